Source: an optimization exercise on an open RTL-to-GDS flow (aim: small area and a short achievable clock period). Production flows keep margins and buffers that such runs may drop.
The RTL was checked by simulation tests, not by an equivalence proof against the original design.
Order is by start time. A run may have started before the one above it ended, and the first run may already hold edits.
The series may have gaps, and a smaller design here may also do less where the tests do not look.
Power and IR drop assume default switching activity.

**flow/run.sh**
```bash
#!/bin/bash
# synth_recipe.tcl (not shown) runs the flow's synth.tcl, then flattens the netlist and writes it again
# the make line also repeats each setting of config.mk as NAME=value (left out here)
make -C /OpenROAD-flow-scripts/flow DESIGN_CONFIG=/design/flow/config.mk WORK_HOME=/design/flow/orfs CLKGATE_MAP_FILE= SYNTH_SCRIPT=/design/flow/synth_recipe.tcl finish
```
**flow/config.mk**
```make
export PLATFORM = sky130hd
export DESIGN_NAME = frame_processor
export DESIGN_NICKNAME = frame_processor
export VERILOG_FILES = /design/flow/design.v
export SDC_FILE = /design/flow/constraint.sdc
export NUM_CORES = 4
export LEC_CHECK = 0
export CAP_MARGIN = 20
export CORE_MARGIN = 2
export CORE_UTILIZATION = 40
export SETUP_SLACK_MARGIN = 0.3
export SLEW_MARGIN = 20
```
**flow/constraint.sdc**
```tcl
create_clock -name core_clock -period 5.0 [get_ports {clk}]
set_input_delay 1.0000 -clock core_clock [delete_from_list [all_inputs] [get_ports {clk}]]
set_output_delay 1.0000 -clock core_clock [all_outputs]
set_load 0.01 [all_outputs]
```
**flow/design.v**
```verilog
`default_nettype none
package frame_pkg;
    localparam int PSN_W  = 24;
    localparam int DATA_W = 256;
    typedef enum logic [1:0] {
        TYPE_HEAD = 2'd0,
        TYPE_BODY = 2'd1,
        TYPE_TAIL = 2'd2,
        TYPE_ERR  = 2'd3
    } frame_type_e;
    typedef struct packed {
        logic [PSN_W-1:0] psn;
        frame_type_e      ftype;
    } frame_meta_t;
    typedef struct packed {
        frame_meta_t       meta;
        logic [DATA_W-1:0] data;
    } frame_t;
    typedef struct packed {
        logic   correct;
        frame_t frame;
    } fifo_entry_t;
endpackage
`default_nettype wire
`default_nettype none
package proc_pkg;
    localparam int DEF_CORRECT_DELAY = 5;
    localparam int DEF_ERROR_DELAY   = 2;
    localparam int DEF_REPORT_DELAY  = 4;
    localparam int DELAY_W = 3;
    localparam int DEF_MAIN_DEPTH = 8;
    localparam int DEF_RPT_DEPTH  = 4;
    typedef enum logic [1:0] {
        IDLE,
        PROCESS,
        OUTPUT
    } stage_state_e;
endpackage
`default_nettype wire
`timescale 1ns/1ps
`default_nettype none
module frame_processor (
    input  wire logic                   clk,
    input  wire logic                   rst_n,
    input  wire logic                   i_valid_1,
    output logic                        o_ready_1,
    input  wire logic [281:0]           i_frame_1,
    output logic                        o_valid_2,
    input  wire logic                   i_ready_2,
    output logic      [281:0]           o_frame_2,
    output logic                        o_valid_3,
    input  wire logic                   i_ready_3,
    output logic      [281:0]           o_frame_3,
    output logic                        o_valid_4,
    input  wire logic                   i_ready_4,
    output logic      [25:0]            o_meta_4
);
    localparam int FW = 282;    
    localparam int MW = 26;     
    localparam int NS = 7;      
    localparam int RS = 3;      
    localparam logic [1:0] T_HEAD = 2'd0;
    localparam logic [1:0] T_TAIL = 2'd2;
    localparam logic [1:0] T_ERR  = 2'd3;
    localparam logic [1:0] S_IDLE = 2'd0;
    localparam logic [1:0] S_PROC = 2'd1;
    localparam logic [1:0] S_OUT  = 2'd2;
    logic [FW-1:0] mem [NS];
    logic [NS-1:0] wr_oh, rd_oh, we_r;
    logic [2:0]    mem_cnt;
    logic [3:0]    n_cnt;
    logic          rdy_r;
    logic          ov, pend;
    logic [FW-1:0] oreg;
    logic          verdict;
    logic          in_frame;
    logic [23:0]   exp_psn;
    logic [1:0]    ds;
    logic [2:0]    dcnt;
    logic          v2_r, v3_r;
    logic          accept, load, pop;
    logic [FW-1:0] mem_rd;
    assign accept = i_valid_1 && rdy_r;
    assign load   = !ov && (mem_cnt != 3'd0);
    assign pop    = (v2_r && i_ready_2) || (v3_r && i_ready_3);
    for (genvar k = 0; k < NS; k++) begin : g_mem
        always_ff @(posedge clk) begin
            if (we_r[k]) mem[k] <= i_frame_1;
        end
    end
    always_comb begin
        mem_rd = '0;
        for (int k = 0; k < NS; k++) begin
            mem_rd = mem_rd | (mem[k] & {FW{rd_oh[k]}});
        end
    end
    logic [NS-1:0] wr_oh_nxt;
    logic [3:0]    n_nxt;
    logic          rdy_nxt;
    assign wr_oh_nxt = accept ? {wr_oh[NS-2:0], wr_oh[NS-1]} : wr_oh;
    assign n_nxt     = n_cnt + {3'd0, accept} - {3'd0, pop};
    assign rdy_nxt   = (n_nxt != 4'd8);
    always_ff @(posedge clk) begin
        if (!rst_n) begin
            wr_oh   <= NS'(1);
            rd_oh   <= NS'(1);
            we_r    <= NS'(1);
            mem_cnt <= '0;
            n_cnt   <= '0;
            rdy_r   <= 1'b1;
            ov      <= 1'b0;
            pend    <= 1'b0;
        end else begin
            wr_oh   <= wr_oh_nxt;
            we_r    <= wr_oh_nxt & {NS{rdy_nxt}};
            if (load) rd_oh <= {rd_oh[NS-2:0], rd_oh[NS-1]};
            mem_cnt <= mem_cnt + {2'd0, accept} - {2'd0, load};
            n_cnt   <= n_nxt;
            rdy_r   <= rdy_nxt;
            ov      <= load || (ov && !pop);
            pend    <= load;
        end
    end
    logic [23:0]  o_psn;
    logic [1:0]   o_type;
    logic [255:0] o_data;
    logic         correct;
    assign o_psn  = oreg[281:258];
    assign o_type = oreg[257:256];
    assign o_data = oreg[255:0];
    assign correct = ((o_type == T_HEAD) || in_frame) && (o_psn == exp_psn) && (o_type != T_ERR);
    always_ff @(posedge clk) begin
        if (load) begin
            oreg <= mem_rd;
        end else begin
            oreg[255:0] <= o_data + {232'd0, (o_psn & {24{pend}})};
        end
    end
    always_ff @(posedge clk) begin
        if (!rst_n) begin
            in_frame <= 1'b0;
            exp_psn  <= '0;
        end else if (pend) begin
            if (o_type == T_HEAD) in_frame <= 1'b1;
            else if (o_type == T_TAIL) in_frame <= 1'b0;
            if (correct) exp_psn <= exp_psn + 1'b1;
        end
    end
    always_ff @(posedge clk) begin
        if (pend) verdict <= correct;
    end
    logic [1:0] ds_nxt;
    logic       rfull_r;
    always_comb begin
        ds_nxt = ds;
        case (ds)
            S_IDLE: if (n_cnt != 4'd0 && !rfull_r) ds_nxt = S_PROC;
            S_PROC: if (dcnt == (verdict ? 3'd4 : 3'd1)) ds_nxt = S_OUT;
            S_OUT:  if (pop) ds_nxt = S_IDLE;
            default: ds_nxt = S_IDLE;
        endcase
    end
    always_ff @(posedge clk) begin
        if (!rst_n) begin
            ds   <= S_IDLE;
            dcnt <= '0;
            v2_r <= 1'b0;
            v3_r <= 1'b0;
        end else begin
            ds   <= ds_nxt;
            dcnt <= (ds == S_PROC) ? dcnt + 1'b1 : 3'd0;
            v2_r <= (ds_nxt == S_OUT) && verdict;
            v3_r <= (ds_nxt == S_OUT) && !verdict;
        end
    end
    assign o_ready_1 = rdy_r;
    assign o_valid_2 = v2_r;
    assign o_valid_3 = v3_r;
    assign o_frame_2 = oreg;
    assign o_frame_3 = {oreg[281:256], 256'd0};
    logic [MW-1:0] rmem [RS];
    logic [RS-1:0] rwr_oh, rrd_oh, rwe_r;
    logic [1:0]    rmem_cnt;
    logic [2:0]    rc;
    logic          rov;
    logic [MW-1:0] rreg;
    logic [MW-1:0] rmem_rd;
    logic [1:0]    rs;
    logic [1:0]    rcnt;
    logic          v4_r;
    logic          rload, rpop;
    assign rload = !rov && (rmem_cnt != 2'd0);
    assign rpop  = v4_r && i_ready_4;
    for (genvar k = 0; k < RS; k++) begin : g_rmem
        always_ff @(posedge clk) begin
            if (rwe_r[k]) rmem[k] <= oreg[281:256];
        end
    end
    always_comb begin
        rmem_rd = '0;
        for (int k = 0; k < RS; k++) begin
            rmem_rd = rmem_rd | (rmem[k] & {MW{rrd_oh[k]}});
        end
    end
    always_ff @(posedge clk) begin
        if (rload) rreg <= rmem_rd;
    end
    logic [RS-1:0] rwr_oh_nxt;
    logic [2:0]    rc_nxt;
    logic          rfull_nxt;
    assign rwr_oh_nxt = pop ? {rwr_oh[RS-2:0], rwr_oh[RS-1]} : rwr_oh;
    assign rc_nxt     = rc + {2'd0, pop} - {2'd0, rpop};
    assign rfull_nxt  = (rc_nxt == 3'd4);
    logic [1:0] rs_nxt;
    always_comb begin
        rs_nxt = rs;
        case (rs)
            S_IDLE: if (rc != 3'd0) rs_nxt = S_PROC;
            S_PROC: if (rcnt == 2'd3) rs_nxt = S_OUT;
            S_OUT:  if (i_ready_4) rs_nxt = S_IDLE;
            default: rs_nxt = S_IDLE;
        endcase
    end
    always_ff @(posedge clk) begin
        if (!rst_n) begin
            rwr_oh   <= RS'(1);
            rrd_oh   <= RS'(1);
            rwe_r    <= RS'(1);
            rmem_cnt <= '0;
            rc       <= '0;
            rfull_r  <= 1'b0;
            rov      <= 1'b0;
            rs       <= S_IDLE;
            rcnt     <= '0;
            v4_r     <= 1'b0;
        end else begin
            rwr_oh   <= rwr_oh_nxt;
            rwe_r    <= rwr_oh_nxt & {RS{!rfull_nxt}};
            if (rload) rrd_oh <= {rrd_oh[RS-2:0], rrd_oh[RS-1]};
            rmem_cnt <= rmem_cnt + {1'b0, pop} - {1'b0, rload};
            rc       <= rc_nxt;
            rfull_r  <= rfull_nxt;
            rov      <= rload || (rov && !rpop);
            rs       <= rs_nxt;
            rcnt     <= (rs == S_PROC) ? rcnt + 1'b1 : 2'd0;
            v4_r     <= (rs_nxt == S_OUT);
        end
    end
    assign o_valid_4 = v4_r;
    assign o_meta_4  = rreg;
endmodule
`default_nettype wire
```
==> impl_metrics.toml, run 1 <==
[run_status]
status = "complete, no violations"

[floorplan]
fp.dieW_um = 494.8
die_h_um = 494.8
rows = 180
die-area_um2 = 244800
io_pins = 882
start_util = 0.4013
core_area_um2 = 240100

[min_path]
min-delay-start = "rcnt[0]"
holdPathStages = 1
worstHoldEndpoint = "rcnt[0]"
holdCritPathClass = "flop to flop"

[critical_path]
cp-end-kind = "flop"
worstPathArrival_ps = 5040
worst-setup-path-type = "flop to flop"
cp.required_ps = 5820
r2r-start = "oreg[280]"
startpoint = "oreg[280]"
startpoint_type = "flop"
reg2reg_depth = 10
r2r_slack_ps = 780
r2r-end = "oreg[214]"
cp_max_fo = 15

[sta]
holdWs_ps = 446.2
finalMaxSlewViolations = 0
fin_crit_ps = 4221
setup_viol = 0
fmax_mhz = 236.9
fin_crit_sh = 0.8441
rsz0062_at_grt = "no"
hold_violations = 0
worst_clock_skew_ps = 95.86
max_slew_margin = 0.2555
worstMarginPinSlew_ps = 1117

[synthesis]
synth_warnings = 3
ys_ff_latch = 2445
synth_compound_area_frac = 0.1184
seq_area_frac_synth = 0.7267
synth_comb_area_leader = "compound AO/OA/AOI/OAI gates"
synthSimpleGateAreaFrac = 0.09565
synth-edff-count = 2105
ys.flop_type = "edfxtp_1"
synthMuxAreaShare = 0.001974
ys_types = 77
syn_avg_cell_area_um2 = 14.58
synthAdderAreaFrac = 0.005766
async_flop_share = 0
netlist_area_um2 = 96350
synthXorXnorAreaFrac = 0.01100
postSynthCellCount = 6609

[drt]
viasPerCell = 6.147
drt_wl_total_um = 358100
drc = 0
wl_per_cell_um = 33.34
initialDrtViolationCount = 8409
ant_nets = 0
vias = 66020
drt_pass1_iterations = 9

[clocking]
cts_setup_buffers = 0
cts_root_buffer = "clkbuf_16"
cts_tree = "done"
clk_latency_ps = 940
cts_num_sinks = 2445
htree_levels = 5
clkSlewWorstSetupHoldPaths_ps = 60
cts_buffers = 277
cts_resized = 0
clockBufferDepth = 4
ctsHoldBuffers = 0

[layout]
fill_cells = 20630
fin_nets = 7661
design_area_um2 = 114900
syn_to_final_growth_pct = 19.30
layout-drive-gt1-share = 0.08900
final_cells = 10740

[power]
ir_worst_vdd_mv = 0.4665
pwr-share-seq = 0.432
power.internal_mw = 43.66
p_sw_mw = 24.08
combPwrFrac = 0.283
leakagePower_nw = 37.22
power.density_nw_per_um2 = 589.4
finalPower_mw = 67.75
swShare = 0.3555
clockPowerShare = 0.286

[global_routing]
grt_use_total = 0.2837
grt_pass1_vias = 61310
antenna_found_initial = 79
grt-ovfl-total = 0
grt_pass1_wl_um = 492900
grt_max_degree = 168

[placement]
port_buffers = 625
dpl-instance-area_um2 = 106400
hpwl_um = 241400
dp.cells = 10240
gp_congestion = 1.014

[run]
max_cap_viol_count = 0
[critical path, cell delays in order (launching register included)]
cell	delay [ps]
edfxtp_1	590
and2_1	280
ha_1	450
nand2_1	170
nor2_1	310
nand3_1	150
and4bb_1	910
o21ai_0	310
buf_4	250
or4_1	500
a31oi_1	180
[stage by stage]
| step | setup TNS (ps) | util | setup slack [ps] |
|---|---|---|---|
| after floorplan | -1199690 | - | -2127 |
| after global routing | 0 | 0.4786 | 582.5 |
| after CTS | 0 | 0.4785 | 810.0 |
| final | 0 | 0.4788 | 779.3 |
| after global placement | 0 | 0.4430 | 948.7 |
| after detailed placement | 0 | 0.4430 | 828.0 |
[area by class of cell]
cell class,instances,area (um^2),area share
repair buffers,865,8546,0.07435
diodes,27,67.56,0.0005878
well taps,3185,3985,0.03467
inverters,78,300.3,0.002612
multi-input cells,3664,23470,0.2042
clock buffers,360,7523,0.06545
flip-flops and latches,2445,70070,0.6096
clock inverters,116,987.2,0.008588
[flip-flops by register name, summed over array words and instances (netlist names), 4 cells and up]
register / cells
wr_oh: 7
rd_oh: 7
n_cnt: 4
oreg: 282
rreg: 26
rmem: 78
we_r: 7
mem: 1974
exp_psn: 24
[cell usage after synthesis (61+ instances only)]
| cell type | instances | area share |
|---|---|---|
| a21oi_1 | 82 | 0.0043 |
| a222oi_1 | 308 | 0.032 |
| a22oi_1 | 548 | 0.043 |
| a31oi_1 | 174 | 0.011 |
| and2_1 | 61 | 0.0040 |
| and3_1 | 66 | 0.0043 |
| buf_4 | 282 | 0.022 |
| clkbuf_1 | 360 | 0.014 |
| dfxtp_1 | 340 | 0.071 |
| edfxtp_1 | 2105 | 0.66 |
| inv_1 | 78 | 0.0030 |
| nand2_1 | 243 | 0.0095 |
| nand3_1 | 412 | 0.021 |
| nand4_1 | 163 | 0.011 |
| nor2_1 | 341 | 0.013 |
| nor3_1 | 80 | 0.0042 |
| nor4_1 | 69 | 0.0045 |
| o21ai_0 | 106 | 0.0055 |
| o31ai_1 | 103 | 0.0080 |
| or3_1 | 73 | 0.0047 |
| or4_1 | 127 | 0.0099 |
| xor2_1 | 61 | 0.0055 |
[placed cells by master, fill, tap and decap left out, types with 38 or more instances in the layout]
cell type and count:
or4_1 127, a31oi_1 173, conb_1 256, xnor2_1 60, nand2_1 242, nand3_1 412, nor4_1 69, a222oi_1 308
clkbuf_1 64, clkbuf_16 285, xor2_1 61, a21oi_1 80, clkdlybuf4s50_1 625, nor2_1 340, ha_1 38, dfxtp_1 326
nor3_1 79, clkinv_1 44, buf_12 39, and2_1 61, or3_1 73, edfxtp_1 2105, nand4_1 163, inv_1 76
a22oi_1 548, o21ai_0 105, and3_1 66, clkinv_2 38, buf_4 201, o31ai_1 103
[worst max path at each step]
stage / endpoint / cells past startpoint
2_1_floorplan: mem[5][0] / 0
3_3_place_gp: oreg[214] / 10
3_5_place_dp: oreg[214] / 10
4_1_cts: oreg[214] / 10
5_1_grt: oreg[214] / 10
6_report: oreg[214] / 10
[routing by layer]
metal | global-route usage | wire length (um) | vias up
met2 | 0.4432 | 164300 | 3673
met1 | 0.3704 | 139400 | 33690
li1 | - | - | 27870
met3 | 0.07226 | 34670 | 739
met5 | 0 | 358 | -
met4 | 0.1331 | 19420 | 56
[power groups by stage]
| stage | sequential (mW) | combinational, mW | clock, mW |
|---|---|---|---|
| detailed placement | 29.5 | 18.9 | 0 |
| floorplan | 29.2 | 7.94 | 0 |
| finish | 29.2 | 19.1 | 19.4 |
| global placement | 29.4 | 18.9 | 0 |
| global route | 29.4 | 20.0 | 20.4 |
| CTS | 29.1 | 19.0 | 19.6 |
[cells by family after synthesis]
logic type | after synthesis
multiplexers | 19
AO/OA/AOI/OAI | 1488
AND/OR/NAND/NOR | 1738
flip-flops | 2445
XOR/XNOR | 121
buffers and inverters | 755
adder cells (fa/ha/maj) | 42
other | 1
==> run 2: changes to the inputs <==
--- a/flow/design.v
+++ b/flow/design.v
@@ -65,33 +65,55 @@
     localparam logic [1:0] S_IDLE = 2'd0;
     localparam logic [1:0] S_PROC = 2'd1;
     localparam logic [1:0] S_OUT  = 2'd2;
-    logic [FW-1:0] mem [NS];
+    localparam int SW = 2 + 1 + 256;
+    logic          in_frame;
+    logic [23:0]   exp_psn;
+    logic [23:0]   i_psn;
+    logic [1:0]    i_type;
+    logic          i_correct;
+    logic [SW-1:0] i_word;
+    assign i_psn     = i_frame_1[281:258];
+    assign i_type    = i_frame_1[257:256];
+    assign i_correct = ((i_type == T_HEAD) || in_frame) && (i_psn == exp_psn) && (i_type != T_ERR);
+    assign i_word    = {i_type, i_correct, i_frame_1[255:24],
+                        i_correct ? i_frame_1[23:0] : i_psn};
+    logic [SW-1:0] mem [NS];
     logic [NS-1:0] wr_oh, rd_oh, we_r;
     logic [2:0]    mem_cnt;
     logic [3:0]    n_cnt;
     logic          rdy_r;
     logic          ov, pend;
-    logic [FW-1:0] oreg;
+    logic [255:0]  o_data;
+    logic [1:0]    o_type;
+    logic [23:0]   cur_psn;
     logic          verdict;
-    logic          in_frame;
-    logic [23:0]   exp_psn;
     logic [1:0]    ds;
     logic [2:0]    dcnt;
     logic          v2_r, v3_r;
     logic          accept, load, pop;
-    logic [FW-1:0] mem_rd;
+    logic [SW-1:0] mem_rd;
     assign accept = i_valid_1 && rdy_r;
     assign load   = !ov && (mem_cnt != 3'd0);
     assign pop    = (v2_r && i_ready_2) || (v3_r && i_ready_3);
+    always_ff @(posedge clk) begin
+        if (!rst_n) begin
+            in_frame <= 1'b0;
+            exp_psn  <= '0;
+        end else if (accept) begin
+            if (i_type == T_HEAD) in_frame <= 1'b1;
+            else if (i_type == T_TAIL) in_frame <= 1'b0;
+            if (i_correct) exp_psn <= exp_psn + 1'b1;
+        end
+    end
     for (genvar k = 0; k < NS; k++) begin : g_mem
         always_ff @(posedge clk) begin
-            if (we_r[k]) mem[k] <= i_frame_1;
+            if (we_r[k]) mem[k] <= i_word;
         end
     end
     always_comb begin
         mem_rd = '0;
         for (int k = 0; k < NS; k++) begin
-            mem_rd = mem_rd | (mem[k] & {FW{rd_oh[k]}});
+            mem_rd = mem_rd | (mem[k] & {SW{rd_oh[k]}});
         end
     end
     logic [NS-1:0] wr_oh_nxt;
@@ -121,34 +143,67 @@
             pend    <= load;
         end
     end
-    logic [23:0]  o_psn;
-    logic [1:0]   o_type;
-    logic [255:0] o_data;
-    logic         correct;
-    assign o_psn  = oreg[281:258];
-    assign o_type = oreg[257:256];
-    assign o_data = oreg[255:0];
-    assign correct = ((o_type == T_HEAD) || in_frame) && (o_psn == exp_psn) && (o_type != T_ERR);
+    logic cnt_inc;
+    assign cnt_inc = load && mem_rd[256];
+    always_ff @(posedge clk) begin
+        if (!rst_n) begin
+            cur_psn <= '1;
+        end else begin
+            cur_psn <= cur_psn + {23'd0, cnt_inc};
+        end
+    end
     always_ff @(posedge clk) begin
         if (load) begin
-            oreg <= mem_rd;
-        end else begin
-            oreg[255:0] <= o_data + {232'd0, (o_psn & {24{pend}})};
-        end
-    end
-    always_ff @(posedge clk) begin
-        if (!rst_n) begin
-            in_frame <= 1'b0;
-            exp_psn  <= '0;
-        end else if (pend) begin
-            if (o_type == T_HEAD) in_frame <= 1'b1;
-            else if (o_type == T_TAIL) in_frame <= 1'b0;
-            if (correct) exp_psn <= exp_psn + 1'b1;
-        end
-    end
-    always_ff @(posedge clk) begin
-        if (pend) verdict <= correct;
-    end
+            o_type  <= mem_rd[258:257];
+            verdict <= mem_rd[256];
+        end
+    end
+    localparam int NB = 29;
+    logic [24:0]   lo_sum;
+    logic          lo_carry;
+    logic [NB-1:0] blk_ones;
+    logic [NB-1:0] blk_pre;      
+    logic [NB-1:0] blk_cin;      
+    logic [231:0]  bit_pre;      
+    logic [231:0]  hi_inc;
+    assign lo_sum = {1'b0, o_data[23:0]} + {1'b0, (cur_psn & {24{pend && verdict}})};
+    logic [6:0]  bp [NB];
+    logic [NB-1:0] blk_pp;
+    always_comb begin
+        for (int b = 0; b < NB; b++) begin
+            bp[b] = o_data[24+b*8 +: 7];
+            for (int k = 0; k < 3; k++) begin
+                for (int i = 0; i < 7; i++) begin
+                    if ((i >> k) & 1) bp[b][i] = bp[b][i] & bp[b][((i >> k) << k) - 1];
+                end
+            end
+            bit_pre[b*8 +: 8] = {bp[b], 1'b1};
+            blk_ones[b] = bp[b][6] & o_data[24+b*8+7];
+        end
+        blk_pp = blk_ones;
+        for (int k = 0; k < 5; k++) begin
+            for (int i = 0; i < NB; i++) begin
+                if ((i >> k) & 1) blk_pp[i] = blk_pp[i] & blk_pp[((i >> k) << k) - 1];
+            end
+        end
+        blk_pre = {blk_pp[NB-2:0], 1'b1};
+    end
+    always_ff @(posedge clk) begin
+        lo_carry <= lo_sum[24];
+        blk_cin  <= blk_pre & {NB{lo_carry}};
+    end
+    for (genvar b = 0; b < NB; b++) begin : g_inc
+        assign hi_inc[b*8 +: 8] = o_data[24+b*8 +: 8] ^ (bit_pre[b*8 +: 8] & {8{blk_cin[b]}});
+    end
+    always_ff @(posedge clk) begin
+        if (load) begin
+            o_data <= mem_rd[255:0];
+        end else begin
+            o_data <= {hi_inc, lo_sum[23:0]};
+        end
+    end
+    logic [23:0] o_psn;
+    assign o_psn = verdict ? cur_psn : o_data[23:0];
     logic [1:0] ds_nxt;
     logic       rfull_r;
     always_comb begin
@@ -176,8 +231,8 @@
     assign o_ready_1 = rdy_r;
     assign o_valid_2 = v2_r;
     assign o_valid_3 = v3_r;
-    assign o_frame_2 = oreg;
-    assign o_frame_3 = {oreg[281:256], 256'd0};
+    assign o_frame_2 = {cur_psn, o_type, o_data};
+    assign o_frame_3 = {o_data[23:0], o_type, 256'd0};
     logic [MW-1:0] rmem [RS];
     logic [RS-1:0] rwr_oh, rrd_oh, rwe_r;
     logic [1:0]    rmem_cnt;
@@ -193,7 +248,7 @@
     assign rpop  = v4_r && i_ready_4;
     for (genvar k = 0; k < RS; k++) begin : g_rmem
         always_ff @(posedge clk) begin
-            if (rwe_r[k]) rmem[k] <= oreg[281:256];
+            if (rwe_r[k]) rmem[k] <= {o_psn, o_type};
         end
     end
     always_comb begin
--- a/flow/config.mk
+++ b/flow/config.mk
@@ -7,6 +7,6 @@
 export LEC_CHECK = 0
 export CAP_MARGIN = 20
 export CORE_MARGIN = 2
-export CORE_UTILIZATION = 40
-export SETUP_SLACK_MARGIN = 0.3
+export CORE_UTILIZATION = 50
+export SETUP_SLACK_MARGIN = 2.4
 export SLEW_MARGIN = 20
==> run 2 against run 1 <==
Net effect: still clean on timing, DRC and antenna; flip-flop and latch count is 131 lower; die area decreased by 27%; sequential power is 7.5% lower; clock skew decreased by 67 ps; cell area down 8.8%; core utilization rose by 13 points; first-iteration DRC count down 34%; highest routed layer unchanged.
==> impl_metrics.toml, run 2 <==
[run_status]
status = "complete, no violations"

[sta]
fin_setup_tns_ps = 0
fin_ws_ps = 2155
holdWs_ps = 375.3
setup_viol = 0
rsz0062_at_grt = "yes"
fin_crit_sh = 0.5690
finalMaxSlewViolations = 0
max_slew_margin = 0.2529
hold_violations = 0
fmax_mhz = 351.5
fin_crit_ps = 2845
worstMarginPinSlew_ps = 1121
worst_clock_skew_ps = 28.89

[power]
swShare = 0.3136
combPwrFrac = 0.254
p_sw_mw = 18.64
leakagePower_nw = 35.95
clockPowerShare = 0.292
finalPower_mw = 59.43
pwr-share-seq = 0.454
power.internal_mw = 40.79
ir_worst_vdd_mv = 0.4869
power.density_nw_per_um2 = 566.7

[synthesis]
synth_warnings = 4
netlist_area_um2 = 87200
ys_types = 66
seq_area_frac_synth = 0.7517
yosysMostFrequentCell = "edfxtp_1"
syn_avg_cell_area_um2 = 15.62
synth.largest_area_cell = "edfxtp_1"
synth_commonest_cells = "1920 x edfxtp_1, 394 x dfxtp_1, 327 x nor2_1, 297 x nand2_1, 287 x clkbuf_1"
postSynthCellCount = 5583
synth-edff-count = 1920
async_flop_share = 0
ys.flop_type = "edfxtp_1"
ys_top_cells_by_area = "edfxtp_1 66%, dfxtp_1 9.0%, a222oi_1 3.3%"
ys_ff_latch = 2314
yosysTopAreaCellShare = 0.6612

[global_routing]
grt-ovfl-total = 0
grt_use_total = 0.2646
grt_pass1_vias = 50790
grt_max_degree = 176
antenna_found_initial = 61
grt_pass1_wl_um = 348100

[layout]
design_area_um2 = 104900
layout-drive-gt1-share = 0.1567
final_cell_mix = "1920 x edfxtp_1, 325 x nor2_1, 285 x a222oi_1"
fill_cells = 13170
final_common_cell = "edfxtp_1"
regMostFlops = "mem"
syn_to_final_growth_pct = 20.26
fin_nets = 6635
largest_reg_flops = 1813
reg_top3 = "mem x1813, o_data x256, rmem x78"

[placement]
hpwl_um = 132600
dpl-instance-area_um2 = 95010
pre_cts_ws_ps = 863.1
gp_congestion = 0.8753
port_buffers = 625

[floorplan]
fp.dieW_um = 421.6
core_area_um2 = 173600
start_util = 0.5022
io_pins = 882
die-area_um2 = 177700
die_h_um = 421.6
rows = 153

[drt]
drt_wl_total_um = 240700
initialDrtViolationCount = 5562
vias = 52300
drc = 0
wl_per_cell_um = 27.23
drt_pass1_iterations = 6
viasPerCell = 5.916
ant_nets = 0

[clocking]
clkSlewWorstSetupHoldPaths_ps = 60
cts_root_buffer = "clkbuf_16"
clockBufferDepth = 3
clk_latency_ps = 860
cts_num_sinks = 2314
htree_levels = 4
cts_buffers = 231
cts_tree = "done"

[critical_path]
r2r_slack_ps = 2160
worst-setup-path-type = "flop to flop"
cp.required_ps = 5780
worstPathArrival_ps = 3630
cp_max_fo = 6
startpoint_type = "flop"
cp-end-kind = "flop"

[run]
max_cap_viol_count = 0

[min_path]
holdCritPathClass = "flop to flop"
[run 2: cell count changes in the layout (fill, tap and decap cells not counted), moves of 110 or more]
cell / previous run / this run
a22oi_1: 548 / 139
clkdlybuf4s50_1: 625 / 277
nand3_1: 412 / 161
edfxtp_1: 2105 / 1920
a221oi_1: 10 / 191
a22o_1: 9 / 190
dfxtp_2: 0 / 129
dfxtp_1: 326 / 201
or4_1: 127 / 3
nand4_1: 163 / 45
dlygate4sd2_1: 0 / 116
buf_4: 201 / 91
[run 2: cell families (layout without fill, tap and decap cells)]
group | Yosys count | in the layout | share of synthesized area
DFF | 2314 | 2314 | 0.7517
AOI/OAI and AO/OA | 1170 | 1170 | 0.1083
and+or+nand+nor | 1025 | 1026 | 0.05441
buffers and inverters | 677 | 1321 | 0.04140
xor gates and xnor gates | 286 | 286 | 0.02873
adders and majority gates | 73 | 73 | 0.01082
muxes | 37 | 37 | 0.004592
other | 1 | 287 | 0.00004301
[run 2: repair_timing]
| item | in CTS | in global routing |
|---|---|---|
| pin swaps | 28 | 51 |
| hold buffers | 0 | 0 |
| endpoints found under the setup margin | 802 | 260 |
| gates cloned | 2 | 1 |
| gates resized for setup | 1057 | 126 |
| setup buffers | 71 | 18 |
[run 2: path summary, 6_finish.rpt]
check,from,end,depth (start not counted)
setup / recovery,verdict,lo_carry,12
hold / removal,lo_carry,blk_cin[0],0
setup reg to reg,verdict,lo_carry,12
hold reg to reg,lo_carry,blk_cin[0],0
[run 2: stage by stage]
| step | utilization | instances |
|---|---|---|
| after CTS | 0.6001 | 8789 |
| after global routing | 0.6039 | 8836 |
| after global placement | 0.5471 | 8273 |
| final | 0.6040 | 8839 |
| after floorplan | - | 5838 |
| after detailed placement | 0.5472 | 8274 |
[run 2: layout make-up]
| class | count | area (um^2) | share of cell area |
|---|---|---|---|
| clock buffers | 326 | 6553 | 0.06248 |
| flip-flops and latches | 2314 | 65940 | 0.6288 |
| repair buffers | 784 | 8013 | 0.07641 |
| well taps | 2325 | 2909 | 0.02774 |
| clock inverters | 116 | 1142 | 0.01089 |
| inverters | 95 | 371.6 | 0.003544 |
| diodes | 31 | 77.57 | 0.0007397 |
| multi-input cells | 2848 | 19860 | 0.1893 |
[run 2: worst max-delay path, stage by stage, from the launching register on]
cell and delay, ps:
edfxtp_1 460, buf_6 170, buf_16 120, and3_4 180, ha_4 280, nand4_1 160, o41ai_2 280, a21oi_2 90
o21ai_2 190, nand2_1 100, a31o_2 240, o41ai_2 290, buf_4 210
[run 2: power by group through the flow]
stage / clock network (mW) / logic (mW) / registers, mW
final: 17.4 / 15.1 / 27.0
after global placement: 0 / 14.3 / 27.3
after detailed placement: 0 / 14.4 / 27.3
after CTS: 17.6 / 14.9 / 27.0
after floorplan: 0 / 7.31 / 27.3
after global routing: 18.4 / 16.3 / 27.3
[run 2: per-layer routing]
| metal | track usage | share of wire | vias up |
|---|---|---|---|
| li1 | - | - | 23090 |
| met1 | 0.3446 | 0.40 | 26710 |
| met2 | 0.4395 | 0.49 | 2084 |
| met3 | 0.05434 | 0.071 | 371 |
| met4 | 0.09755 | 0.031 | 32 |
| met5 | 0 | 0.00083 | - |
==> run 3: changes to the inputs <==
--- a/flow/design.v
+++ b/flow/design.v
@@ -145,11 +145,16 @@
     end
     logic cnt_inc;
     assign cnt_inc = load && mem_rd[256];
+    logic [23:0] psn_carry;
+    always_comb begin
+        psn_carry[0] = 1'b1;
+        for (int i = 1; i < 24; i++) psn_carry[i] = psn_carry[i-1] & cur_psn[i-1];
+    end
     always_ff @(posedge clk) begin
         if (!rst_n) begin
             cur_psn <= '1;
         end else begin
-            cur_psn <= cur_psn + {23'd0, cnt_inc};
+            cur_psn <= cur_psn ^ (psn_carry & {24{cnt_inc}});
         end
     end
     always_ff @(posedge clk) begin
@@ -159,14 +164,18 @@
         end
     end
     localparam int NB = 29;
-    logic [24:0]   lo_sum;
+    logic          add1, add2;   
+    logic [12:0]   lo_sum_a;
+    logic [12:0]   lo_sum_b;
+    logic          lo_carry_a;
     logic          lo_carry;
     logic [NB-1:0] blk_ones;
     logic [NB-1:0] blk_pre;      
     logic [NB-1:0] blk_cin;      
     logic [231:0]  bit_pre;      
     logic [231:0]  hi_inc;
-    assign lo_sum = {1'b0, o_data[23:0]} + {1'b0, (cur_psn & {24{pend && verdict}})};
+    assign lo_sum_a = {1'b0, o_data[11:0]} + {1'b0, (cur_psn[11:0] & {12{add1}})};
+    assign lo_sum_b = {1'b0, o_data[23:12]} + {1'b0, (cur_psn[23:12] & {12{add2}})} + {12'd0, lo_carry_a};
     logic [6:0]  bp [NB];
     logic [NB-1:0] blk_pp;
     always_comb begin
@@ -189,8 +198,19 @@
         blk_pre = {blk_pp[NB-2:0], 1'b1};
     end
     always_ff @(posedge clk) begin
-        lo_carry <= lo_sum[24];
-        blk_cin  <= blk_pre & {NB{lo_carry}};
+        if (!rst_n) begin
+            add1       <= 1'b0;
+            add2       <= 1'b0;
+            lo_carry_a <= 1'b0;
+            lo_carry   <= 1'b0;
+            blk_cin    <= '0;
+        end else begin
+            add1       <= cnt_inc;
+            add2       <= add1;
+            lo_carry_a <= lo_sum_a[12];
+            lo_carry   <= lo_sum_b[12];
+            blk_cin    <= blk_pre & {NB{lo_carry}};
+        end
     end
     for (genvar b = 0; b < NB; b++) begin : g_inc
         assign hi_inc[b*8 +: 8] = o_data[24+b*8 +: 8] ^ (bit_pre[b*8 +: 8] & {8{blk_cin[b]}});
@@ -199,7 +219,7 @@
         if (load) begin
             o_data <= mem_rd[255:0];
         end else begin
-            o_data <= {hi_inc, lo_sum[23:0]};
+            o_data <= {hi_inc, lo_sum_b[11:0], lo_sum_a[11:0]};
         end
     end
     logic [23:0] o_psn;
==> flow/flow/run.sh (new file) <==
#!/bin/bash
# Layout flow: the standard flow (standard.sh, unchanged synthesis) with
# three settings changed:
#  - ports are buffered with buf_2 instead of the default delay-buffer cell
#  - the resizer may change a cell's footprint (MATCH_CELL_FOOTPRINT=0)
#  - clock tree: sink clusters of up to 25 sinks within 60 um, no dummy loads
# Each tool's full output stays in orfs/logs/; make's own output goes to
# standard_flow.log in this folder.
set -euo pipefail
bash standard.sh \
  "BUFFER_PORTS_ARGS=-buffer_cell sky130_fd_sc_hd__buf_2" \
  MATCH_CELL_FOOTPRINT=0 \
  "CTS_ARGS=-sink_clustering_enable -repair_clock_nets -dont_use_dummy_load -sink_clustering_size 25 -sink_clustering_max_diameter 60" \
  finish > standard_flow.log 2>&1
==> flow/standard.sh (new file) <==
#!/bin/bash
# synth_recipe.tcl (not shown) runs the flow's synth.tcl, then flattens the netlist and writes it again
# the make line also repeats each setting of config.mk as NAME=value (left out here)
make -C /OpenROAD-flow-scripts/flow DESIGN_CONFIG=/design/flow/config.mk WORK_HOME=/design/flow/orfs CLKGATE_MAP_FILE= SYNTH_SCRIPT=/design/flow/synth_recipe.tcl "${@:-finish}"
--- a/flow/config.mk
+++ b/flow/config.mk
@@ -7,6 +7,6 @@
 export LEC_CHECK = 0
 export CAP_MARGIN = 20
 export CORE_MARGIN = 2
-export CORE_UTILIZATION = 50
-export SETUP_SLACK_MARGIN = 2.4
+export CORE_UTILIZATION = 65
+export SETUP_SLACK_MARGIN = 2.5
 export SLEW_MARGIN = 20
removed: flow/run.sh
==> run 3 against run 2 <==
Net effect: sequential share of layout area is 6.0 points higher; clock-buffer cell count is 182 lower; worst hold slack better by 51 ps; critical endpoint is now o_meta_4[9]; power down 14%; maximum frequency grew 14%; sequential power hardly changed; wire length shrank 4.8%.
==> impl_metrics.toml, run 3 <==
[run_status]
status = "complete, no violations"

[drt]
ant_nets = 0
initialDrtViolationCount = 6404
drt_pass1_iterations = 9
viasPerCell = 6.599
vias = 51510
drc = 0
wl_per_cell_um = 29.35
drt_wl_total_um = 229100

[min_path]
holdCritPathClass = "flop to flop"

[layout]
final_cell_mix = "1920 x edfxtp_1, 625 x buf_2, 336 x nor2_1"
reg_top3 = "mem x1813, o_data x256, rmem x78"
fill_cells = 8726
layout-drive-gt1-share = 0.1722
fin_nets = 6361
largest_reg_flops = 1813
design_area_um2 = 95390
syn_to_final_growth_pct = 9.610
final_common_cell = "edfxtp_1"
regMostFlops = "mem"
final_cells = 7806

[floorplan]
rows = 134
die-area_um2 = 136800
start_util = 0.6537
io_pins = 882
die_h_um = 369.9
core_area_um2 = 133100
fp.dieW_um = 369.9

[power]
power.density_nw_per_um2 = 535.2
ir_worst_vdd_mv = 0.4356
leakagePower_nw = 32.47

[sta]
max_slew_margin = 0.2155
worstMarginPinSlew_ps = 1177
rsz0062_at_grt = "yes"
fmax_mhz = 399.8
hold_violations = 0
fin_crit_sh = 0.5003
worst_clock_skew_ps = 44.07
setup_viol = 0
finalMaxSlewViolations = 0
fin_setup_tns_ps = 0
fin_crit_ps = 2501
holdWs_ps = 426.0

[global_routing]
busiest_layer = "met2"
met2_usage = 0.5269
grt_use_total = 0.3276
use_met3 = 0.07299
grt_pass1_vias = 48240
antenna_found_initial = 89
grtUsageMet1 = 0.4364
grt_max_degree = 155
grt-ovfl-total = 0
grt_pass1_wl_um = 327000

[critical_path]
worst-setup-path-type = "flop to output pin"
max_stage_delay_ps = 540
slowest_stage = "edfxtp_1"
r2r_slack_ps = 2530
cp.required_ps = 4000
critPathBufInv = 1
cp_max_fo = 1
crit_family = "flip-flops"
startpoint_type = "flop"
cp-end-kind = "output pin"
path_cells = "buf_2"
worstPathArrival_ps = 1500

[synthesis]
synth_comb_area_leader = "compound AO/OA/AOI/OAI gates"
async_flop_share = 0
postSynthCellCount = 5452
synth_compound_area_frac = 0.1105
syn_avg_cell_area_um2 = 15.96
synth.largest_area_cell = "edfxtp_1"
yosysMostFrequentCell = "edfxtp_1"
synthAdderAreaFrac = 0.01101
ys_types = 64
yosysTopAreaCellShare = 0.6625
synth_commonest_cells = "1920 x edfxtp_1, 396 x dfxtp_1, 337 x nor2_1, 285 x a222oi_1, 282 x buf_4"
netlist_area_um2 = 87030
synthXorXnorAreaFrac = 0.02707
synth-edff-count = 1920
ys_top_cells_by_area = "edfxtp_1 66%, dfxtp_1 9.1%, a222oi_1 3.3%"
synthMuxAreaShare = 0.007692
synth_warnings = 4
ys.flop_type = "edfxtp_1"
seq_area_frac_synth = 0.7536
ys_ff_latch = 2316
synthSimpleGateAreaFrac = 0.04904

[clocking]
cts_buffers = 144
cts_num_sinks = 2316
clockBufferDepth = 3
cts_root_buffer = "clkbuf_16"
clk_latency_ps = 780
clkSlewWorstSetupHoldPaths_ps = 80
cts_tree = "done"
htree_levels = 4

[placement]
dpl-instance-area_um2 = 90970
hpwl_um = 131100
port_buffers = 625
gp_congestion = 0.8958
dp.cells = 7583

[run]
max_cap_viol_count = 0
run 3: changes by cell type after synthesis, moves of 36 or more:
cell      previous run  this run
a22o_1             190       227
a221oi_1           191       227
a22oi_1            140        67
nand2_1            297       142
xor2_1             142       100
nand3_1            165       116
run 3: final timing paths:
kind                                 start          end  cells after the start
worst max-delay path               rreg[9]  o_meta_4[9]                      1
worst min-delay path               rcnt[0]      rcnt[0]                      1
worst min register to register     rcnt[0]      rcnt[0]                      1
worst max register to register  cur_psn[0]   o_data[10]                     12
run 3: per-layer routing:
layer / vias up / share of wire
met5: - / 0.0017
met2: 2609 / 0.49
li1: 22340 / -
met4: 62 / 0.040
met3: 455 / 0.095
met1: 26040 / 0.38
run 3: power breakdown:
part	leakage, nW	internal, mW	total [mW]	switching [mW]
registers	21.0	24.3	27.1	2.74
clock network	1.77	5.11	10.8	5.72
logic	9.73	4.93	13.2	8.24
run 3: per-stage QoR:
stage,setup WS (ps),power (mW),util
after CTS,2455,50.98,0.7138
after floorplan,1197,34.59,-
after detailed placement,1252,40.09,0.6833
after global routing,2465,53.15,0.7164
final,2499,51.06,0.7166
after global placement,1272,39.86,0.6833
run 3: cells by family after synthesis:
kind of cell / count (synthesis)
muxes: 61
adders and majority gates: 73
xor gates and xnor gates: 269
other: 1
AOI/OAI and AO/OA: 1178
buffers and inverters: 670
DFF: 2316
and+or+nand+nor: 884
run 3: timing repair:
item                                    4_1_cts  5_1_grt
endpoints found under the setup margin      374      131
setup buffers                                21       15
resized for setup                            63       39
pin swaps                                     8       19
hold buffers                                  0        0
cloned                                        1        2
run 3: final cells by class:
type,instances,area [um^2],area share
repair buffers,726,4385,0.04597
clock buffers,144,3603,0.03778
multi-input cells,2722,19010,0.1993
flip-flops and latches,2316,65710,0.6888
diodes,40,100.1,0.001049
repair inverters,2,17.52,0.0001836
inverters,88,349.1,0.003659
well taps,1768,2212,0.02319
==> run 4: changes to the inputs <==
--- a/flow/design.v
+++ b/flow/design.v
@@ -121,7 +121,7 @@
     logic          rdy_nxt;
     assign wr_oh_nxt = accept ? {wr_oh[NS-2:0], wr_oh[NS-1]} : wr_oh;
     assign n_nxt     = n_cnt + {3'd0, accept} - {3'd0, pop};
-    assign rdy_nxt   = (n_nxt != 4'd8);
+    assign rdy_nxt   = pop || !(n_cnt[3] || (n_cnt == 4'd7 && i_valid_1));
     always_ff @(posedge clk) begin
         if (!rst_n) begin
             wr_oh   <= NS'(1);
@@ -144,7 +144,10 @@
         end
     end
     logic cnt_inc;
-    assign cnt_inc = load && mem_rd[256];
+    always_ff @(posedge clk) begin
+        if (!rst_n) cnt_inc <= 1'b0;
+        else        cnt_inc <= load && mem_rd[256];
+    end
     logic [23:0] psn_carry;
     always_comb begin
         psn_carry[0] = 1'b1;
--- a/flow/config.mk
+++ b/flow/config.mk
@@ -8,5 +8,5 @@
 export CAP_MARGIN = 20
 export CORE_MARGIN = 2
 export CORE_UTILIZATION = 65
-export SETUP_SLACK_MARGIN = 2.5
+export SETUP_SLACK_MARGIN = 2.6
 export SLEW_MARGIN = 20
==> run 4 against run 3 <==
Net effect: still clean on timing, DRC and antenna; combinational power down 9.8%; synthesized area about the same; clock-buffer cell count down 1.
==> impl_metrics.toml, run 4 <==
[clocking]
clockBufferDepth = 3
cts_num_sinks = 2317
cts_buffers = 143
htree_levels = 4
clk_latency_ps = 790
clkSlewWorstSetupHoldPaths_ps = 70
cts_tree = "done"
ctsHoldBuffers = 0
cts_root_buffer = "clkbuf_16"

[global_routing]
antenna_found_initial = 84
grt_max_degree = 172
grt_use_total = 0.3185
grt-ovfl-total = 0
grt_pass1_wl_um = 321100
grt_pass1_vias = 49370

[critical_path]
startpoint_type = "flop"
cp-end-kind = "output pin"
max_stage_delay_ps = 530
cp.depth = 1
worstPathArrival_ps = 1480
worst-setup-path-type = "flop to output pin"
reg2reg_depth = 10
crit_path_end = "o_meta_4[25]"
cp.required_ps = 4000
path_cells = "buf_2"
critPathBufInv = 1
startpoint = "rreg[25]"
r2r-end = "o_data[10]"
r2r-start = "add1"
crit_family = "flip-flops"
slowest_stage = "edfxtp_1"
r2r_slack_ps = 2540
cp_max_fo = 1

[sta]
fmax_mhz = 403.8
max_slew_margin = 0.2098
fin_setup_tns_ps = 0
rsz0062_at_grt = "yes"
worst_clock_skew_ps = 59.31
finalMaxSlewViolations = 0
fin_crit_sh = 0.4953
setup_viol = 0
hold_violations = 0
worstMarginPinSlew_ps = 1176
fin_crit_ps = 2477

[layout]
layout-drive-gt1-share = 0.2074
largest_reg_flops = 1813
final_cells = 7861
design_area_um2 = 96220
fill_cells = 8669
regArea_um2 = 66030
fin_nets = 6424
regMostFlops = "mem"
final_cell_mix = "1920 x edfxtp_1, 596 x buf_2, 346 x nor2_1"
multi_input_area_um2 = 19200
syn_to_final_growth_pct = 10.63
reg_top3 = "mem x1813, o_data x256, rmem x78"
final_common_cell = "edfxtp_1"

[floorplan]
io_pins = 882
start_util = 0.6533
core_area_um2 = 133100
fp.dieW_um = 369.8
rows = 134
die_h_um = 369.8
die-area_um2 = 136700

[drt]
drc = 0
initialDrtViolationCount = 6285
drt_wl_total_um = 222400
vias = 51300
wl_per_cell_um = 28.30
ant_nets = 0
viasPerCell = 6.526
drt_pass1_iterations = 10

[placement]
gp_congestion = 0.9398
hpwl_um = 127000
port_buffers = 625
dp.cells = 7618
dpl-instance-area_um2 = 91000

[power]
combPwrFrac = 0.245
power.density_nw_per_um2 = 504.5
swShare = 0.3145
power.internal_mw = 33.28
pwr-share-seq = 0.532
ir_worst_vdd_mv = 0.4157
leakagePower_nw = 32.85
p_sw_mw = 15.26
finalPower_mw = 48.54
clockPowerShare = 0.223

[synthesis]
yosysMostFrequentCell = "edfxtp_1"
synth_comb_area_leader = "compound AO/OA/AOI/OAI gates"
postSynthCellCount = 5483
synthXorXnorAreaFrac = 0.02800
yosysTopAreaCellShare = 0.6629
ys_top_cells_by_area = "edfxtp_1 66%, dfxtp_1 9.1%, a222oi_1 3.3%"
ys.flop_type = "edfxtp_1"
synth_commonest_cells = "1920 x edfxtp_1, 397 x dfxtp_1, 350 x nor2_1, 287 x clkbuf_1, 285 x a222oi_1"
synthSimpleGateAreaFrac = 0.05168
synth_warnings = 4
netlist_area_um2 = 86970
synthMuxAreaShare = 0.004704
ys_types = 76
synth_compound_area_frac = 0.1090
seq_area_frac_synth = 0.7543
async_flop_share = 0
syn_avg_cell_area_um2 = 15.86
synth-edff-count = 1920
ys_ff_latch = 2317
synth.largest_area_cell = "edfxtp_1"
synthAdderAreaFrac = 0.01116

[min_path]
holdCritPathClass = "flop to flop"

[run_status]
status = "complete, no violations"

[run]
max_cap_viol_count = 0
-- run 4: changes by cell type after synthesis, sizes merged, moves of 12 or more --
| cell | previous run | this run |
|---|---|---|
| xnor2 | 169 | 182 |
| nor2 | 337 | 350 |
| mux2 | 47 | 23 |
| a21oi | 54 | 39 |
| nand2 | 143 | 229 |
| nand4 | 79 | 67 |
-- run 4: area by class of cell --
| class | count | share of cell area |
|---|---|---|
| Timing Repair Buffer | 760 | 0.04922 |
| Sequential cell | 2317 | 0.6863 |
| Timing Repair inverter | 2 | 0.0002341 |
| Tap cell | 1768 | 0.02299 |
| Antenna cell | 33 | 0.0008582 |
| Multi-Input combinational cell | 2752 | 0.1996 |
| Inverter | 86 | 0.003654 |
| Clock buffer | 143 | 0.03719 |
-- run 4: per-layer routing --
metal | track usage | up-vias | share of wire
met2 | 0.5165 | 2448 | 0.48
li1 | - | 22350 | -
met4 | 0.1073 | 70 | 0.030
met3 | 0.07593 | 419 | 0.098
met1 | 0.4282 | 26010 | 0.39
met5 | 0 | - | 0.0020
-- run 4: timing repair --
action / in CTS / in global routing
pin swaps: 29 / 45
resized for setup: 280 / 127
gates cloned: 2 / 2
setup buffers: 31 / 32
endpoints found under the setup margin: 484 / 168
-- run 4: worst min path at each step --
stage | from | depth (start not counted) | slack (ps) | endpoint
floorplan | rcnt[0] | 1 | 410 | rcnt[0]
global placement | rcnt[0] | 1 | 420 | rcnt[0]
detailed placement | rcnt[0] | 1 | 430 | rcnt[0]
CTS | i_frame_1[242] | 1 | 410 | mem[1][242]
global route | i_frame_1[242] | 1 | 430 | mem[1][242]
finish | rcnt[0] | 1 | 430 | rcnt[0]
-- run 4: stage by stage --
| step | hold WS [ps] | setup slack (ps) | utilization |
|---|---|---|---|
| after floorplan | 406.9 | 2173 | - |
| after global placement | 417.4 | 1283 | 0.6836 |
| after detailed placement | 428.5 | 1230 | 0.6836 |
| after CTS | 407.0 | 2496 | 0.7173 |
| after global routing | 434.6 | 2454 | 0.7226 |
| final | 431.4 | 2523 | 0.7228 |
-- run 4: power by group through the flow --
stage	Sequential [mW]	Clock, mW	Combinational [mW]
2_1_floorplan	26.0	0	6.57
3_3_place_gp	25.9	0	11.2
3_5_place_dp	26.0	0	11.3
4_1_cts	25.7	10.9	11.7
5_1_grt	26.1	11.6	12.9
6_report	25.8	10.8	11.9
-- run 4: cell families after synthesis --
| kind of cell | count (synthesis) |
|---|---|
| muxes | 38 |
| adders and majority gates | 74 |
| AOI/OAI and AO/OA | 1154 |
| other | 1 |
| xor gates and xnor gates | 278 |
| DFF | 2317 |
| and+or+nand+nor | 951 |
| buffers and inverters | 670 |
==> run 5: changes to the inputs <==
--- a/flow/design.v
+++ b/flow/design.v
@@ -177,8 +177,28 @@
     logic [NB-1:0] blk_cin;      
     logic [231:0]  bit_pre;      
     logic [231:0]  hi_inc;
-    assign lo_sum_a = {1'b0, o_data[11:0]} + {1'b0, (cur_psn[11:0] & {12{add1}})};
-    assign lo_sum_b = {1'b0, o_data[23:12]} + {1'b0, (cur_psn[23:12] & {12{add2}})} + {12'd0, lo_carry_a};
+    function automatic logic [12:0] add12(input logic [11:0] a, input logic [11:0] b,
+                                          input logic cin);
+        logic [11:0] g, p, gg, pp;
+        logic [11:0] c;
+        g  = a & b;
+        p  = a ^ b;
+        gg = g;
+        pp = p;
+        gg[0] = g[0] | (p[0] & cin);
+        for (int k = 0; k < 4; k++) begin
+            for (int i = 0; i < 12; i++) begin
+                if ((i >> k) & 1) begin
+                    gg[i] = gg[i] | (pp[i] & gg[((i >> k) << k) - 1]);
+                    pp[i] = pp[i] & pp[((i >> k) << k) - 1];
+                end
+            end
+        end
+        c = {gg[10:0], cin};
+        add12 = {gg[11], p ^ c};
+    endfunction
+    assign lo_sum_a = add12(o_data[11:0], cur_psn[11:0] & {12{add1}}, 1'b0);
+    assign lo_sum_b = add12(o_data[23:12], cur_psn[23:12] & {12{add2}}, lo_carry_a);
     logic [6:0]  bp [NB];
     logic [NB-1:0] blk_pp;
     always_comb begin
@@ -254,8 +274,10 @@
     assign o_ready_1 = rdy_r;
     assign o_valid_2 = v2_r;
     assign o_valid_3 = v3_r;
-    assign o_frame_2 = {cur_psn, o_type, o_data};
-    assign o_frame_3 = {o_data[23:0], o_type, 256'd0};
+    logic [1:0] o_type_q;
+    always_ff @(posedge clk) o_type_q <= o_type;
+    assign o_frame_2 = {cur_psn, o_type_q, o_data};
+    assign o_frame_3 = {o_data[23:0], o_type_q, 256'd0};
     logic [MW-1:0] rmem [RS];
     logic [RS-1:0] rwr_oh, rrd_oh, rwe_r;
     logic [1:0]    rmem_cnt;
@@ -325,6 +347,8 @@
         end
     end
     assign o_valid_4 = v4_r;
-    assign o_meta_4  = rreg;
+    logic [MW-1:0] rreg_q;
+    always_ff @(posedge clk) rreg_q <= rreg;
+    assign o_meta_4  = rreg_q;
 endmodule
 `default_nettype wire
--- a/flow/config.mk
+++ b/flow/config.mk
@@ -8,5 +8,5 @@
 export CAP_MARGIN = 20
 export CORE_MARGIN = 2
 export CORE_UTILIZATION = 65
-export SETUP_SLACK_MARGIN = 2.6
+export SETUP_SLACK_MARGIN = 2.8
 export SLEW_MARGIN = 20
==> run 5 against run 4 <==
Net effect: critical path type is now flop to flop; first-iteration DRC count grew 7.4%; sequential power is 2% higher; critical endpoint is now o_data[9]; via count increased by 4.1%.
==> impl_metrics.toml, run 5 <==
[placement]
hpwl_um = 126500
gp_congestion = 0.8481
dp.cells = 7580
port_buffers = 625

[drt]
drc = 0
drt_pass1_iterations = 7
viasPerCell = 6.552
initialDrtViolationCount = 6752
ant_nets = 0
drt_wl_total_um = 236600
vias = 53390
wl_per_cell_um = 29.04

[sta]
fin_crit_sh = 0.4825
max_slew_margin = 0.2847
finalMaxSlewViolations = 0
worst_clock_skew_ps = 45.42
setup_viol = 0
fin_crit_ps = 2412
fin_setup_tns_ps = 0
hold_violations = 0
fmax_mhz = 414.5
worstMarginPinSlew_ps = 1073
rsz0062_at_grt = "yes"

[global_routing]
grt_use_total = 0.3364
grt-ovfl-total = 0
antenna_found_initial = 88
grt_max_degree = 163
grt_pass1_wl_um = 338100
grt_pass1_vias = 50580

[run]
max_cap_viol_count = 0

[layout]
fin_nets = 6712
regMostFlops = "mem"
reg_top3 = "mem x1813, o_data x256, rmem x78"
largest_reg_flops = 1813
final_common_cell = "edfxtp_1"
syn_to_final_growth_pct = 16.53
final_cells = 8149
final_cell_mix = "1920 x edfxtp_1, 383 x buf_4, 337 x buf_6"
layout-drive-gt1-share = 0.2702

[synthesis]
synth-edff-count = 1920
ys_ff_latch = 2345
netlist_area_um2 = 87470
postSynthCellCount = 5449
ys_top_cells_by_area = "edfxtp_1 66%, dfxtp_1 9.7%, a222oi_1 3.3%"
syn_avg_cell_area_um2 = 16.05
seq_area_frac_synth = 0.7564
synth_commonest_cells = "1920 x edfxtp_1, 425 x dfxtp_1, 336 x nor2_1, 285 x a222oi_1, 285 x buf_4"
synth.largest_area_cell = "edfxtp_1"
async_flop_share = 0
ys_types = 63
yosysMostFrequentCell = "edfxtp_1"
synth_warnings = 4
ys.flop_type = "edfxtp_1"
yosysTopAreaCellShare = 0.6592

[critical_path]
startpoint = "cur_psn[6]"
r2r-start = "cur_psn[6]"
cp_max_fo = 3
cp-end-kind = "flop"
worstPathArrival_ps = 3010
startpoint_type = "flop"
worst-setup-path-type = "flop to flop"
cp.required_ps = 5590

[floorplan]
fp.dieW_um = 370.8
die-area_um2 = 137500
core_area_um2 = 133500
io_pins = 882
die_h_um = 370.8
rows = 134
start_util = 0.6554

[power]
ir_worst_vdd_mv = 0.5209
leakagePower_nw = 35.41
power.density_nw_per_um2 = 524.0
finalPower_mw = 53.41

[clocking]
clk_latency_ps = 790
cts_num_sinks = 2345
cts_root_buffer = "clkbuf_16"
clkSlewWorstSetupHoldPaths_ps = 80
cts_buffers = 145
htree_levels = 4
cts_tree = "done"
clockBufferDepth = 3

[run_status]
status = "complete, no violations"

[min_path]
holdCritPathClass = "flop to flop"
min-delay-start = "rreg[21]"
==> run 5: cell type report <==
type	count	area [um^2]
Tap cell	1768	2212
Inverter	95	400.4
Antenna cell	37	92.59
Fill cell	7920	31540
Clock buffer	145	3628
Multi-Input combinational cell	2688	19350
Timing Repair inverter	6	75.07
Timing Repair Buffer	1065	9140
Sequential cell	2345	67030
==> run 5: metal layers <==
layer	routed length, um	track usage
met5	436	0
met4	9467	0.1336
met3	24100	0.07995
met2	115400	0.5381
met1	87220	0.4505
==> run 5: timing repair <==
action	in CTS	in global routing
setup endpoints to repair	820	587
hold buffers	0	0
gates resized for setup	988	115
gates cloned	8	1
pin swaps	35	35
setup buffers	298	78
==> run 5: logic make-up (layout without fill, tap and decap cells) <==
group / Yosys count / in the layout / synth area share
compound gates: 1126 / 1126 / 0.1062
xor+xnor: 271 / 271 / 0.02714
fa+ha+maj: 78 / 78 / 0.01219
buf+inv: 672 / 1311 / 0.04108
flops: 2345 / 2345 / 0.7564
mux: 70 / 70 / 0.008669
other cells: 1 / 293 / 0.00004287
simple gates: 886 / 887 / 0.04819
==> run 5: worst max-delay path: stages, from the launching register on <==
cell	delay, ps
dfxtp_4	360
and2_1	150
ha_1	330
or2_2	340
a21oi_4	160
a31oi_4	60
fa_2	400
xor2_1	170
nor2_1	210
a31oi_1	70
==> run 5: final timing paths <==
kind | to | depth (start not counted) | slack (ps)
setup / recovery | o_data[9] | 9 | 2590
hold / removal | rreg_q[21] | 0 | 330
setup reg to reg | o_data[9] | 9 | 2590
hold reg to reg | rreg_q[21] | 0 | 330
==> run 5: power breakdown <==
part / internal [mW] / switching (mW) / leakage, nW
combinational: 7.48 / 8.81 / 12.4
sequential: 24.2 / 1.95 / 21.2
clock: 5.14 / 5.82 / 1.79
total: 36.8 / 16.6 / 35.4
==> run 5: per-stage QoR <==
| stage | util | setup WS, ps | instance area [um^2] | hold WS [ps] |
|---|---|---|---|---|
| 2_1_floorplan | - | 2255 | 88570 | 323.3 |
| 3_3_place_gp | 0.6862 | 1279 | 91580 | 324.3 |
| 3_5_place_dp | 0.6862 | 1144 | 91580 | 326.9 |
| 4_1_cts | 0.7544 | 2616 | 100700 | 331.5 |
| 5_1_grt | 0.7636 | 2531 | 101900 | 342.6 |
| 6_report | 0.7637 | 2588 | 101900 | 332.8 |
==> run 6: changes to the inputs <==
--- a/flow/design.v
+++ b/flow/design.v
@@ -167,38 +167,41 @@
         end
     end
     localparam int NB = 29;
-    logic          add1, add2;   
-    logic [12:0]   lo_sum_a;
-    logic [12:0]   lo_sum_b;
+    logic          add1, add2, add3;   
+    logic [8:0]    lo_sum_a;
+    logic [8:0]    lo_sum_b;
+    logic [8:0]    lo_sum_c;
     logic          lo_carry_a;
+    logic          lo_carry_b;
     logic          lo_carry;
     logic [NB-1:0] blk_ones;
     logic [NB-1:0] blk_pre;      
-    logic [NB-1:0] blk_cin;      
+    logic [NB-1:0] blk_pre_r;    
     logic [231:0]  bit_pre;      
     logic [231:0]  hi_inc;
-    function automatic logic [12:0] add12(input logic [11:0] a, input logic [11:0] b,
-                                          input logic cin);
-        logic [11:0] g, p, gg, pp;
-        logic [11:0] c;
+    function automatic logic [8:0] add8(input logic [7:0] a, input logic [7:0] b,
+                                        input logic cin);
+        logic [7:0] g, p, gg, pp;
+        logic [7:0] c;
         g  = a & b;
         p  = a ^ b;
         gg = g;
         pp = p;
         gg[0] = g[0] | (p[0] & cin);
-        for (int k = 0; k < 4; k++) begin
-            for (int i = 0; i < 12; i++) begin
+        for (int k = 0; k < 3; k++) begin
+            for (int i = 0; i < 8; i++) begin
                 if ((i >> k) & 1) begin
                     gg[i] = gg[i] | (pp[i] & gg[((i >> k) << k) - 1]);
                     pp[i] = pp[i] & pp[((i >> k) << k) - 1];
                 end
             end
         end
-        c = {gg[10:0], cin};
-        add12 = {gg[11], p ^ c};
+        c = {gg[6:0], cin};
+        add8 = {gg[7], p ^ c};
     endfunction
-    assign lo_sum_a = add12(o_data[11:0], cur_psn[11:0] & {12{add1}}, 1'b0);
-    assign lo_sum_b = add12(o_data[23:12], cur_psn[23:12] & {12{add2}}, lo_carry_a);
+    assign lo_sum_a = add8(o_data[7:0], cur_psn[7:0] & {8{add1}}, 1'b0);
+    assign lo_sum_b = add8(o_data[15:8], cur_psn[15:8] & {8{add2}}, lo_carry_a);
+    assign lo_sum_c = add8(o_data[23:16], cur_psn[23:16] & {8{add3}}, lo_carry_b);
     logic [6:0]  bp [NB];
     logic [NB-1:0] blk_pp;
     always_comb begin
@@ -224,25 +227,31 @@
         if (!rst_n) begin
             add1       <= 1'b0;
             add2       <= 1'b0;
+            add3       <= 1'b0;
             lo_carry_a <= 1'b0;
+            lo_carry_b <= 1'b0;
             lo_carry   <= 1'b0;
-            blk_cin    <= '0;
         end else begin
             add1       <= cnt_inc;
             add2       <= add1;
-            lo_carry_a <= lo_sum_a[12];
-            lo_carry   <= lo_sum_b[12];
-            blk_cin    <= blk_pre & {NB{lo_carry}};
+            add3       <= add2;
+            lo_carry_a <= lo_sum_a[8];
+            lo_carry_b <= lo_sum_b[8];
+            lo_carry   <= lo_sum_c[8];
         end
     end
+    always_ff @(posedge clk) begin
+        blk_pre_r <= blk_pre;
+    end
     for (genvar b = 0; b < NB; b++) begin : g_inc
-        assign hi_inc[b*8 +: 8] = o_data[24+b*8 +: 8] ^ (bit_pre[b*8 +: 8] & {8{blk_cin[b]}});
+        assign hi_inc[b*8 +: 8] = o_data[24+b*8 +: 8]
+                                ^ (bit_pre[b*8 +: 8] & {8{blk_pre_r[b] & lo_carry}});
     end
     always_ff @(posedge clk) begin
         if (load) begin
             o_data <= mem_rd[255:0];
         end else begin
-            o_data <= {hi_inc, lo_sum_b[11:0], lo_sum_a[11:0]};
+            o_data <= {hi_inc, lo_sum_c[7:0], lo_sum_b[7:0], lo_sum_a[7:0]};
         end
     end
     logic [23:0] o_psn;
==> run 6 against run 5 <==
Net effect: critical path type is now flop to output pin; die area up 0.14%; wire length fell by 2.3%; largest power group unchanged; still clean on timing, DRC and antenna; cell area decreased by 0.27%; synthesized cell count grew 0.68%.
==> impl_metrics.toml, run 6 <==
[synthesis]
seq_area_frac_synth = 0.7556
ys_types = 59
yosysTopAreaCellShare = 0.6582
netlist_area_um2 = 87590
synth.largest_area_cell = "edfxtp_1"
async_flop_share = 0
postSynthCellCount = 5486
ys_top_cells_by_area = "edfxtp_1 66%, dfxtp_1 9.7%, a222oi_1 3.3%"
synth_commonest_cells = "1920 x edfxtp_1, 426 x dfxtp_1, 335 x nor2_1, 287 x clkbuf_1, 285 x a222oi_1"
yosysMostFrequentCell = "edfxtp_1"
syn_avg_cell_area_um2 = 15.97
synth_warnings = 4
ys.flop_type = "edfxtp_1"
synth-edff-count = 1920
ys_ff_latch = 2346

[clocking]
ctsHoldBuffers = 0
cts_tree = "done"
cts_num_sinks = 2346
cts_buffers = 142
clockBufferDepth = 3
clkSlewWorstSetupHoldPaths_ps = 90
cts_root_buffer = "clkbuf_16"
htree_levels = 4
clk_latency_ps = 800

[floorplan]
core_area_um2 = 133600
die_h_um = 371.1
io_pins = 882
die-area_um2 = 137700
rows = 134
fp.dieW_um = 371.1
start_util = 0.6555

[drt]
drt_wl_total_um = 231100
vias = 52670
ant_nets = 0
drc = 0
wl_per_cell_um = 28.25
initialDrtViolationCount = 6630
drt_pass1_iterations = 7
viasPerCell = 6.438

[power]
leakagePower_nw = 35.38
ir_worst_vdd_mv = 0.4455
power.density_nw_per_um2 = 518.1

[min_path]
holdCritPathClass = "flop to flop"
holdPathStages = 0

[global_routing]
grt_max_degree = 190
grt_pass1_wl_um = 328900
grt_pass1_vias = 51090
antenna_found_initial = 98
grt-ovfl-total = 0
grt_use_total = 0.3254

[critical_path]
startpoint_type = "flop"
worstPathArrival_ps = 1360
cp-end-kind = "output pin"
worst-setup-path-type = "flop to output pin"
reg2reg_depth = 8
cp.required_ps = 4000
cp_max_fo = 3

[sta]
worstMarginPinSlew_ps = 1021
rsz0062_at_grt = "yes"
setup_viol = 0
hold_violations = 0
max_slew_margin = 0.3196
holdWs_ps = 342.8
fin_setup_tns_ps = 0
fin_crit_ps = 2356
finalMaxSlewViolations = 0
worst_clock_skew_ps = 54.21
fin_crit_sh = 0.4711
fmax_mhz = 424.5

[layout]
regMostFlops = "mem"
syn_to_final_growth_pct = 16.05
regArea_um2 = 67010
largest_reg_flops = 1813
fin_nets = 6727
reg_top3 = "mem x1813, o_data x256, rmem x78"
multi_input_area_um2 = 19200
layout-drive-gt1-share = 0.2667
final_common_cell = "edfxtp_1"
final_cell_mix = "1920 x edfxtp_1, 381 x buf_4, 339 x buf_6"
fill_cells = 7960

[placement]
gp_congestion = 0.8475
port_buffers = 625
hpwl_um = 125200

[run_status]
status = "complete, no violations"

[run]
max_cap_viol_count = 0
-- run 6: cell types whose count changed after synthesis, sizes merged, moves of 8 or more --
cell / previous run / this run
and2: 38 / 60
nand3: 142 / 131
clkbuf: 277 / 287
nand2b: 13 / 4
a21oi: 31 / 39
a22oi: 69 / 61
-- run 6: final cells by class --
class	count	share of cell area
diodes	54	0.001329
repair inverters	2	0.0001969
inverters	100	0.004037
multi-input cells	2706	0.1889
repair buffers	1063	0.08955
flip-flops and latches	2346	0.6592
well taps	1768	0.02176
clock buffers	142	0.03496
-- run 6: where the power goes --
group	total (mW)	switching (mW)	leakage [nW]	internal [mW]
clock network	10.8	5.76	1.75	5.04
registers	26.0	1.79	21.2	24.2
logic	15.9	8.56	12.4	7.32
-- run 6: layer usage --
| metal | GRT usage | wire length [um] | part of all wire | vias up |
|---|---|---|---|---|
| li1 | - | - | - | 22970 |
| met1 | 0.4189 | 85860 | 0.37 | 26480 |
| met2 | 0.5242 | 112000 | 0.48 | 2663 |
| met3 | 0.08249 | 22880 | 0.099 | 498 |
| met4 | 0.1512 | 9936 | 0.043 | 62 |
| met5 | 0 | 413 | 0.0018 | - |
-- run 6: worst max-delay path: stages, from the launching register on --
cell and delay (ps):
dfxtp_2 350, buf_6 120, buf_6 120
-- run 6: kinds of logic after synthesis --
family,Yosys count,share of synthesized area
mux,62,0.007728
buf+inv,690,0.04177
xor+xnor,265,0.02650
compound gates,1151,0.1079
simple gates,893,0.04819
fa+ha+maj,78,0.01234
flops,2346,0.7556
other cells,1,0.00004281
-- run 6: path summary, 6_finish.rpt --
| kind | to | slack (ps) | start |
|---|---|---|---|
| hold reg to reg | rreg_q[9] | 340 | rreg[9] |
| setup reg to reg | blk_pre_r[24] | 2660 | o_data[25] |
| setup / recovery | o_frame_2[26] | 2640 | o_data[26] |
| hold / removal | rreg_q[9] | 340 | rreg[9] |
-- run 6: timing repair --
action,in CTS,in global routing
gates resized for setup,958,139
endpoints found under the setup margin,804,515
pin swaps,32,43
setup buffers,292,78
gates cloned,3,2
-- run 6: through the flow --
step	instances	cell area, um^2	util	total power [mW]	setup WS [ps]
2_1_floorplan	5741	88620	-	32.75	2317
3_3_place_gp	7610	91660	0.6859	37.08	1278
3_5_place_dp	7610	91660	0.6859	37.30	1308
4_1_cts	8047	100400	0.7513	51.76	2600
5_1_grt	8169	101600	0.7605	54.73	2594
6_report	8181	101700	0.7607	52.66	2644
==> run 7: changes to the inputs <==
--- a/flow/config.mk
+++ b/flow/config.mk
@@ -8,5 +8,5 @@
 export CAP_MARGIN = 20
 export CORE_MARGIN = 2
 export CORE_UTILIZATION = 65
-export SETUP_SLACK_MARGIN = 2.8
+export SETUP_SLACK_MARGIN = 2.6
 export SLEW_MARGIN = 20
==> run 7 against run 6 <==
Net effect: cell count decreased by 4.2%; via count decreased by 2.2%; power decreased by 6.9%; worst hold slack got worse by 13 ps; die area unchanged; synthesized area unchanged; wire length decreased by 1.9%; largest cell class unchanged; highest routed layer unchanged.
==> impl_metrics.toml, run 7 <==
[sta]
fmax_mhz = 413.2
max_slew_margin = 0.3222
fin_crit_sh = 0.4841
rsz0062_at_grt = "yes"
finalMaxSlewViolations = 0
worst_clock_skew_ps = 52.71
worstMarginPinSlew_ps = 1017
holdWs_ps = 330.1
hold_violations = 0
setup_viol = 0
fin_crit_ps = 2420
fin_setup_tns_ps = 0

[synthesis]
async_flop_share = 0
yosysMostFrequentCell = "edfxtp_1"
synthSimpleGateAreaFrac = 0.04819
synth_comb_area_leader = "compound AO/OA/AOI/OAI gates"
seq_area_frac_synth = 0.7556
syn_avg_cell_area_um2 = 15.97
synth_compound_area_frac = 0.1079
synthAdderAreaFrac = 0.01234
yosysTopAreaCellShare = 0.6582
postSynthCellCount = 5486
ys_top_cells_by_area = "edfxtp_1 66%, dfxtp_1 9.7%, a222oi_1 3.3%"
synth_warnings = 4
ys.flop_type = "edfxtp_1"
ys_types = 59
synth-edff-count = 1920
netlist_area_um2 = 87590
synthXorXnorAreaFrac = 0.02650
synth.largest_area_cell = "edfxtp_1"
synth_commonest_cells = "1920 x edfxtp_1, 426 x dfxtp_1, 335 x nor2_1, 287 x clkbuf_1, 285 x a222oi_1"
synthMuxAreaShare = 0.007728
ys_ff_latch = 2346

[global_routing]
grt-ovfl-total = 0
grt_max_degree = 154
grt_use_total = 0.3204
grt_pass1_vias = 49220
antenna_found_initial = 82
grt_pass1_wl_um = 323900

[layout]
fin_nets = 6404
final_common_cell = "edfxtp_1"
largest_reg_flops = 1813
final_cell_mix = "1920 x edfxtp_1, 553 x buf_2, 331 x nor2_1"
reg_top3 = "mem x1813, o_data x256, rmem x78"
syn_to_final_growth_pct = 10.47
regMostFlops = "mem"
layout-drive-gt1-share = 0.2034
fill_cells = 8669

[clocking]
cts_tree = "done"
clk_latency_ps = 800
cts_root_buffer = "clkbuf_16"
clkSlewWorstSetupHoldPaths_ps = 80
htree_levels = 4
cts_buffers = 145
clockBufferDepth = 3
cts_num_sinks = 2346

[drt]
drt_wl_total_um = 226700
ant_nets = 0
highest_layer = "met5"
drc = 0
dr_wl_met2_um = 109300
drt_pass1_iterations = 9
viasPerCell = 6.570
met1Wirelength_um = 86210
initialDrtViolationCount = 6779
vias = 51490
wl_met3_um = 22470
wl_per_cell_um = 28.93

[critical_path]
cp.required_ps = 4000
worstPathArrival_ps = 1420
startpoint = "o_data[16]"
cp-end-kind = "output pin"
startpoint_type = "flop"
r2r_slack_ps = 2580
worst-setup-path-type = "flop to output pin"
r2r-start = "o_data[26]"
cp_max_fo = 2

[floorplan]
start_util = 0.6555
die-area_um2 = 137700
core_area_um2 = 133600
die_h_um = 371.1
rows = 134
io_pins = 882
fp.dieW_um = 371.1

[run_status]
status = "complete, no violations"

[power]
power.density_nw_per_um2 = 506.6
pwr-share-seq = 0.534
power.internal_mw = 33.69
clockPowerShare = 0.223
ir_worst_vdd_mv = 0.4985
combPwrFrac = 0.243
leakagePower_nw = 33.06
p_sw_mw = 15.33
swShare = 0.3127

[min_path]
min-delay-start = "rreg[8]"
holdCritPathClass = "flop to flop"

[run]
max_cap_viol_count = 0

[placement]
port_buffers = 625
gp_congestion = 0.8633
hpwl_um = 128500
## run 7: cell count changes in the layout (fill, tap and decap cells not counted), moves of 13 or more
cell     delta
buf_6     -332
buf_2     +257
buf_4     -254
dfxtp_1   +102
dfxtp_4    -89
diode_2    -21
dfxtp_2    -13
## run 7: path summary, 6_finish.rpt
path                    to  depth (start not counted)
max          o_frame_2[16]                          2
min reg2reg      rreg_q[8]                          0
max reg2reg  blk_pre_r[24]                          6
min              rreg_q[8]                          0
## run 7: per-stage QoR
stage | utilization | area [um^2] | total power, mW | setup slack [ps] | cells
after floorplan | - | 88580 | 32.74 | 2189 | 5741
after global placement | 0.6856 | 91610 | 37.25 | 1516 | 7606
after detailed placement | 0.6856 | 91610 | 37.50 | 1397 | 7606
after CTS | 0.7199 | 96200 | 48.85 | 2345 | 7777
after global routing | 0.7241 | 96760 | 50.97 | 2512 | 7832
final | 0.7242 | 96770 | 49.02 | 2580 | 7837
## run 7: worst max-delay path: stages, from the launching register on
cell	delay, ps
dfxtp_4	360
buf_4	140
buf_2	130
## run 7: power by group through the flow
stage / combinational [mW] / sequential, mW / clock (mW)
after floorplan: 6.43 / 26.3 / 0
after global placement: 11.0 / 26.2 / 0
after detailed placement: 11.2 / 26.3 / 0
after CTS: 11.7 / 26.1 / 11.1
after global routing: 12.9 / 26.4 / 11.7
final: 11.9 / 26.2 / 10.9
## run 7: kinds of logic after synthesis
| group | after synthesis |
|---|---|
| compound gates | 1151 |
| xor+xnor | 265 |
| fa+ha+maj | 78 |
| buf+inv | 690 |
| flops | 2346 |
| mux | 62 |
| other cells | 1 |
| simple gates | 893 |
## run 7: final cells by class
class	instances	area (um^2)	area share
Tap cell	1768	2212	0.02286
Antenna cell	33	82.58	0.0008534
Timing Repair inverter	3	33.78	0.0003491
Multi-Input combinational cell	2706	19000	0.1964
Inverter	100	407.9	0.004215
Sequential cell	2346	66660	0.6889
Clock buffer	145	3628	0.03750
Timing Repair Buffer	736	4738	0.04897
## run 7: metal layers
metal	vias up	track usage
met2	2613	0.5162
met5	-	0
met1	26080	0.4270
met4	60	0.1258
li1	22300	-
met3	433	0.07504
## run 7: what timing repair did
action / in CTS / in global routing
gates cloned: 1 / 4
gates resized for setup: 368 / 70
setup buffers: 25 / 23
hold buffers: 0 / 0
setup endpoints to repair: 643 / 214
pin swaps: 13 / 19
==> run 8: changes to the inputs <==
==> flow/flow/run.sh (replaced) <==
#!/bin/bash
# Layout flow: the standard flow (standard.sh, unchanged synthesis) with
# three settings changed:
#  - ports are buffered with buf_1 instead of the default delay-buffer cell
#  - the resizer may change a cell's footprint (MATCH_CELL_FOOTPRINT=0)
#  - clock tree: sink clusters of up to 25 sinks within 60 um, no dummy loads
# Each tool's full output stays in orfs/logs/; make's own output goes to
# standard_flow.log in this folder.
set -euo pipefail
bash standard.sh \
  "BUFFER_PORTS_ARGS=-buffer_cell sky130_fd_sc_hd__buf_1" \
  MATCH_CELL_FOOTPRINT=0 \
  "CTS_ARGS=-sink_clustering_enable -repair_clock_nets -dont_use_dummy_load -sink_clustering_size 25 -sink_clustering_max_diameter 60" \
  finish > standard_flow.log 2>&1
--- a/flow/config.mk
+++ b/flow/config.mk
@@ -8,5 +8,5 @@
 export CAP_MARGIN = 20
 export CORE_MARGIN = 2
 export CORE_UTILIZATION = 65
-export SETUP_SLACK_MARGIN = 2.6
+export SETUP_SLACK_MARGIN = 2.7
 export SLEW_MARGIN = 20
==> run 8 against run 7 <==
Net effect: setup slack gained 65 ps; largest power group unchanged; maximum frequency grew 2.8%; sequential share of layout area shrank 1.7 points; wire length grew 2.3%; register-to-register slack gained 60 ps; still clean; critical path depth grew 9; first-iteration DRC count shrank 2.6%; sequential power is essentially flat; cell count grew 3.1%.
==> impl_metrics.toml, run 8 <==
[power]
ir_worst_vdd_mv = 0.4150
power.density_nw_per_um2 = 517.6
leakagePower_nw = 33.92
finalPower_mw = 51.60

[sta]
finalMaxSlewViolations = 0
rsz0062_at_grt = "yes"
worst_clock_skew_ps = 44.61
fin_setup_tns_ps = 0
fin_crit_ps = 2355
fin_ws_ps = 2645
fmax_mhz = 424.5
max_slew_margin = 0.2585
setup_viol = 0
holdWs_ps = 313.7
worstMarginPinSlew_ps = 1112
fin_crit_sh = 0.4711
hold_violations = 0

[clocking]
clockBufferDepth = 3
htree_levels = 4
cts_tree = "done"
clkSlewWorstSetupHoldPaths_ps = 90
cts_root_buffer = "clkbuf_16"
cts_buffers = 145
clk_latency_ps = 790
ctsHoldBuffers = 0
cts_num_sinks = 2346

[global_routing]
grt_use_total = 0.3304
antenna_found_initial = 70
grt_pass1_vias = 50670
grt_max_degree = 176
use_met3 = 0.07560
busiest_layer = "met2"
met2_usage = 0.5318
grt_pass1_wl_um = 332900
grt-ovfl-total = 0
grtUsageMet1 = 0.4377

[floorplan]
io_pins = 882
die-area_um2 = 137700
fp.dieW_um = 371.1
core_area_um2 = 133600
start_util = 0.6555
rows = 134
die_h_um = 371.1

[synthesis]
netlist_area_um2 = 87590
ys_top_cells_by_area = "edfxtp_1 66%, dfxtp_1 9.7%, a222oi_1 3.3%"
ys.flop_type = "edfxtp_1"
ys_types = 59
synth_warnings = 4
synth-edff-count = 1920
synth.largest_area_cell = "edfxtp_1"
synth_commonest_cells = "1920 x edfxtp_1, 426 x dfxtp_1, 335 x nor2_1, 287 x clkbuf_1, 285 x a222oi_1"
yosysMostFrequentCell = "edfxtp_1"
yosysTopAreaCellShare = 0.6582
postSynthCellCount = 5486
seq_area_frac_synth = 0.7556
syn_avg_cell_area_um2 = 15.97
async_flop_share = 0
ys_ff_latch = 2346

[placement]
hpwl_um = 128600
dpl-instance-area_um2 = 90860
pre_cts_ws_ps = 1133
dp.cells = 7615
gp_congestion = 0.8470
port_buffers = 625

[drt]
drt_pass1_iterations = 10
initialDrtViolationCount = 6601
viasPerCell = 6.532
wl_per_cell_um = 28.70
drt_wl_total_um = 232000
drc = 0
ant_nets = 0
vias = 52800

[min_path]
holdPathStages = 0
holdCritPathClass = "flop to flop"

[layout]
final_cells = 8083
syn_to_final_growth_pct = 13.81
postLayoutCoreUtil = 0.7461
reg_top3 = "mem x1813, o_data x256, rmem x78"
fill_cells = 8232
layout-drive-gt1-share = 0.2034
final_common_cell = "edfxtp_1"
largest_reg_flops = 1813
final_cell_mix = "1920 x edfxtp_1, 353 x buf_4, 330 x nor2_1"
design_area_um2 = 99690
regMostFlops = "mem"
fin_nets = 6646

[run_status]
status = "complete, no violations"

[critical_path]
slowest_stage = "fa_2"
reg2reg_depth = 11
max_stage_delay_ps = 380
cp.required_ps = 5620
path_cells = "nand2_2 > fa_2 > inv_2 > fa_2 > a21o_1 > a21oi_2 > inv_1 > fa_2 > xor2_1 > nor2_1 > a31oi_1"
worst-setup-path-type = "flop to flop"
worstPathArrival_ps = 2980
cp_max_fo = 4
crit_top_cell = "fa_2"
cp-end-kind = "flop"
startpoint_type = "flop"

[run]
max_cap_viol_count = 0
run 8: cell counts after synthesis:
Identical to the previous run, type by type.
run 8: cell families after synthesis:
logic type | Yosys count | share of synthesized area
flip-flops | 2346 | 0.7556
multiplexers | 62 | 0.007728
adder cells (fa/ha/maj) | 78 | 0.01234
other | 1 | 0.00004281
buffers and inverters | 690 | 0.04177
AND/OR/NAND/NOR | 893 | 0.04819
XOR/XNOR | 265 | 0.02650
AO/OA/AOI/OAI | 1151 | 0.1079
run 8: where the power goes:
part | internal (mW) | total, mW | switching, mW | leakage (nW)
registers | 24.2 | 26.0 | 1.83 | 21.2
logic | 6.37 | 14.7 | 8.29 | 10.9
clock network | 5.14 | 10.9 | 5.80 | 1.79
run 8: area by class of cell:
class / instances / area (um^2) / area share
timing repair buffer: 978 / 7320 / 0.07342
inverter: 100 / 409.1 / 0.004104
tap: 1768 / 2212 / 0.02219
clock buffer: 145 / 3628 / 0.03640
multi-input combinational: 2706 / 19040 / 0.1910
sequential: 2346 / 66960 / 0.6716
timing repair inverter: 3 / 33.78 / 0.0003389
antenna: 37 / 92.59 / 0.0009287
run 8: final timing paths:
kind                     end         from  slack (ps)
setup / recovery  o_data[21]  cur_psn[16]        2640
hold / removal     rreg_q[4]      rreg[4]         310
setup reg to reg  o_data[21]  cur_psn[16]        2640
hold reg to reg    rreg_q[4]      rreg[4]         310
run 8: timing repair:
action	in CTS	in global routing
cloned	4	0
endpoints found under the setup margin	708	263
pin swaps	18	27
setup buffers	251	31
resized for setup	1388	98
run 8: critical path: cells and delay by family, from the launching register on:
family	cells	cell delay, ps
XOR/XNOR	1	160
flip-flops	1	370
adder cells (fa/ha/maj)	3	940
buffers and inverters	2	130
AO/OA/AOI/OAI	3	390
AND/OR/NAND/NOR	2	200
run 8: metal layers:
layer / wire length [um] / share of wire / vias up
met5: 331 / 0.0014 / -
met2: 111700 / 0.48 / 2755
li1: - / - / 22790
met4: 9939 / 0.043 / 54
met3: 22920 / 0.099 / 431
met1: 87050 / 0.38 / 26770
==> run 9: changes to the inputs <==
--- a/flow/design.v
+++ b/flow/design.v
@@ -79,7 +79,7 @@
                         i_correct ? i_frame_1[23:0] : i_psn};
     logic [SW-1:0] mem [NS];
     logic [NS-1:0] wr_oh, rd_oh, we_r;
-    logic [2:0]    mem_cnt;
+    logic [NS-1:0] mem_cnt;     
     logic [3:0]    n_cnt;
     logic          rdy_r;
     logic          ov, pend;
@@ -93,7 +93,7 @@
     logic          accept, load, pop;
     logic [SW-1:0] mem_rd;
     assign accept = i_valid_1 && rdy_r;
-    assign load   = !ov && (mem_cnt != 3'd0);
+    assign load   = !ov && mem_cnt[0];
     assign pop    = (v2_r && i_ready_2) || (v3_r && i_ready_3);
     always_ff @(posedge clk) begin
         if (!rst_n) begin
@@ -136,7 +136,8 @@
             wr_oh   <= wr_oh_nxt;
             we_r    <= wr_oh_nxt & {NS{rdy_nxt}};
             if (load) rd_oh <= {rd_oh[NS-2:0], rd_oh[NS-1]};
-            mem_cnt <= mem_cnt + {2'd0, accept} - {2'd0, load};
+            if (accept && !load)      mem_cnt <= {mem_cnt[NS-2:0], 1'b1};
+            else if (load && !accept) mem_cnt <= {1'b0, mem_cnt[NS-1:1]};
             n_cnt   <= n_nxt;
             rdy_r   <= rdy_nxt;
             ov      <= load || (ov && !pop);
@@ -176,6 +177,7 @@
     logic          lo_carry;
     logic [NB-1:0] blk_ones;
     logic [NB-1:0] blk_pre;      
+    logic [NB-1:0] blk_ones_r;   
     logic [NB-1:0] blk_pre_r;    
     logic [231:0]  bit_pre;      
     logic [231:0]  hi_inc;
@@ -213,9 +215,9 @@
                 end
             end
             bit_pre[b*8 +: 8] = {bp[b], 1'b1};
-            blk_ones[b] = bp[b][6] & o_data[24+b*8+7];
+            blk_ones[b] = &o_data[24+b*8 +: 8];
         end
-        blk_pp = blk_ones;
+        blk_pp = blk_ones_r;
         for (int k = 0; k < 5; k++) begin
             for (int i = 0; i < NB; i++) begin
                 if ((i >> k) & 1) blk_pp[i] = blk_pp[i] & blk_pp[((i >> k) << k) - 1];
@@ -241,7 +243,8 @@
         end
     end
     always_ff @(posedge clk) begin
-        blk_pre_r <= blk_pre;
+        blk_ones_r <= blk_ones;
+        blk_pre_r  <= blk_pre;
     end
     for (genvar b = 0; b < NB; b++) begin : g_inc
         assign hi_inc[b*8 +: 8] = o_data[24+b*8 +: 8]
==> flow/flow/run.sh (replaced) <==
#!/bin/bash
# Layout flow: the standard flow (standard.sh, unchanged synthesis) with
# three settings changed:
#  - ports are buffered with buf_2 instead of the default delay-buffer cell
#  - the resizer may change a cell's footprint (MATCH_CELL_FOOTPRINT=0)
#  - clock tree: sink clusters of up to 25 sinks within 60 um, no dummy loads
# Each tool's full output stays in orfs/logs/; make's own output goes to
# standard_flow.log in this folder.
set -euo pipefail
bash standard.sh \
  "BUFFER_PORTS_ARGS=-buffer_cell sky130_fd_sc_hd__buf_2" \
  MATCH_CELL_FOOTPRINT=0 \
  "CTS_ARGS=-sink_clustering_enable -repair_clock_nets -dont_use_dummy_load -sink_clustering_size 25 -sink_clustering_max_diameter 60" \
  finish > standard_flow.log 2>&1
--- a/flow/config.mk
+++ b/flow/config.mk
@@ -8,5 +8,5 @@
 export CAP_MARGIN = 20
 export CORE_MARGIN = 2
 export CORE_UTILIZATION = 65
-export SETUP_SLACK_MARGIN = 2.7
+export SETUP_SLACK_MARGIN = 2.6
 export SLEW_MARGIN = 20
==> run 9 against run 8 <==
Net effect: still clean on timing, DRC and antenna; sequential share of layout area up 2.3 points; maximum frequency fell by 1.0%; non-clock buffer count decreased by 270; worst hold slack better by 26 ps; power is 13% lower; synthesized cell count grew 0.47%.
==> impl_metrics.toml, run 9 <==
[power]
combPwrFrac = 0.172
clockPowerShare = 0.245
power.density_nw_per_um2 = 461.8
power.internal_mw = 32.27
ir_worst_vdd_mv = 0.3753
leakagePower_nw = 33.14
p_sw_mw = 12.48
pwr-share-seq = 0.583
swShare = 0.2789

[clocking]
ctsHoldBuffers = 0
cts_tree = "done"
htree_levels = 4
cts_buffers = 145
cts_num_sinks = 2378
clkSlewWorstSetupHoldPaths_ps = 60
clockBufferDepth = 3
cts_root_buffer = "clkbuf_16"
clk_latency_ps = 810

[critical_path]
worstPathArrival_ps = 1380
startpoint_type = "flop"
r2r-end = "o_data[182]"
cp_max_fo = 2
path_cells = "buf_2"
cp.required_ps = 4000
critPathBufInv = 1
startpoint = "rdy_r"
worst-setup-path-type = "flop to output pin"
r2r_slack_ps = 2640
cp-end-kind = "output pin"
max_stage_delay_ps = 440
slowest_stage = "dfxtp_1"
reg2reg_depth = 4
crit_family = "flip-flops"
cp.depth = 1
r2r-start = "rd_oh[4]"

[min_path]
holdPathStages = 0
holdCritPathClass = "flop to flop"
min-delay-start = "rreg[1]"
worstHoldEndpoint = "rreg_q[1]"

[drt]
ant_nets = 0
drt_wl_total_um = 220300
vias = 51040
drt_pass1_iterations = 8
wl_per_cell_um = 28.06
drc = 0
initialDrtViolationCount = 6338
viasPerCell = 6.502

[synthesis]
synth.largest_area_cell = "edfxtp_1"
netlist_area_um2 = 88250
postSynthCellCount = 5512
ys_types = 59
seq_area_frac_synth = 0.7572
ys.flop_type = "edfxtp_1"
synth_warnings = 4
ys_top_cells_by_area = "edfxtp_1 65%, dfxtp_1 10%, a222oi_1 3.2%"
async_flop_share = 0
ys_ff_latch = 2378
synth-edff-count = 1920
yosysMostFrequentCell = "edfxtp_1"
syn_avg_cell_area_um2 = 16.01
yosysTopAreaCellShare = 0.6533
synth_commonest_cells = "1920 x edfxtp_1, 458 x dfxtp_1, 360 x nor2_1, 285 x a222oi_1, 282 x buf_4"

[sta]
fmax_mhz = 420.3
fin_setup_tns_ps = 0
worstMarginPinSlew_ps = 1216
rsz0062_at_grt = "yes"
fin_crit_ps = 2379
max_slew_margin = 0.1821
fin_crit_sh = 0.4758
worst_clock_skew_ps = 60.24
finalMaxSlewViolations = 0
hold_violations = 0
setup_viol = 0

[layout]
layout-drive-gt1-share = 0.1957
final_common_cell = "edfxtp_1"
multi_input_area_um2 = 18900
final_cell_mix = "1920 x edfxtp_1, 569 x buf_2, 358 x nor2_1"
regArea_um2 = 67310
final_cells = 7850
fin_nets = 6400
regMostFlops = "mem"
largest_reg_flops = 1813
syn_to_final_growth_pct = 9.794
fill_cells = 8802
reg_top3 = "mem x1813, o_data x256, rmem x78"

[placement]
port_buffers = 625
dp.cells = 7646
gp_congestion = 0.8531
hpwl_um = 121700

[floorplan]
rows = 135
core_area_um2 = 135100
io_pins = 882
fp.dieW_um = 372.5
start_util = 0.6531
die_h_um = 372.5
die-area_um2 = 138700

[global_routing]
antenna_found_initial = 86
grt_use_total = 0.3117
grt_max_degree = 133
grt-ovfl-total = 0
grt_pass1_vias = 48490
grt_pass1_wl_um = 316900

[run_status]
status = "complete, no violations"

[run]
max_cap_viol_count = 0
==> run 9: kinds of logic after synthesis <==
group / count (synthesis) / synth area share
mux: 67 / 0.008237
buf+inv: 673 / 0.04068
fa+ha+maj: 76 / 0.01188
other cells: 1 / 0.00004249
simple gates: 903 / 0.04808
compound gates: 1148 / 0.1075
flops: 2378 / 0.7572
xor+xnor: 266 / 0.02640
==> run 9: area by class of cell <==
type                       instances  share of cell area
antenna                           35           0.0009039
clock buffer                     145             0.03745
inverter                          86            0.003499
multi-input combinational       2717              0.1951
sequential                      2378              0.6946
tap                             1781             0.02300
timing repair buffer             708             0.04541
==> run 9: power by group through the flow <==
stage / clock network, mW / registers [mW] / logic [mW]
floorplan: 0 / 26.2 / 3.93
global placement: 0 / 26.1 / 7.33
detailed placement: 0 / 26.2 / 7.42
CTS: 11.1 / 26.0 / 7.68
global route: 11.8 / 26.3 / 8.41
finish: 11.0 / 26.1 / 7.68
==> run 9: worst max-delay path by stage <==
stage,slack (ps),end
detailed placement,1030,mem[5][13]
floorplan,2190,mem[0][14]
global route,2540,o_data[182]
finish,2620,o_ready_1
global placement,1040,mem[5][13]
CTS,2590,o_data[13]
==> run 9: metal layers <==
layer / wire, um / vias to the layer above / GRT usage / share of wire
met5: 423 / - / 0 / 0.0019
met4: 6535 / 68 / 0.1005 / 0.030
li1: - / 22350 / - / -
met1: 85840 / 25750 / 0.4281 / 0.39
met3: 22460 / 394 / 0.07378 / 0.10
met2: 105000 / 2473 / 0.4980 / 0.48
==> run 9: what timing repair did <==
| action | in CTS | in global routing |
|---|---|---|
| pin swaps | 5 | 7 |
| gates resized for setup | 343 | 53 |
| endpoints found under the setup margin | 454 | 246 |
| setup buffers | 15 | 8 |
| gates cloned | 1 | 0 |
==> run 9: per-stage QoR <==
stage	instance area, um^2	power [mW]	util	setup WS [ps]	hold WS, ps
6_report	96900	44.75	0.7171	2621	340.1
5_1_grt	96870	46.51	0.7169	2537	343.3
4_1_cts	96630	44.81	0.7151	2592	341.0
3_5_place_dp	92240	33.63	0.6826	1029	326.9
3_3_place_gp	92240	33.48	0.6826	1038	324.0
2_1_floorplan	89240	30.17	-	2194	323.3
==> run 10: changes to the inputs <==
==> flow/flow/run.sh (replaced) <==
#!/bin/bash
# Layout flow: the standard flow (standard.sh, unchanged synthesis) with
# three settings changed:
#  - ports are buffered with buf_1 instead of the default delay-buffer cell
#  - the resizer may change a cell's footprint (MATCH_CELL_FOOTPRINT=0)
#  - clock tree: sink clusters of up to 25 sinks within 60 um, no dummy loads
# Each tool's full output stays in orfs/logs/; make's own output goes to
# standard_flow.log in this folder.
set -euo pipefail
bash standard.sh \
  "BUFFER_PORTS_ARGS=-buffer_cell sky130_fd_sc_hd__buf_1" \
  MATCH_CELL_FOOTPRINT=0 \
  "CTS_ARGS=-sink_clustering_enable -repair_clock_nets -dont_use_dummy_load -sink_clustering_size 25 -sink_clustering_max_diameter 60" \
  finish > standard_flow.log 2>&1
==> run 10 against run 9 <==
Net effect: worst hold slack worse by 7.2 ps; die area stayed put; power shrank 0.90%; synthesized cell count did not move; global-route usage is essentially flat; sequential share of layout area up 0.54 points; sequential power is essentially flat; maximum frequency is 0.29% higher.
==> impl_metrics.toml, run 10 <==
[clocking]
ctsHoldBuffers = 0
clockBufferDepth = 3
cts_tree = "done"
htree_levels = 4
cts_buffers = 143
cts_root_buffer = "clkbuf_16"
cts_num_sinks = 2378
clkSlewWorstSetupHoldPaths_ps = 80
clk_latency_ps = 790

[sta]
finalMaxSlewViolations = 0
worst_clock_skew_ps = 58.25
rsz0062_at_grt = "yes"
worstMarginPinSlew_ps = 1187
setup_viol = 0
holdWs_ps = 332.9
fin_setup_tns_ps = 0
hold_violations = 0
fin_crit_sh = 0.4745
fin_crit_ps = 2372
fmax_mhz = 421.5
max_slew_margin = 0.2014

[placement]
dp.cells = 7656
gp_congestion = 0.8697
hpwl_um = 124000
port_buffers = 625

[critical_path]
cp.required_ps = 4000
max_stage_delay_ps = 400
path_cells = "clkbuf_2"
worst-setup-path-type = "flop to output pin"
crit_family = "flip-flops"
cp-end-kind = "output pin"
startpoint_type = "flop"
critPathBufInv = 1
slowest_stage = "dfxtp_1"
cp_max_fo = 3
r2r_slack_ps = 2690
worstPathArrival_ps = 1370

[synthesis]
seq_area_frac_synth = 0.7572
yosysMostFrequentCell = "edfxtp_1"
synth_warnings = 4
netlist_area_um2 = 88250
synth_comb_area_leader = "compound AO/OA/AOI/OAI gates"
postSynthCellCount = 5512
yosysTopAreaCellShare = 0.6533
ys_top_cells_by_area = "edfxtp_1 65%, dfxtp_1 10%, a222oi_1 3.2%"
synth-edff-count = 1920
synthSimpleGateAreaFrac = 0.04808
synth.largest_area_cell = "edfxtp_1"
async_flop_share = 0
ys_ff_latch = 2378
synth_commonest_cells = "1920 x edfxtp_1, 458 x dfxtp_1, 360 x nor2_1, 285 x a222oi_1, 282 x buf_4"
synth_compound_area_frac = 0.1075
syn_avg_cell_area_um2 = 16.01
synthXorXnorAreaFrac = 0.02640
ys.flop_type = "edfxtp_1"
synthMuxAreaShare = 0.008237
ys_types = 59
synthAdderAreaFrac = 0.01188

[power]
ir_worst_vdd_mv = 0.4490
power.density_nw_per_um2 = 461.7
leakagePower_nw = 31.93
finalPower_mw = 44.35

[floorplan]
die-area_um2 = 138700
io_pins = 882
die_h_um = 372.5
rows = 135
fp.dieW_um = 372.5
start_util = 0.6531
core_area_um2 = 135100

[run]
max_cap_viol_count = 0

[layout]
regMostFlops = "mem"
reg_top3 = "mem x1813, o_data x256, rmem x78"
syn_to_final_growth_pct = 8.833
largest_reg_flops = 1813
final_common_cell = "edfxtp_1"
final_cells = 7840
layout-drive-gt1-share = 0.1171
postLayoutCoreUtil = 0.7108
fin_nets = 6401
final_cell_mix = "1920 x edfxtp_1, 462 x buf_1, 358 x nor2_1"

[run_status]
status = "complete, no violations"

[global_routing]
grt_use_total = 0.3113
grt_max_degree = 143
antenna_found_initial = 65
grt-ovfl-total = 0
grt_pass1_vias = 48890
grt_pass1_wl_um = 317700

[drt]
initialDrtViolationCount = 6118
ant_nets = 0
vias = 51040
wl_per_cell_um = 28.11
drc = 0
drt_wl_total_um = 220400
viasPerCell = 6.510
drt_pass1_iterations = 7

[min_path]
holdCritPathClass = "flop to flop"
run 10: cell types whose count changed in the layout (fill, tap and decap cells not counted), sizes merged:
cell | before | now
buf | 703 | 582
bufinv | 0 | 1
diode | 35 | 24
inv | 85 | 84
clkbuf | 150 | 272
run 10: final timing paths:
path,start,to,cells past startpoint
hold / removal,rreg[20],rreg_q[20],0
setup reg to reg,rd_oh[2],o_data[76],4
hold reg to reg,rreg[20],rreg_q[20],0
setup / recovery,o_data[203],o_frame_2[203],1
run 10: layout make-up:
class,instances,area [um^2]
multi-input combinational,2717,18910
antenna,24,60.06
timing repair buffer,711,3681
tap,1781,2228
inverter,86,352.8
clock buffer,143,3578
fill,9002,39080
sequential,2378,67240
run 10: logic make-up after synthesis:
family                   count (synthesis)
AND/OR/NAND/NOR                        903
adder cells (fa/ha/maj)                 76
multiplexers                            67
flip-flops                            2378
AO/OA/AOI/OAI                         1148
other                                    1
XOR/XNOR                               266
buffers and inverters                  673
run 10: metrics by stage:
step / worst slack [ps] / instance area (um^2)
finish: 2628 / 96050
CTS: 2537 / 95710
global route: 2558 / 96040
detailed placement: 1014 / 91470
global placement: 665.3 / 91440
floorplan: 2194 / 89240
run 10: report_power, final:
part / total, mW / switching [mW] / internal, mW
logic: 7.44 / 4.60 / 2.83
registers: 26.0 / 2.06 / 24.0
clock network: 10.9 / 5.82 / 5.08
run 10: per-layer routing:
layer	vias up	track usage	routed length (um)
li1	22340	-	-
met1	25810	0.4301	86310
met2	2444	0.4988	106000
met3	384	0.06960	21110
met4	60	0.09778	6543
met5	-	0	390
run 10: what timing repair did:
action                     in CTS  in global routing
cloned                          1                  0
pin swaps                       5                 10
setup buffers                   7                  9
setup endpoints to repair     462                318
resized for setup             434                106

[separate check: timing with driven ports]
The results above use ideal ports. As a check the final layouts listed here were re-extracted and re-timed, cells and wires unchanged. Step 1, drivers: a clkbuf_16 drives clk and a buf_2 each remaining input, both assumed. Step 2, shift: input delay + t, output delay - t, t = (earliest + latest rising clock arrival at the registers) / 2. This alone moves slack from input paths to output paths. Slacks: ideal ports / drivers / drivers and shift; pairs: ideal ports / drivers.
run	t (ns)	setup slack, ns	worst hold slack (ns)	latest minus earliest clock arrival (ns)	slew at the worst register clock pin (ns)
run 1	0.990	0.779 / 0.779 / 0.779	0.446 / 0.446 / 0.446	0.098 / 0.097	0.07 / 0.07
run 2	0.925	2.155 / 2.155 / 1.402	0.375 / 0.375 / 0.375	0.031 / 0.031	0.06 / 0.06
run 3	0.843	2.499 / 2.415 / 1.799	0.426 / 0.402 / 0.426	0.052 / 0.051	0.10 / 0.10
run 4	0.847	2.523 / 2.441 / 1.816	0.431 / 0.398 / 0.431	0.070 / 0.070	0.10 / 0.10
run 5	0.853	2.588 / 2.566 / 2.031	0.333 / 0.333 / 0.333	0.054 / 0.055	0.10 / 0.10
run 6	0.859	2.644 / 2.562 / 2.025	0.343 / 0.343 / 0.343	0.056 / 0.056	0.10 / 0.10
run 7	0.855	2.580 / 2.500 / 1.844	0.330 / 0.330 / 0.330	0.052 / 0.053	0.09 / 0.09
run 8	0.846	2.645 / 2.570 / 1.927	0.314 / 0.314 / 0.314	0.054 / 0.054	0.10 / 0.10
run 9	0.865	2.621 / 2.539 / 1.866	0.340 / 0.340 / 0.340	0.061 / 0.061	0.10 / 0.10
run 10	0.840	2.628 / 2.549 / 1.881	0.333 / 0.333 / 0.333	0.059 / 0.059	0.09 / 0.09
After both steps setup and hold are still met in every run listed. The setup slack of run 9, which loses most, moves by -0.082 ns with the drivers and by -0.755 ns with both steps.
